Background: an optimization exercise with open tools, aiming at small area, a short achievable clock period and few clock cycles. Do not read the settings as production practice. Only simulation tests tie the RTL to the original design; equivalence was not proved. The runs stand in the order in which they began. Some may have run side by side, so a run need not build on the results above it, and the first need not be the original design. Some runs may be left out. An edit can pass the tests and still lose a function that they never use. No activity file was given, so power comes from the tool's default toggle rates.

===== run.sh =====
#!/bin/bash
# synth_recipe.tcl (not shown) runs the flow's synth.tcl, then flattens the netlist and writes it again
# the make line also repeats each setting of config.mk as NAME=value (left out here)
make -C /OpenROAD-flow-scripts/flow DESIGN_CONFIG=/design/flow/config.mk WORK_HOME=/design/flow/orfs CLKGATE_MAP_FILE= SYNTH_SCRIPT=/design/flow/synth_recipe.tcl finish

===== config.mk =====
export PLATFORM = sky130hd
export DESIGN_NAME = row_damage_span_tracker
export DESIGN_NICKNAME = row_damage_span_tracker
export VERILOG_FILES = /design/flow/design.v
export SDC_FILE = /design/flow/constraint.sdc
export NUM_CORES = 4
export LEC_CHECK = 0
export CAP_MARGIN = 20
export CORE_MARGIN = 2
export CORE_UTILIZATION = 40
export SLEW_MARGIN = 20

===== constraint.sdc =====
create_clock -name core_clock -period 5.0 [get_ports {clk}]
set_input_delay 1.0000 -clock core_clock [delete_from_list [all_inputs] [get_ports {clk}]]
set_output_delay 1.0000 -clock core_clock [all_outputs]
set_load 0.01 [all_outputs]

===== design.v =====
package rdst_pkg;
    localparam int MAX_ROWS  = 64;
    localparam int MAX_COLS  = 1024;
    localparam int ROW_W     = $clog2(MAX_ROWS);
    localparam int ROW_CNT_W = ROW_W + 1;
    localparam int COL_W     = 11;
    localparam int SPAN_W    = 2 * COL_W;
    localparam int CMD_W     = 2;
    localparam int ROWS_REG_W = 7;
    localparam int COLS_REG_W = 11;
    localparam int DATA_W    = 32;
    localparam int PADDR_W   = 3;
    localparam int REG_IDX_W = 1;
    localparam logic [ROWS_REG_W-1:0] RESET_ROWS = ROWS_REG_W'(24);
    localparam logic [COLS_REG_W-1:0] RESET_COLS = COLS_REG_W'(80);
    localparam logic [ROW_CNT_W-1:0]  MAX_ROWS_V = ROW_CNT_W'(MAX_ROWS);
    localparam logic [COL_W-1:0]      MAX_COLS_V = COL_W'(MAX_COLS);
    localparam logic [CMD_W-1:0] CMD_ADD      = 2'd0;
    localparam logic [CMD_W-1:0] CMD_MARK_ALL = 2'd1;
    localparam logic [CMD_W-1:0] CMD_FLIP     = 2'd2;
    localparam logic [REG_IDX_W-1:0] REG_ROWS = 1'b0;
    localparam logic [REG_IDX_W-1:0] REG_COLS = 1'b1;
    typedef struct packed {
        logic [CMD_W-1:0] cmd;
        logic [ROW_W-1:0] row;
        logic [COL_W-1:0] span_start;
        logic [COL_W-1:0] span_end;
    } in_item_t;
    typedef struct packed {
        logic [ROW_W-1:0] out_row;
        logic [COL_W-1:0] out_start;
        logic [COL_W-1:0] out_end;
        logic             span_valid;
        logic             last_span;
    } out_item_t;
    typedef struct packed {
        logic [COL_W-1:0] lo;
        logic [COL_W-1:0] hi;
    } span_t;
    typedef struct packed {
        logic [ROW_CNT_W-1:0] eff_rows;
        logic [COL_W-1:0]     eff_cols;
        logic                 load;
    } cfg_t;
    typedef struct packed {
        logic [ROW_CNT_W-1:0] band_first;
        logic [ROW_CNT_W-1:0] band_end;
        logic [MAX_ROWS-1:0]  dmg;
        logic [MAX_ROWS-1:0]  full;
    } track_status_t;
    typedef struct packed {
        logic             en;
        logic [ROW_W-1:0] addr;
        span_t            data;
    } ram_wr_t;
    typedef enum logic [1:0] {
        FLIP_IDLE,
        FLIP_LOAD,
        FLIP_WALK,
        FLIP_DONE
    } flip_state_t;
    function automatic logic [MAX_ROWS-1:0] row_mask(input logic [ROW_CNT_W-1:0] nr);
        logic [MAX_ROWS-1:0] m;
        for (int i = 0; i < MAX_ROWS; i++)
        begin
            m[i] = (ROW_CNT_W'(i) < nr);
        end
        row_mask = m;
    endfunction
endpackage
module rdst_cfg (
    input  logic                          clk,
    input  logic                          rst_n,
    input  logic                          psel,
    input  logic                          penable,
    input  logic                          pwrite,
    input  logic [rdst_pkg::PADDR_W-1:0]  paddr,
    input  logic [rdst_pkg::DATA_W-1:0]   pwdata,
    output logic [rdst_pkg::DATA_W-1:0]   prdata,
    output logic                          pready,
    output rdst_pkg::cfg_t                cfg
);
    logic [rdst_pkg::ROWS_REG_W-1:0] rows_reg;
    logic [rdst_pkg::ROWS_REG_W-1:0] rows_next;
    logic [rdst_pkg::COLS_REG_W-1:0] cols_reg;
    logic [rdst_pkg::COLS_REG_W-1:0] cols_next;
    logic                            load_reg;
    logic                            wr;
    logic [rdst_pkg::REG_IDX_W-1:0]  idx;
    assign pready = 1'b1;
    assign wr     = psel && penable && pwrite;
    assign idx    = paddr[2];
    always_comb
    begin
        rows_next = rows_reg;
        cols_next = cols_reg;
        if (wr)
        begin
            case (idx)
                rdst_pkg::REG_ROWS: rows_next = pwdata[rdst_pkg::ROWS_REG_W-1:0];
                rdst_pkg::REG_COLS: cols_next = pwdata[rdst_pkg::COLS_REG_W-1:0];
                default: ;
            endcase
        end
    end
    always_ff @(posedge clk or negedge rst_n)
    begin
        if (!rst_n)
        begin
            rows_reg <= rdst_pkg::RESET_ROWS;
            cols_reg <= rdst_pkg::RESET_COLS;
            load_reg <= 1'b0;
        end
        else
        begin
            rows_reg <= rows_next;
            cols_reg <= cols_next;
            load_reg <= wr;
        end
    end
    always_comb
    begin
        case (idx)
            rdst_pkg::REG_ROWS: prdata = rdst_pkg::DATA_W'(rows_reg);
            rdst_pkg::REG_COLS: prdata = rdst_pkg::DATA_W'(cols_reg);
            default:            prdata = '0;
        endcase
    end
    always_comb
    begin
        cfg.eff_rows = (rows_reg > rdst_pkg::ROWS_REG_W'(rdst_pkg::MAX_ROWS_V))
                       ? rdst_pkg::MAX_ROWS_V : rdst_pkg::ROW_CNT_W'(rows_reg);
        cfg.eff_cols = (cols_reg > rdst_pkg::MAX_COLS_V)
                       ? rdst_pkg::MAX_COLS_V : cols_reg;
        cfg.load     = load_reg;
    end
endmodule
module rdst_ram #(
    parameter int WIDTH = 8,
    parameter int DEPTH = 16
) (
    input  logic                     clk,
    input  logic                     we,
    input  logic [$clog2(DEPTH)-1:0] waddr,
    input  logic [WIDTH-1:0]         wdata,
    input  logic [$clog2(DEPTH)-1:0] raddr,
    output logic [WIDTH-1:0]         rdata
);
    logic [WIDTH-1:0] mem [DEPTH];
    logic [WIDTH-1:0] rdata_reg;
    always_ff @(posedge clk)
    begin
        if (we)
        begin
            mem[waddr] <= wdata;
        end
        rdata_reg <= mem[raddr];
    end
    assign rdata = rdata_reg;
endmodule
module rdst_track (
    input  logic                        clk,
    input  logic                        rst_n,
    input  logic                        accept,
    input  rdst_pkg::in_item_t          item,
    input  rdst_pkg::cfg_t              cfg,
    input  logic                        clear,
    input  rdst_pkg::span_t             rdata,
    output logic [rdst_pkg::ROW_W-1:0]  raddr,
    output rdst_pkg::ram_wr_t           wr,
    output rdst_pkg::track_status_t     status
);
    logic                              s1_valid_reg;
    logic                              s1_valid_next;
    rdst_pkg::in_item_t                s1_item_reg;
    logic                              fwd_valid_reg;
    logic [rdst_pkg::ROW_W-1:0]        fwd_addr_reg;
    rdst_pkg::span_t                   fwd_data_reg;
    logic [rdst_pkg::MAX_ROWS-1:0]     dmg_reg;
    logic [rdst_pkg::MAX_ROWS-1:0]     dmg_next;
    logic [rdst_pkg::MAX_ROWS-1:0]     full_reg;
    logic [rdst_pkg::MAX_ROWS-1:0]     full_next;
    logic [rdst_pkg::ROW_CNT_W-1:0]    first_reg;
    logic [rdst_pkg::ROW_CNT_W-1:0]    first_next;
    logic [rdst_pkg::ROW_CNT_W-1:0]    end_reg;
    logic [rdst_pkg::ROW_CNT_W-1:0]    end_next;
    logic [rdst_pkg::MAX_ROWS-1:0]     mask;
    logic                              grid_ok;
    logic                              mark_all;
    logic                              take;
    logic [rdst_pkg::ROW_CNT_W-1:0]    row_x;
    logic [rdst_pkg::COL_W-1:0]        lo;
    logic [rdst_pkg::COL_W-1:0]        hi_c;
    rdst_pkg::span_t                   old;
    assign raddr         = item.row;
    assign s1_valid_next = accept && (item.cmd == rdst_pkg::CMD_ADD);
    assign mask          = rdst_pkg::row_mask(cfg.eff_rows);
    assign grid_ok       = (cfg.eff_rows != '0) && (cfg.eff_cols != '0);
    assign mark_all      = accept && (item.cmd == rdst_pkg::CMD_MARK_ALL) && grid_ok;
    always_comb
    begin
        row_x = rdst_pkg::ROW_CNT_W'(s1_item_reg.row);
        lo    = s1_item_reg.span_start;
        hi_c  = (s1_item_reg.span_end > cfg.eff_cols) ? cfg.eff_cols : s1_item_reg.span_end;
        take  = s1_valid_reg && (row_x < cfg.eff_rows)
                && (lo < s1_item_reg.span_end) && (lo < cfg.eff_cols);
        old   = (fwd_valid_reg && (fwd_addr_reg == s1_item_reg.row)) ? fwd_data_reg : rdata;
        wr.en   = take && !full_reg[s1_item_reg.row];
        wr.addr = s1_item_reg.row;
        if (dmg_reg[s1_item_reg.row])
        begin
            wr.data.lo = (old.lo < lo) ? old.lo : lo;
            wr.data.hi = (old.hi > hi_c) ? old.hi : hi_c;
        end
        else
        begin
            wr.data.lo = lo;
            wr.data.hi = hi_c;
        end
    end
    always_comb
    begin
        dmg_next   = dmg_reg;
        full_next  = full_reg;
        first_next = first_reg;
        end_next   = end_reg;
        if (cfg.load)
        begin
            if (grid_ok)
            begin
                dmg_next   = mask;
                full_next  = mask;
                first_next = '0;
                end_next   = cfg.eff_rows;
            end
            else
            begin
                dmg_next   = '0;
                full_next  = '0;
                first_next = cfg.eff_rows;
                end_next   = '0;
            end
        end
        else if (clear)
        begin
            dmg_next   = '0;
            full_next  = '0;
            first_next = cfg.eff_rows;
            end_next   = '0;
        end
        else if (mark_all)
        begin
            dmg_next   = mask;
            full_next  = mask;
            first_next = '0;
            end_next   = cfg.eff_rows;
        end
        else if (take)
        begin
            dmg_next[s1_item_reg.row] = 1'b1;
            if (row_x < first_reg)
            begin
                first_next = row_x;
            end
            if (row_x + rdst_pkg::ROW_CNT_W'(1) > end_reg)
            begin
                end_next = row_x + rdst_pkg::ROW_CNT_W'(1);
            end
        end
    end
    always_ff @(posedge clk or negedge rst_n)
    begin
        if (!rst_n)
        begin
            s1_valid_reg  <= 1'b0;
            fwd_valid_reg <= 1'b0;
            dmg_reg       <= rdst_pkg::row_mask(rdst_pkg::ROW_CNT_W'(rdst_pkg::RESET_ROWS));
            full_reg      <= rdst_pkg::row_mask(rdst_pkg::ROW_CNT_W'(rdst_pkg::RESET_ROWS));
            first_reg     <= '0;
            end_reg       <= rdst_pkg::ROW_CNT_W'(rdst_pkg::RESET_ROWS);
        end
        else
        begin
            s1_valid_reg  <= s1_valid_next;
            fwd_valid_reg <= wr.en;
            dmg_reg       <= dmg_next;
            full_reg      <= full_next;
            first_reg     <= first_next;
            end_reg       <= end_next;
        end
    end
    always_ff @(posedge clk)
    begin
        s1_item_reg  <= item;
        fwd_addr_reg <= wr.addr;
        fwd_data_reg <= wr.data;
    end
    assign status.band_first = first_reg;
    assign status.band_end   = end_reg;
    assign status.dmg        = dmg_reg;
    assign status.full       = full_reg;
endmodule
module rdst_flip (
    input  logic                        clk,
    input  logic                        rst_n,
    input  logic                        go,
    input  rdst_pkg::track_status_t     status,
    input  rdst_pkg::cfg_t              cfg,
    input  rdst_pkg::span_t             rdata,
    output logic [rdst_pkg::ROW_W-1:0]  raddr,
    output logic                        busy,
    output logic                        clear,
    output logic                        result_valid,
    output rdst_pkg::out_item_t         result
);
    rdst_pkg::flip_state_t             state_reg;
    rdst_pkg::flip_state_t             state_next;
    logic [rdst_pkg::ROW_CNT_W-1:0]    ptr_reg;
    logic [rdst_pkg::ROW_CNT_W-1:0]    ptr_next;
    logic                              tag_valid_reg;
    logic                              tag_valid_next;
    logic [rdst_pkg::ROW_W-1:0]        tag_row_reg;
    logic [rdst_pkg::ROW_W-1:0]        tag_row_next;
    logic                              tag_dmg_reg;
    logic                              tag_dmg_next;
    logic                              tag_full_reg;
    logic                              tag_full_next;
    logic                              pend_valid_reg;
    logic                              pend_valid_next;
    logic [rdst_pkg::ROW_W-1:0]        pend_row_reg;
    logic [rdst_pkg::ROW_W-1:0]        pend_row_next;
    rdst_pkg::span_t                   pend_span_reg;
    rdst_pkg::span_t                   pend_span_next;
    logic                              result_valid_reg;
    logic                              result_valid_next;
    rdst_pkg::out_item_t               result_reg;
    rdst_pkg::out_item_t               result_next;
    rdst_pkg::span_t                   cur;
    assign raddr        = ptr_reg[rdst_pkg::ROW_W-1:0];
    assign busy         = (state_reg != rdst_pkg::FLIP_IDLE);
    assign result_valid = result_valid_reg;
    assign result       = result_reg;
    always_comb
    begin
        state_next        = state_reg;
        ptr_next          = ptr_reg;
        tag_valid_next    = 1'b0;
        tag_row_next      = tag_row_reg;
        tag_dmg_next      = tag_dmg_reg;
        tag_full_next     = tag_full_reg;
        pend_valid_next   = pend_valid_reg;
        pend_row_next     = pend_row_reg;
        pend_span_next    = pend_span_reg;
        result_valid_next = 1'b0;
        result_next       = result_reg;
        clear             = 1'b0;
        if (tag_full_reg)
        begin
            cur.lo = '0;
            cur.hi = cfg.eff_cols;
        end
        else
        begin
            cur = rdata;
        end
        if (tag_valid_reg && tag_dmg_reg)
        begin
            if (pend_valid_reg)
            begin
                result_valid_next      = 1'b1;
                result_next.out_row    = pend_row_reg;
                result_next.out_start  = pend_span_reg.lo;
                result_next.out_end    = pend_span_reg.hi;
                result_next.span_valid = 1'b1;
                result_next.last_span  = 1'b0;
            end
            pend_valid_next = 1'b1;
            pend_row_next   = tag_row_reg;
            pend_span_next  = cur;
        end
        case (state_reg)
            rdst_pkg::FLIP_IDLE:
            begin
                if (go)
                begin
                    state_next = rdst_pkg::FLIP_LOAD;
                end
            end
            rdst_pkg::FLIP_LOAD:
            begin
                ptr_next   = status.band_first;
                state_next = rdst_pkg::FLIP_WALK;
            end
            rdst_pkg::FLIP_WALK:
            begin
                if (ptr_reg < status.band_end)
                begin
                    tag_valid_next = 1'b1;
                    tag_row_next   = ptr_reg[rdst_pkg::ROW_W-1:0];
                    tag_dmg_next   = status.dmg[ptr_reg[rdst_pkg::ROW_W-1:0]];
                    tag_full_next  = status.full[ptr_reg[rdst_pkg::ROW_W-1:0]];
                    ptr_next       = ptr_reg + rdst_pkg::ROW_CNT_W'(1);
                end
                else
                begin
                    state_next = rdst_pkg::FLIP_DONE;
                end
            end
            rdst_pkg::FLIP_DONE:
            begin
                result_valid_next = 1'b1;
                if (pend_valid_reg)
                begin
                    result_next.out_row    = pend_row_reg;
                    result_next.out_start  = pend_span_reg.lo;
                    result_next.out_end    = pend_span_reg.hi;
                    result_next.span_valid = 1'b1;
                end
                else
                begin
                    result_next.out_row    = '0;
                    result_next.out_start  = '0;
                    result_next.out_end    = '0;
                    result_next.span_valid = 1'b0;
                end
                result_next.last_span = 1'b1;
                pend_valid_next       = 1'b0;
                clear                 = 1'b1;
                state_next            = rdst_pkg::FLIP_IDLE;
            end
            default:
            begin
                state_next = rdst_pkg::FLIP_IDLE;
            end
        endcase
    end
    always_ff @(posedge clk or negedge rst_n)
    begin
        if (!rst_n)
        begin
            state_reg        <= rdst_pkg::FLIP_IDLE;
            tag_valid_reg    <= 1'b0;
            pend_valid_reg   <= 1'b0;
            result_valid_reg <= 1'b0;
        end
        else
        begin
            state_reg        <= state_next;
            tag_valid_reg    <= tag_valid_next;
            pend_valid_reg   <= pend_valid_next;
            result_valid_reg <= result_valid_next;
        end
    end
    always_ff @(posedge clk)
    begin
        ptr_reg       <= ptr_next;
        tag_row_reg   <= tag_row_next;
        tag_dmg_reg   <= tag_dmg_next;
        tag_full_reg  <= tag_full_next;
        pend_row_reg  <= pend_row_next;
        pend_span_reg <= pend_span_next;
        result_reg    <= result_next;
    end
endmodule
module row_damage_span_tracker (
    input  logic                          clk,
    input  logic                          rst_n,
    input  logic                          start,
    output logic                          busy,
    input  logic [29:0]                   item,
    output logic                          result_valid,
    output logic [29:0]                   result,
    input  logic                          psel,
    input  logic                          penable,
    input  logic                          pwrite,
    input  logic [rdst_pkg::PADDR_W-1:0]  paddr,
    input  logic [rdst_pkg::DATA_W-1:0]   pwdata,
    output logic [rdst_pkg::DATA_W-1:0]   prdata,
    output logic                          pready
);
    rdst_pkg::cfg_t                cfg;
    rdst_pkg::track_status_t       status;
    rdst_pkg::ram_wr_t             wr;
    rdst_pkg::span_t               rdata;
    logic [rdst_pkg::SPAN_W-1:0]   ram_rdata;
    logic [rdst_pkg::ROW_W-1:0]    add_raddr;
    logic [rdst_pkg::ROW_W-1:0]    walk_raddr;
    logic [rdst_pkg::ROW_W-1:0]    raddr;
    logic                          accept;
    logic                          flip_go;
    logic                          clear;
    rdst_pkg::in_item_t            item_s;
    rdst_pkg::out_item_t           result_s;
    assign item_s  = rdst_pkg::in_item_t'(item);
    assign result  = result_s;
    assign accept  = start && !busy;
    assign flip_go = accept && (item_s.cmd == rdst_pkg::CMD_FLIP);
    assign raddr   = busy ? walk_raddr : add_raddr;
    assign rdata   = rdst_pkg::span_t'(ram_rdata);
    rdst_cfg u_cfg (
        .clk     (clk),
        .rst_n   (rst_n),
        .psel    (psel),
        .penable (penable),
        .pwrite  (pwrite),
        .paddr   (paddr),
        .pwdata  (pwdata),
        .prdata  (prdata),
        .pready  (pready),
        .cfg     (cfg)
    );
    rdst_ram #(
        .WIDTH (rdst_pkg::SPAN_W),
        .DEPTH (rdst_pkg::MAX_ROWS)
    ) u_span_ram (
        .clk   (clk),
        .we    (wr.en),
        .waddr (wr.addr),
        .wdata (wr.data),
        .raddr (raddr),
        .rdata (ram_rdata)
    );
    rdst_track u_track (
        .clk    (clk),
        .rst_n  (rst_n),
        .accept (accept),
        .item   (item_s),
        .cfg    (cfg),
        .clear  (clear),
        .rdata  (rdata),
        .raddr  (add_raddr),
        .wr     (wr),
        .status (status)
    );
    rdst_flip u_flip (
        .clk          (clk),
        .rst_n        (rst_n),
        .go           (flip_go),
        .status       (status),
        .cfg          (cfg),
        .rdata        (rdata),
        .raddr        (walk_raddr),
        .busy         (busy),
        .clear        (clear),
        .result_valid (result_valid),
        .result       (result_s)
    );
endmodule

==> flow_summary.json, run 1 <==
{
  "period_needed_ns": 4.766,
  "dp_slack_ns": 0.2146,
  "wirelength_mm": 200.9,
  "drive_gt1_frac": 0.2675,
  "postSynthRegisterBits": 1727,
  "pwr_density_cell_nw_per_um2": 592.4,
  "fin_crit_sh": 0.9532,
  "wl_per_cell_um": 29.78,
  "cts_tree": "done",
  "grt_pass1_vias": 39080,
  "syn_avg_cell_area_um2": 18.04,
  "hold_ws_ns": 0.2654,
  "leakagePower_nw": 27.96,
  "p_seq_frac": 0.388,
  "p_sw_frac": 0.3312,
  "startpoint_type": "flop",
  "globalRouteOverflowTotal": 0,
  "place.gp.congestion": 0.8969,
  "cts-htree-levels": 4,
  "p_int_mw": 32.97,
  "grt_pass1_wl_mm": 287.4,
  "final-instance-count-excl-fill": 6745,
  "setup_violations": 0,
  "post-cts-setup-buffers": 0,
  "cts-resized-gates": 0,
  "die_area_um2": 180500,
  "first_iter_violations": 4700,
  "ys_warn_count": 4,
  "synth.top_cell.area_share": 0.6276,
  "fp.dieH_um": 424.9,
  "num_rows": 154,
  "synth_most_common_cell": "edfxtp_1",
  "insertion_delay_ns": 0.81,
  "slew_violations": 0,
  "total_power_mw": 49.29,
  "dr.pass1.iters": 6,
  "grt_max_degree": 86,
  "drc_errors": 0,
  "clkTransAtPathRegs_ns": 0.07,
  "hold_violations": 0,
  "boundaryPins": 136,
  "antenna_found_initial": 8,
  "cts_hold_buffers": 0,
  "synth_cell_types": 77,
  "cp_max_fo": 65,
  "synth.area.top_cells": "edfxtp_1, mux4_2, dfrtp_1, dfxtp_1, a22oi_1",
  "via_per_inst": 5.909,
  "clock-root-buffer": "clkbuf_16",
  "endpoint_kind": "flop",
  "hold_class": "primary input to async pin",
  "tns_ns": 0,
  "synth_edf_count": 1481,
  "dp.final_hpwl_mm": 123.5,
  "core-area_um2": 176100,
  "cp.arrival_ns": 5.21,
  "async_flop_share": 0.09728,
  "finalInstanceArea_um2": 83210,
  "maxCapViolCount": 0,
  "skew_ns": 0.05686,
  "irDropWorstVdd_v": 0.0005204,
  "num-nets-final": 4398,
  "fin_util": 0.4725,
  "dpl.cell_count": 6401,
  "clock-sinks": 1727,
  "r2r_slack_ns": 0.23,
  "vias": 39860,
  "post_dp_cell_area_um2": 77430,
  "syn-instance-count": 3928,
  "die_x_um": 424.9,
  "slew_headroom": 0.2394,
  "cts_buffer_depth": 3,
  "synth_area_leader_cell": "edfxtp_1",
  "fmax_mhz": 209.8,
  "worstPathRequired_ns": 5.45,
  "power_frac_comb": 0.348,
  "syn2layout_area_growth_pct": 17.42,
  "grt.total_usage": 0.2213,
  "rsz0062_at_grt": "false",
  "ys_seq_area_frac": 0.7099,
  "synthFlopType": "edfxtp_1",
  "largest_register_ffs": 1408,
  "p_sw_mw": 16.33,
  "syn-cell-area_um2": 70870,
  "tightest_slew_ns": 1.141,
  "synth_common_cells": "edfxtp_1, mux4_2, a22oi_1",
  "start_util": 0.4024,
  "drtAntennaViolNets": 0,
  "outcome": "no timing/DRC/antenna violations",
  "pwr-share-clk": 0.264,
  "io_buffers": 90,
  "path_class": "flop to flop",
  "setup_ws_ns": 0.2341,
  "numCtsBuffers": 178
}
==> cell families (layout without fill, tap and decap cells) <==
family / after synthesis / after routing / share of synthesized area
other: 2 / 31 / 0.0001060
flip-flops: 1727 / 1727 / 0.7099
adder cells (fa/ha/maj): 85 / 85 / 0.01501
AO/OA/AOI/OAI: 683 / 683 / 0.06386
XOR/XNOR: 19 / 19 / 0.002348
AND/OR/NAND/NOR: 527 / 527 / 0.03692
buffers and inverters: 343 / 791 / 0.02286
multiplexers: 542 / 542 / 0.1490
==> cell usage in the layout (no fill, tap or decap), drive strengths merged, types with 9 or more instances in the layout <==
master and n:
a211oi 11, a21o 55, a21oi 185, a22o 26, a22oi 191, a31oi 20
and2 38, buf 286, bufinv 11, clkbuf 242, clkdlybuf4s50 89, clkinv 71
conb 22, dfrtp 114, dfstp 54, dfxtp 78, diode 9, edfxtp 1481
ha 85, inv 85, mux2 64, mux2i 74, mux4 404, nand2 148
nand2b 9, nand3 30, nand4 10, nor2 89, nor2b 38, nor3 101
nor4 9, o21a 15, o21ai 78, o21bai 25, o22ai 18, o31ai 9
or4 22, xnor2 13
==> power by group through the flow <==
stage	registers (mW)	clock network, mW	logic (mW)
2_1_floorplan	19.1	0	10.5
3_5_place_dp	19.4	0	17.2
3_3_place_gp	19.4	0	17.0
4_1_cts	19.1	13.2	17.2
6_report	19.1	13.0	17.2
5_1_grt	19.2	13.8	18.3
==> path summary, 6_finish.rpt <==
check	startpoint	to	cells past startpoint
setup / recovery	u_cfg.cols_reg[6]	u_span_ram.mem[57][4]	19
hold / removal	rst_n	u_track.dmg_reg[36]	1
setup reg to reg	u_cfg.cols_reg[6]	u_span_ram.mem[57][4]	19
hold reg to reg	u_flip.tag_row_reg[2]	u_flip.pend_row_reg[2]	0
max in group asynchronous	rst_n	u_track.end_reg[3]	2
min in group core_clock	u_flip.tag_row_reg[2]	u_flip.pend_row_reg[2]	0
==> layer usage <==
layer / track usage / share of wire
met1: 0.3206 / 0.42
met2: 0.3463 / 0.47
met3: 0.03744 / 0.083
met4: 0.06164 / 0.027
met5: 0 / 0.00013
==> worst max-delay path: stages, from the launching register on <==
cell,delay [ns]
dfstp_2,0.56
nor2b_1,0.24
inv_1,0.11
ha_1,0.33
o21a_1,0.13
o211ai_1,0.07
a31o_2,0.23
a21oi_1,0.15
buf_4,0.24
mux2i_2,0.30
ha_1,0.29
o21a_1,0.19
o21ai_1,0.15
nor2_1,0.07
a211o_1,0.28
a21oi_1,0.23
nor3_2,0.08
buf_4,0.25
mux2i_4,0.23
buf_12,0.18
==> final cells by class <==
class / count / area (µm²)
flip-flops and latches: 1727 / 50310
repair buffers: 375 / 4263
fillers: 14760 / 92900
inverters: 82 / 307.8
diodes: 9 / 22.52
clock buffers: 242 / 4922
clock inverters: 92 / 797.0
multi-input cells: 1878 / 19660
well taps: 2340 / 2928
Testbench counts, summed over its fixed seeds: cycles 14,129.
==> run 2, diff against run 1 <==
==> design.v (replaced) <==
package rdst_pkg;
    localparam int MAX_ROWS  = 64;
    localparam int MAX_COLS  = 1024;
    localparam int ROW_W     = $clog2(MAX_ROWS);
    localparam int ROW_CNT_W = ROW_W + 1;
    localparam int COL_W     = 11;
    localparam int SPAN_W    = 2 * COL_W;
    localparam int CMD_W     = 2;
    localparam int ROWS_REG_W = 7;
    localparam int COLS_REG_W = 11;
    localparam int DATA_W    = 32;
    localparam int PADDR_W   = 3;
    localparam int REG_IDX_W = 1;
    localparam logic [ROWS_REG_W-1:0] RESET_ROWS = ROWS_REG_W'(24);
    localparam logic [COLS_REG_W-1:0] RESET_COLS = COLS_REG_W'(80);
    localparam logic [ROW_CNT_W-1:0]  MAX_ROWS_V = ROW_CNT_W'(MAX_ROWS);
    localparam logic [COL_W-1:0]      MAX_COLS_V = COL_W'(MAX_COLS);
    localparam logic [CMD_W-1:0] CMD_ADD      = 2'd0;
    localparam logic [CMD_W-1:0] CMD_MARK_ALL = 2'd1;
    localparam logic [CMD_W-1:0] CMD_FLIP     = 2'd2;
    localparam logic [REG_IDX_W-1:0] REG_ROWS = 1'b0;
    localparam logic [REG_IDX_W-1:0] REG_COLS = 1'b1;
    typedef struct packed {
        logic [CMD_W-1:0] cmd;
        logic [ROW_W-1:0] row;
        logic [COL_W-1:0] span_start;
        logic [COL_W-1:0] span_end;
    } in_item_t;
    typedef struct packed {
        logic [ROW_W-1:0] out_row;
        logic [COL_W-1:0] out_start;
        logic [COL_W-1:0] out_end;
        logic             span_valid;
        logic             last_span;
    } out_item_t;
    typedef struct packed {
        logic [COL_W-1:0] lo;
        logic [COL_W-1:0] hi;
    } span_t;
    typedef struct packed {
        logic [ROW_CNT_W-1:0] eff_rows;
        logic [COL_W-1:0]     eff_cols;
        logic                 load;
    } cfg_t;
    typedef struct packed {
        logic [ROW_CNT_W-1:0] band_first;
        logic [ROW_CNT_W-1:0] band_end;
        logic [MAX_ROWS-1:0]  dmg;
        logic [MAX_ROWS-1:0]  full;
    } track_status_t;
    typedef struct packed {
        logic             en;
        logic [ROW_W-1:0] addr;
        span_t            data;
    } ram_wr_t;
    typedef enum logic [1:0] {
        FLIP_IDLE,
        FLIP_LOAD,
        FLIP_WALK,
        FLIP_DONE
    } flip_state_t;
    function automatic logic [MAX_ROWS-1:0] row_mask(input logic [ROW_CNT_W-1:0] nr);
        logic [MAX_ROWS-1:0] m;
        for (int i = 0; i < MAX_ROWS; i++)
        begin
            m[i] = (ROW_CNT_W'(i) < nr);
        end
        row_mask = m;
    endfunction
endpackage
module row_damage_span_tracker (
    input  logic                          clk,
    input  logic                          rst_n,
    input  logic                          start,
    output logic                          busy,
    input  logic [29:0]                   item,
    output logic                          result_valid,
    output logic [29:0]                   result,
    input  logic                          psel,
    input  logic                          penable,
    input  logic                          pwrite,
    input  logic [rdst_pkg::PADDR_W-1:0]  paddr,
    input  logic [rdst_pkg::DATA_W-1:0]   pwdata,
    output logic [rdst_pkg::DATA_W-1:0]   prdata,
    output logic                          pready
);
    localparam int NR = rdst_pkg::MAX_ROWS;
    function automatic logic lt10(input logic [9:0] a, input logic [9:0] b);
        logic r;
        r = 1'b0;
        for (int i = 0; i < 10; i++)
        begin
            r = (~a[i] & b[i]) | ((~a[i] | b[i]) & r);
        end
        lt10 = r;
    endfunction
    logic [6:0]  rows_reg;
    logic [10:0] cols_reg;
    logic        load_reg;
    logic        apb_wr;
    assign apb_wr = psel && penable && pwrite;
    assign pready = 1'b1;
    assign prdata = paddr[2] ? {21'd0, cols_reg} : {25'd0, rows_reg};
    always_ff @(posedge clk or negedge rst_n)
    begin
        if (!rst_n)
        begin
            rows_reg <= rdst_pkg::RESET_ROWS;
            cols_reg <= rdst_pkg::RESET_COLS;
            load_reg <= 1'b0;
        end
        else
        begin
            if (apb_wr && !paddr[2])
                rows_reg <= pwdata[6:0];
            if (apb_wr && paddr[2])
                cols_reg <= pwdata[10:0];
            load_reg <= apb_wr;
        end
    end
    logic [6:0]    eff_rows;
    logic [10:0]   eff_cols;
    logic          grid_ok;
    logic [NR-1:0] mask;
    assign eff_rows = rows_reg[6] ? 7'd64 : rows_reg;
    assign eff_cols = cols_reg[10] ? 11'd1024 : cols_reg;
    assign grid_ok  = (rows_reg != 7'd0) && (cols_reg != 11'd0);
    assign mask     = rdst_pkg::row_mask(eff_rows);
    logic [1:0]  in_cmd;
    logic [5:0]  in_row;
    logic [9:0]  in_lo;
    logic [9:0]  in_hm;
    logic        in_ok;
    logic [10:0] in_s;
    logic [10:0] in_e;
    logic [10:0] in_hi;
    assign in_cmd = item[29:28];
    assign in_row = item[27:22];
    assign in_s   = item[21:11];
    assign in_e   = item[10:0];
    assign in_ok  = ({1'b0, in_row} < eff_rows) && (in_s < in_e) && (in_s < eff_cols);
    assign in_hi  = (in_e < eff_cols) ? in_e : eff_cols;
    assign in_lo  = in_s[9:0];
    assign in_hm  = 10'(in_hi - 11'd1);
    logic        a_v;
    logic [1:0]  a_cmd;
    logic [5:0]  a_row;
    logic [9:0]  a_lo;
    logic [9:0]  a_hm;
    logic        a_ok;
    logic        b_v;
    logic [1:0]  b_cmd;
    logic [5:0]  b_row;
    logic [9:0]  b_lo;
    logic [9:0]  b_hm;
    logic        b_ok;
    logic        accept;
    logic        a_stall;
    assign busy   = b_v;
    assign accept = start && !b_v;
    always_ff @(posedge clk or negedge rst_n)
    begin
        if (!rst_n)
        begin
            a_v <= 1'b0;
            b_v <= 1'b0;
        end
        else if (!a_stall)
        begin
            a_v <= b_v || accept;
            b_v <= 1'b0;
        end
        else if (accept)
        begin
            b_v <= 1'b1;
        end
    end
    always_ff @(posedge clk)
    begin
        if (!a_stall)
        begin
            if (b_v)
            begin
                a_cmd <= b_cmd;
                a_row <= b_row;
                a_lo  <= b_lo;
                a_hm  <= b_hm;
                a_ok  <= b_ok;
            end
            else
            begin
                a_cmd <= in_cmd;
                a_row <= in_row;
                a_lo  <= in_lo;
                a_hm  <= in_hm;
                a_ok  <= in_ok;
            end
        end
        if (accept)
        begin
            b_cmd <= in_cmd;
            b_row <= in_row;
            b_lo  <= in_lo;
            b_hm  <= in_hm;
            b_ok  <= in_ok;
        end
    end
    logic [NR-1:0] dmg;         
    logic [NR-1:0] full;        
    logic [NR-1:0] pend;        
    logic [NR-1:0] pend_full;   
    logic          pend_zero;   
    logic [NR-1:0] below;       
    logic [NR-1:0] pend_rest;   
    logic [NR-1:0] pend_low;    
    logic [NR-1:0] x;
    always_comb
    begin
        x = {pend[NR-2:0], 1'b0};
        for (int k = 1; k < NR; k = k * 2)
        begin
            for (int i = NR - 1; i >= 0; i--)
            begin
                if (i >= k)
                    x[i] = x[i] | x[i-k];
            end
        end
        below = x;
    end
    assign pend_rest = pend & below;
    assign pend_low  = pend & ~below;
    logic       e1_v;
    logic [5:0] e1_row;
    logic       e1_full;
    logic       e1_last;
    logic       e1_empty;
    logic       e_want;     
    logic       e_stall;    
    logic       r_v;
    logic       r_merge;
    logic [5:0] r_row;
    logic [9:0] r_lo;
    logic [9:0] r_hm;
    logic       x_v;
    logic       x_merge;
    logic [5:0] x_row;
    logic [9:0] x_lo;
    logic [9:0] x_hm;
    logic [9:0] x_old_lo;
    logic [9:0] x_old_hm;
    logic [9:0] x_new_lo;
    logic [9:0] x_new_hm;
    logic       is_add;
    logic       is_mark;
    logic       is_flip;
    logic       a_hold;
    logic       a_dmg;
    logic       a_full;
    logic       add_go;
    logic       q_free;
    logic       snap;
    logic       pop;
    assign is_add  = a_v && (a_cmd == rdst_pkg::CMD_ADD);
    assign is_mark = a_v && (a_cmd == rdst_pkg::CMD_MARK_ALL) && grid_ok;
    assign is_flip = a_v && (a_cmd == rdst_pkg::CMD_FLIP);
    assign a_dmg   = dmg[a_row];
    assign a_full  = full[a_row];
    assign a_hold  = (pend[a_row] && !pend_full[a_row]) || (e_want && (e1_row == a_row));
    assign add_go  = is_add && a_ok && !a_hold;
    assign e_want  = e1_v && !e1_full && !e1_empty;
    assign e_stall = e_want && r_v && r_merge;
    assign pop     = !e_stall;
    assign q_free  = e_stall ? ((pend == '0) && !pend_zero) : (pend_rest == '0);
    assign snap    = is_flip && q_free;
    assign a_stall = (is_add && a_hold) || (is_flip && !q_free);
    always_ff @(posedge clk or negedge rst_n)
    begin
        if (!rst_n)
        begin
            dmg       <= rdst_pkg::row_mask(7'(rdst_pkg::RESET_ROWS));
            full      <= rdst_pkg::row_mask(7'(rdst_pkg::RESET_ROWS));
            pend      <= '0;
            pend_zero <= 1'b0;
        end
        else
        begin
            if (load_reg)
            begin
                dmg  <= grid_ok ? mask : '0;
                full <= grid_ok ? mask : '0;
            end
            else if (snap)
            begin
                dmg  <= '0;
                full <= '0;
            end
            else if (is_mark)
            begin
                dmg  <= mask;
                full <= mask;
            end
            else if (add_go)
            begin
                dmg[a_row] <= 1'b1;
            end
            if (snap)
            begin
                pend      <= dmg;
                pend_zero <= (dmg == '0);
            end
            else if (pop)
            begin
                pend <= pend_rest;
                if (pend == '0)
                    pend_zero <= 1'b0;
            end
        end
    end
    always_ff @(posedge clk)
    begin
        if (snap)
            pend_full <= full;
    end
    logic [9:0] lo_mem [NR];
    logic [9:0] hm_mem [NR];
    logic [5:0] port_row;
    logic [9:0] rd_lo;
    logic [9:0] rd_hm;
    logic       r_fwd;
    assign port_row = (r_v && r_merge) ? r_row : e1_row;
    assign rd_lo    = lo_mem[port_row];
    assign rd_hm    = hm_mem[port_row];
    assign r_fwd    = x_v && (x_row == r_row);
    always_ff @(posedge clk or negedge rst_n)
    begin
        if (!rst_n)
        begin
            r_v <= 1'b0;
            x_v <= 1'b0;
        end
        else
        begin
            r_v <= add_go && !a_full;
            x_v <= r_v;
        end
    end
    always_ff @(posedge clk)
    begin
        r_merge  <= a_dmg;
        r_row    <= a_row;
        r_lo     <= a_lo;
        r_hm     <= a_hm;
        x_merge  <= r_merge;
        x_row    <= r_row;
        x_lo     <= r_lo;
        x_hm     <= r_hm;
        x_old_lo <= r_fwd ? x_new_lo : rd_lo;
        x_old_hm <= r_fwd ? x_new_hm : rd_hm;
    end
    assign x_new_lo = (!x_merge || lt10(x_lo, x_old_lo)) ? x_lo : x_old_lo;
    assign x_new_hm = (!x_merge || lt10(x_old_hm, x_hm)) ? x_hm : x_old_hm;
    genvar gi;
    generate
        for (gi = 0; gi < NR; gi++)
        begin : g_row
            always_ff @(posedge clk)
            begin
                if (x_v && (x_row == 6'(gi)))
                begin
                    lo_mem[gi] <= x_new_lo;
                    hm_mem[gi] <= x_new_hm;
                end
            end
        end
    endgenerate
    logic [5:0] low_idx;
    always_comb
    begin
        low_idx = '0;
        for (int i = 0; i < NR; i++)
        begin
            if (pend_low[i])
                low_idx = low_idx | 6'(i);
        end
    end
    always_ff @(posedge clk or negedge rst_n)
    begin
        if (!rst_n)
            e1_v <= 1'b0;
        else if (pop)
            e1_v <= (pend != '0) || pend_zero;
    end
    always_ff @(posedge clk)
    begin
        if (pop)
        begin
            e1_row   <= low_idx;
            e1_full  <= |(pend_low & pend_full);
            e1_last  <= (pend_rest == '0);
            e1_empty <= (pend == '0);
        end
    end
    logic        res_v;
    logic [29:0] res;
    logic [10:0] rd_hi;
    assign rd_hi = {1'b0, rd_hm} + 11'd1;
    always_ff @(posedge clk or negedge rst_n)
    begin
        if (!rst_n)
            res_v <= 1'b0;
        else
            res_v <= e1_v && pop;
    end
    always_ff @(posedge clk)
    begin
        if (e1_empty)
            res <= {6'd0, 11'd0, 11'd0, 1'b0, 1'b1};
        else if (e1_full)
            res <= {e1_row, 11'd0, eff_cols, 1'b1, e1_last};
        else
            res <= {e1_row, 1'b0, rd_lo, rd_hi, 1'b1, e1_last};
    end
    assign result_valid = res_v;
    assign result       = res;
endmodule
==> run 2 against run 1 <==
The layout now fails its checks (setup timing). Total power increased by 24%. Clock skew increased by 0.031 ns. Final cell count increased by 18%. Combinational power increased by 47%. Via count increased by 35%. Synthesized cell count increased by 30%. Area after synthesis increased by 1.1%. First-iteration DRC count increased by 98%. Setup slack got worse by 0.29 ns. Sequential power increased by 18%. Core utilization about the same. Fmax decreased by 5.7%. Largest power group is now combinational cells.
==> flow_summary.json, run 2 <==
{
  "outcome": "failed layout checks",
  "violations": "setup timing",
  "layout_commonest_cell": "edfxtp_1",
  "num-nets-final": 5556,
  "slew_violations": 0,
  "post-cts-setup-buffers": 0,
  "skew_ns": 0.08774,
  "period_needed_ns": 5.052,
  "fmax_mhz": 198.0,
  "irDropWorstVdd_v": 0.0005523,
  "fp.dieH_um": 427.2,
  "final_cell_mix": "edfxtp_1, a22oi_1, buf_4",
  "vias": 53750,
  "maxCapViolCount": 0,
  "p_sw_mw": 25.32,
  "syn_avg_cell_area_um2": 13.99,
  "slew_headroom": 0.1483,
  "async_flop_share": 0.1259,
  "fin_crit_sh": 1.010,
  "insertion_delay_ns": 0.86,
  "place.gp.congestion": 0.9743,
  "hold_violations": 0,
  "rsz0062_at_grt": "false",
  "fillers": 15470,
  "synth_cell_types": 87,
  "finalInstanceArea_um2": 84270,
  "cts_hold_buffers": 0,
  "synth.top_cell.area_share": 0.5916,
  "ys_warn_count": 3,
  "post_dp_cell_area_um2": 78390,
  "syn-cell-area_um2": 71620,
  "tightest_slew_ns": 1.275,
  "synth_edf_count": 1411,
  "die_x_um": 427.2,
  "cp_max_fo": 23,
  "grt_max_degree": 108,
  "first_iter_violations": 9297,
  "clkTransAtPathRegs_ns": 0.06,
  "syn-instance-count": 5120,
  "seq_area_um2": 49950,
  "antenna_found_initial": 12,
  "wl_per_cell_um": 37.44,
  "p_seq_frac": 0.369,
  "p_sw_frac": 0.4143,
  "power_frac_comb": 0.415,
  "die_area_um2": 182500,
  "io_buffers": 89,
  "cp.arrival_ns": 5.79,
  "cts_buffer_depth": 3,
  "ys_seq_area_frac": 0.6974,
  "numCtsBuffers": 176,
  "drive_gt1_frac": 0.1827,
  "fin_util": 0.4728,
  "clock-root-buffer": "clkbuf_16",
  "via_per_inst": 6.762,
  "grt.total_usage": 0.3203,
  "r2r_slack_ns": -0.05,
  "start_util": 0.4019,
  "core-area_um2": 178200,
  "dr.pass1.iters": 7,
  "total_power_mw": 61.11,
  "cts-htree-levels": 4,
  "drc_errors": 0,
  "synth_area_leader_cell": "edfxtp_1",
  "r2r-start": "r_v",
  "synthFlopType": "edfxtp_1",
  "path_class": "flop to flop",
  "syn2layout_area_growth_pct": 17.66,
  "synth.area.top_cells": "edfxtp_1, dfrtp_1, a22oi_1, dfxtp_1, a22o_1",
  "pwr_density_cell_nw_per_um2": 725.2,
  "synth_common_cells": "edfxtp_1, a22oi_1, nand2_1",
  "multiInputGateArea_um2": 20910,
  "grt_pass1_wl_mm": 404.7,
  "grt_pass1_vias": 49360,
  "hold_class": "primary input to async pin",
  "leakagePower_nw": 28.29,
  "num_rows": 155,
  "r2r_cells": 13,
  "boundaryPins": 136,
  "endpoint_kind": "flop",
  "globalRouteOverflowTotal": 0,
  "pwr-share-clk": 0.216,
  "startpoint_type": "flop",
  "p_int_mw": 35.79,
  "clock-sinks": 1732,
  "hold_ws_ns": 0.2679,
  "drtAntennaViolNets": 0,
  "postSynthRegisterBits": 1732,
  "dp.final_hpwl_mm": 193.5,
  "synth_most_common_cell": "edfxtp_1",
  "cts-resized-gates": 0,
  "setup_violations": 2,
  "cts_tree": "done",
  "worstPathRequired_ns": 5.74,
  "reg2reg_to": "res[10]",
  "wirelength_mm": 297.6,
  "setup_ws_ns": -0.05158
}
-- run 2: final cells by class --
cell class	count	share of cell area
antenna	6	0.0001782
multi-input combinational	2961	0.2481
sequential	1732	0.5927
tap	2355	0.03496
clock buffer	225	0.05637
inverter	85	0.003786
timing repair buffer	488	0.05158
clock inverter	97	0.01229
-- run 2: power groups by stage --
| stage | sequential [mW] | clock [mW] | combinational [mW] |
|---|---|---|---|
| after CTS | 22.4 | 13.3 | 24.4 |
| after detailed placement | 22.7 | 0 | 24.3 |
| after global placement | 22.7 | 0 | 24.0 |
| final | 22.5 | 13.2 | 25.3 |
| after floorplan | 21.7 | 0 | 13.5 |
| after global routing | 22.6 | 13.8 | 26.4 |
-- run 2: worst max-delay path, cell delays in order (launching register included) --
cell	delay [ns]
dfrtp_1	0.34
buf_4	0.27
a211oi_1	0.18
nor2_2	0.64
nor3_2	0.20
nor4_1	0.42
nand4_1	0.66
o22ai_1	0.94
inv_1	0.16
ha_1	0.28
o311ai_0	0.18
nor4_1	0.22
or3_1	0.37
nand3_1	0.09
-- run 2: how the worst max path moves through the flow --
| stage | from | slack, ns | depth (start not counted) | to |
|---|---|---|---|---|
| 6_report | r_v | -0.05 | 13 | res[10] |
| 5_1_grt | r_v | 0.008 | 14 | res[8] |
| 4_1_cts | pend[16] | 0.25 | 13 | dmg[33] |
| 3_5_place_dp | pend[16] | 0.30 | 13 | dmg[37] |
| 3_3_place_gp | pend[16] | 0.25 | 13 | dmg[38] |
| 2_1_floorplan | pend[10] | -0.28 | 11 | a_cmd[0] |
-- run 2: layer usage --
| metal | vias up | wire (µm) | global-route usage |
|---|---|---|---|
| met3 | 876 | 44360 | 0.1108 |
| met4 | 20 | 17430 | 0.1517 |
| met1 | 27160 | 110000 | 0.4330 |
| met2 | 4508 | 125500 | 0.4611 |
| li1 | 21180 | - | - |
| met5 | - | 226 | 0 |
-- run 2: per-stage QoR --
stage	setup TNS (ns)	worst slack, ns	cells
after floorplan	-8.519	-0.2835	5141
after global placement	0	0.2463	7616
after detailed placement	0	0.2968	7619
after CTS	0	0.2505	7941
after global routing	0	0.008264	7943
final	-0.07497	-0.05158	7949
-- run 2: kinds of logic (layout without fill, tap and decap cells) --
logic type | Yosys count | count (layout) | share of synthesized area
AOI/OAI and AO/OA | 1402 | 1402 | 0.1434
xor gates and xnor gates | 33 | 33 | 0.004035
adders and majority gates | 50 | 50 | 0.008420
buffers and inverters | 448 | 895 | 0.02578
DFF | 1732 | 1732 | 0.6974
muxes | 135 | 135 | 0.02916
other | 2 | 29 | 0.0001049
and+or+nand+nor | 1318 | 1318 | 0.09164
Testbench counts for the RTL of run 2, summed over its fixed seeds: cycles 5,037.
==> run 3, diff against run 2 <==
--- a/design.v
+++ b/design.v
@@ -86,13 +86,33 @@
 );
     localparam int NR = rdst_pkg::MAX_ROWS;
     function automatic logic lt10(input logic [9:0] a, input logic [9:0] b);
-        logic r;
-        r = 1'b0;
+        logic [9:0] l;
+        logic [9:0] e;
+        logic [4:0] l1;
+        logic [4:0] e1;
+        logic       l2a;
+        logic       e2a;
+        logic       l2b;
+        logic       e2b;
+        logic       l3;
+        logic       e3;
         for (int i = 0; i < 10; i++)
         begin
-            r = (~a[i] & b[i]) | ((~a[i] | b[i]) & r);
+            l[i] = ~a[i] & b[i];
+            e[i] = ~(~a[i] & b[i]) & ~(a[i] & ~b[i]);
         end
-        lt10 = r;
+        for (int i = 0; i < 5; i++)
+        begin
+            l1[i] = l[2*i+1] | (e[2*i+1] & l[2*i]);
+            e1[i] = e[2*i+1] & e[2*i];
+        end
+        l2a = l1[1] | (e1[1] & l1[0]);
+        e2a = e1[1] & e1[0];
+        l2b = l1[3] | (e1[3] & l1[2]);
+        e2b = e1[3] & e1[2];
+        l3  = l2b | (e2b & l2a);
+        e3  = e2b & e2a;
+        lt10 = l1[4] | (e1[4] & l3);
     endfunction
     logic [6:0]  rows_reg;
     logic [10:0] cols_reg;
@@ -206,10 +226,17 @@
         end
     end
     logic [NR-1:0] dmg;         
-    logic [NR-1:0] full;        
+    logic          full;        
     logic [NR-1:0] pend;        
-    logic [NR-1:0] pend_full;   
+    logic          pend_full;   
     logic          pend_zero;   
+    logic          p2_v;        
+    logic [NR-1:0] p2;
+    logic          p2_full;
+    logic          p2_zero;
+    logic [6:0]    dmg_cnt;     
+    logic [6:0]    pend_cnt;    
+    logic [6:0]    p2_cnt;      
     logic [NR-1:0] below;       
     logic [NR-1:0] pend_rest;   
     logic [NR-1:0] pend_low;    
@@ -250,13 +277,25 @@
     logic [9:0] x_old_hm;
     logic [9:0] x_new_lo;
     logic [9:0] x_new_hm;
+    logic       o_v;
+    logic [1:0] o_lvl;
+    logic [5:0] o_row;
+    logic [9:0] o_lo;
+    logic [9:0] o_hm;
+    logic       o_hit;      
+    logic       o_alloc;    
+    logic       e1_o;       
+    logic       r_o;
+    logic       x_o;
+    logic       r_rd;
     logic       is_add;
     logic       is_mark;
     logic       is_flip;
     logic       a_hold;
+    logic       a_blk;
     logic       a_dmg;
-    logic       a_full;
     logic       add_go;
+    logic       l1_done;    
     logic       q_free;
     logic       snap;
     logic       pop;
@@ -264,73 +303,135 @@
     assign is_mark = a_v && (a_cmd == rdst_pkg::CMD_MARK_ALL) && grid_ok;
     assign is_flip = a_v && (a_cmd == rdst_pkg::CMD_FLIP);
     assign a_dmg   = dmg[a_row];
-    assign a_full  = full[a_row];
-    assign a_hold  = (pend[a_row] && !pend_full[a_row]) || (e_want && (e1_row == a_row));
-    assign add_go  = is_add && a_ok && !a_hold;
-    assign e_want  = e1_v && !e1_full && !e1_empty;
-    assign e_stall = e_want && r_v && r_merge;
+    assign a_hold  = (pend[a_row] && !pend_full) || (p2_v && p2[a_row] && !p2_full)
+                     || (e_want && (e1_row == a_row));
+    assign o_hit   = o_v && (o_lvl == 2'd0) && (o_row == a_row);
+    assign o_alloc = !o_v;
+    assign a_blk   = a_hold && !o_hit && o_v;
+    assign add_go  = is_add && a_ok && !full && !a_blk;
+    assign e_want  = e1_v && !e1_full && !e1_empty && !e1_o;
+    assign e_stall = e_want && r_v && r_rd;
     assign pop     = !e_stall;
-    assign q_free  = e_stall ? ((pend == '0) && !pend_zero) : (pend_rest == '0);
+    assign l1_done = ((pend_cnt == 7'd0) && (!pend_zero || pop)) || ((pend_cnt == 7'd1) && pop);
+    assign q_free  = !p2_v || l1_done;
     assign snap    = is_flip && q_free;
-    assign a_stall = (is_add && a_hold) || (is_flip && !q_free);
+    assign a_stall = (is_add && a_ok && !full && a_blk) || (is_flip && !q_free);
     always_ff @(posedge clk or negedge rst_n)
     begin
         if (!rst_n)
         begin
             dmg       <= rdst_pkg::row_mask(7'(rdst_pkg::RESET_ROWS));
-            full      <= rdst_pkg::row_mask(7'(rdst_pkg::RESET_ROWS));
+            dmg_cnt   <= 7'(rdst_pkg::RESET_ROWS);
+            pend_cnt  <= 7'd0;
+            full      <= 1'b1;
             pend      <= '0;
             pend_zero <= 1'b0;
+            p2_v      <= 1'b0;
         end
         else
         begin
             if (load_reg)
             begin
-                dmg  <= grid_ok ? mask : '0;
-                full <= grid_ok ? mask : '0;
+                dmg     <= grid_ok ? mask : '0;
+                dmg_cnt <= grid_ok ? eff_rows : 7'd0;
+                full    <= grid_ok;
             end
             else if (snap)
             begin
-                dmg  <= '0;
-                full <= '0;
+                dmg     <= '0;
+                dmg_cnt <= 7'd0;
+                full    <= 1'b0;
             end
             else if (is_mark)
             begin
-                dmg  <= mask;
-                full <= mask;
+                dmg     <= mask;
+                dmg_cnt <= eff_rows;
+                full    <= 1'b1;
             end
             else if (add_go)
             begin
                 dmg[a_row] <= 1'b1;
+                if (!a_dmg)
+                    dmg_cnt <= dmg_cnt + 7'd1;
+            end
+            if (l1_done && p2_v)
+            begin
+                pend      <= p2;
+                pend_cnt  <= p2_cnt;
+                pend_zero <= p2_zero;
             end
-            if (snap)
+            else if (l1_done && snap)
             begin
                 pend      <= dmg;
-                pend_zero <= (dmg == '0);
+                pend_cnt  <= dmg_cnt;
+                pend_zero <= (dmg_cnt == 7'd0);
             end
             else if (pop)
             begin
                 pend <= pend_rest;
-                if (pend == '0)
+                if (pend_cnt != 7'd0)
+                    pend_cnt <= pend_cnt - 7'd1;
+                else
                     pend_zero <= 1'b0;
             end
+            if (snap && (p2_v || !l1_done))
+                p2_v <= 1'b1;
+            else if (l1_done)
+                p2_v <= 1'b0;
         end
     end
     always_ff @(posedge clk)
     begin
-        if (snap)
+        if (l1_done && p2_v)
+            pend_full <= p2_full;
+        else if (l1_done && snap)
             pend_full <= full;
+        if (snap)
+        begin
+            p2      <= dmg;
+            p2_full <= full;
+            p2_cnt  <= dmg_cnt;
+            p2_zero <= (dmg_cnt == 7'd0);
+        end
     end
     logic [9:0] lo_mem [NR];
     logic [9:0] hm_mem [NR];
-    logic [5:0] port_row;
-    logic [9:0] rd_lo;
-    logic [9:0] rd_hm;
-    logic       r_fwd;
-    assign port_row = (r_v && r_merge) ? r_row : e1_row;
-    assign rd_lo    = lo_mem[port_row];
-    assign rd_hm    = hm_mem[port_row];
-    assign r_fwd    = x_v && (x_row == r_row);
+    logic [NR-1:0] port_oh;     
+    logic [NR-1:0] a_oh;
+    logic [NR-1:0] e1_oh;
+    logic          rd_next;     
+    logic [9:0]    rd_lo;
+    logic [9:0]    rd_hm;
+    logic          r_fwd;
+    assign rd_next = add_go && a_dmg && !o_hit && !a_hold;
+    always_comb
+    begin
+        for (int i = 0; i < NR; i++)
+        begin
+            a_oh[i]  = (a_row == 6'(i));
+            e1_oh[i] = (e1_row == 6'(i));
+        end
+    end
+    always_ff @(posedge clk)
+    begin
+        if (rd_next)
+            port_oh <= a_oh;
+        else if (pop)
+            port_oh <= pend_low;
+        else
+            port_oh <= e1_oh;
+    end
+    always_comb
+    begin
+        rd_lo = '0;
+        rd_hm = '0;
+        for (int i = 0; i < NR; i++)
+        begin
+            rd_lo = rd_lo | (lo_mem[i] & {10{port_oh[i]}});
+            rd_hm = rd_hm | (hm_mem[i] & {10{port_oh[i]}});
+        end
+    end
+    assign r_fwd    = x_v && !x_o && (x_row == r_row);
     always_ff @(posedge clk or negedge rst_n)
     begin
         if (!rst_n)
@@ -340,13 +441,16 @@
         end
         else
         begin
-            r_v <= add_go && !a_full;
+            r_v <= add_go;
             x_v <= r_v;
         end
     end
     always_ff @(posedge clk)
     begin
         r_merge  <= a_dmg;
+        r_o      <= o_hit || (a_hold && o_alloc);
+        r_rd     <= a_dmg && !o_hit && !a_hold;
+        x_o      <= r_o;
         r_row    <= a_row;
         r_lo     <= a_lo;
         r_hm     <= a_hm;
@@ -357,15 +461,53 @@
         x_old_lo <= r_fwd ? x_new_lo : rd_lo;
         x_old_hm <= r_fwd ? x_new_hm : rd_hm;
     end
-    assign x_new_lo = (!x_merge || lt10(x_lo, x_old_lo)) ? x_lo : x_old_lo;
-    assign x_new_hm = (!x_merge || lt10(x_old_hm, x_hm)) ? x_hm : x_old_hm;
+    logic [9:0] x_src_lo;
+    logic [9:0] x_src_hm;
+    assign x_src_lo = x_o ? o_lo : x_old_lo;
+    assign x_src_hm = x_o ? o_hm : x_old_hm;
+    assign x_new_lo = (!x_merge || lt10(x_lo, x_src_lo)) ? x_lo : x_src_lo;
+    assign x_new_hm = (!x_merge || lt10(x_src_hm, x_hm)) ? x_hm : x_src_hm;
+    always_ff @(posedge clk)
+    begin
+        if (x_v && x_o)
+        begin
+            o_lo <= x_new_lo;
+            o_hm <= x_new_hm;
+        end
+    end
+    always_ff @(posedge clk or negedge rst_n)
+    begin
+        if (!rst_n)
+        begin
+            o_v <= 1'b0;
+        end
+        else
+        begin
+            if (load_reg)
+                o_v <= 1'b0;
+            else if (is_mark && (o_lvl == 2'd0))
+                o_v <= 1'b0;
+            else if (add_go && a_hold && !o_hit && o_alloc)
+            begin
+                o_v   <= 1'b1;
+                o_lvl <= 2'd0;
+                o_row <= a_row;
+            end
+            else if (o_v && e1_v && e1_o && pop)
+                o_v <= 1'b0;
+            else if (o_v && snap && (o_lvl == 2'd0))
+                o_lvl <= (l1_done && !p2_v) ? 2'd1 : 2'd2;
+            else if (o_v && l1_done && p2_v && (o_lvl == 2'd2))
+                o_lvl <= 2'd1;
+        end
+    end
     genvar gi;
     generate
         for (gi = 0; gi < NR; gi++)
         begin : g_row
             always_ff @(posedge clk)
             begin
-                if (x_v && (x_row == 6'(gi)))
+                if (x_v && !x_o && (x_row == 6'(gi)))
                 begin
                     lo_mem[gi] <= x_new_lo;
                     hm_mem[gi] <= x_new_hm;
@@ -388,37 +530,61 @@
         if (!rst_n)
             e1_v <= 1'b0;
         else if (pop)
-            e1_v <= (pend != '0) || pend_zero;
+            e1_v <= (pend_cnt != 7'd0) || pend_zero;
     end
     always_ff @(posedge clk)
     begin
         if (pop)
         begin
             e1_row   <= low_idx;
-            e1_full  <= |(pend_low & pend_full);
-            e1_last  <= (pend_rest == '0);
-            e1_empty <= (pend == '0);
+            e1_full  <= pend_full;
+            e1_last  <= (pend_cnt == 7'd1);
+            e1_empty <= (pend_cnt == 7'd0);
+            e1_o     <= o_v && (o_lvl == 2'd1) && (pend_low[o_row]);
         end
     end
+    logic       e2_v;
+    logic [5:0] e2_row;
+    logic       e2_full;
+    logic       e2_last;
+    logic       e2_empty;
+    logic [9:0] e2_lo;
+    logic [9:0] e2_hm;
+    always_ff @(posedge clk or negedge rst_n)
+    begin
+        if (!rst_n)
+            e2_v <= 1'b0;
+        else
+            e2_v <= e1_v && pop;
+    end
+    always_ff @(posedge clk)
+    begin
+        e2_row   <= e1_row;
+        e2_full  <= e1_full;
+        e2_last  <= e1_last;
+        e2_empty <= e1_empty;
+        e2_lo    <= e1_o ? o_lo : rd_lo;
+        e2_hm    <= e1_o ? o_hm : rd_hm;
+    end
     logic        res_v;
     logic [29:0] res;
-    logic [10:0] rd_hi;
-    assign rd_hi = {1'b0, rd_hm} + 11'd1;
+    logic [10:0] e2_hi;
+    assign e2_hi = {1'b0, e2_hm} + 11'd1;
     always_ff @(posedge clk or negedge rst_n)
     begin
         if (!rst_n)
             res_v <= 1'b0;
         else
-            res_v <= e1_v && pop;
+            res_v <= e2_v;
     end
     always_ff @(posedge clk)
     begin
-        if (e1_empty)
+        if (e2_empty)
             res <= {6'd0, 11'd0, 11'd0, 1'b0, 1'b1};
-        else if (e1_full)
-            res <= {e1_row, 11'd0, eff_cols, 1'b1, e1_last};
+        else if (e2_full)
+            res <= {e2_row, 11'd0, eff_cols, 1'b1, e2_last};
         else
-            res <= {e1_row, 1'b0, rd_lo, rd_hi, 1'b1, e1_last};
+            res <= {e2_row, 1'b0, e2_lo, e2_hi, 1'b1, e2_last};
     end
     assign result_valid = res_v;
     assign result       = res;
--- a/config.mk
+++ b/config.mk
@@ -5,7 +5,9 @@
 export SDC_FILE = /design/flow/constraint.sdc
 export NUM_CORES = 4
 export LEC_CHECK = 0
+export ABC_CLOCK_PERIOD_IN_PS = 3300
 export CAP_MARGIN = 20
 export CORE_MARGIN = 2
 export CORE_UTILIZATION = 40
+export SETUP_SLACK_MARGIN = 1.5
 export SLEW_MARGIN = 20
==> run 3 against run 2 <==
Now clean on timing, DRC and antenna. Sequential cell count is 89 higher. Sequential power is 7% lower. Global-route usage is 1.3 points lower. First-iteration DRC count is 0.31% higher. Clock power hardly changed. Wire length is 0.87% higher. Critical path depth is 7 lower. Clock skew is 0.00073 ns higher. Critical path type unchanged. Largest cell class unchanged.
==> flow_summary.json, run 3 <==
{
  "outcome": "no timing/DRC/antenna violations",
  "maxCapViolCount": 0,
  "wirelength_mm": 300.2,
  "slowest_stage": "or4_1",
  "cts-htree-levels": 4,
  "power_frac_comb": 0.372,
  "fmax_mhz": 278.9,
  "fp.dieH_um": 434.1,
  "cp.arrival_ns": 4.30,
  "met2_length_mm": 129.9,
  "r2r-start": "port_oh[0]",
  "first_iter_violations": 9326,
  "tns_ns": 0,
  "startpoint_type": "flop",
  "hold_class": "primary input to async pin",
  "async_flop_share": 0.09445,
  "numCtsBuffers": 180,
  "synth.area.top_cells": "edfxtp_1, dfxtp_1, dfrtp_1, a221oi_1, a22o_1",
  "grt_max_degree": 123,
  "slowest_delay_ns": 0.95,
  "cts_hold_buffers": 0,
  "grt_pass1_vias": 49130,
  "cts_buffer_depth": 3,
  "syn_avg_cell_area_um2": 14.49,
  "via_per_inst": 6.662,
  "ys_seq_area_frac": 0.7009,
  "core-area_um2": 183500,
  "start_util": 0.4034,
  "pwr_density_cell_nw_per_um2": 634.4,
  "syn2layout_area_growth_pct": 16.61,
  "m1WireLength_mm": 108.6,
  "final_cell_mix": "edfxtp_1, a221oi_1, a22o_1",
  "die_area_um2": 188500,
  "io_buffers": 89,
  "synthFlopType": "edfxtp_1",
  "period_needed_ns": 3.586,
  "skew_ns": 0.08847,
  "wl_met3_mm": 43.94,
  "insertion_delay_ns": 0.83,
  "num-nets-final": 5484,
  "seq_area_um2": 51890,
  "clkTransAtPathRegs_ns": 0.06,
  "grt_pass1_wl_mm": 400.8,
  "setup_violations": 0,
  "rsz0062_at_grt": "true",
  "vias": 53110,
  "antenna_found_initial": 16,
  "worstSetupStartpoint": "port_oh[0]",
  "boundaryPins": 136,
  "hold_violations": 0,
  "fin_crit_sh": 0.7172,
  "postSynthRegisterBits": 1821,
  "place.gp.congestion": 0.9426,
  "cp_max_fo": 11,
  "drtAntennaViolNets": 0,
  "highest_layer": "met5",
  "endpoint_kind": "flop",
  "clock-root-buffer": "clkbuf_16",
  "slew_violations": 0,
  "drive_gt1_frac": 0.1781,
  "synth.top_cell.area_share": 0.5883,
  "drc_errors": 0,
  "p_sw_frac": 0.3882,
  "p_int_mw": 33.49,
  "cts_tree": "done",
  "tightest_slew_ns": 1.260,
  "grt.total_usage": 0.3072,
  "hold_ws_ns": 0.1388,
  "irDropWorstVdd_v": 0.0004547,
  "layout_commonest_cell": "edfxtp_1",
  "die_x_um": 434.1,
  "globalRouteOverflowTotal": 0,
  "dp.final_hpwl_mm": 179.5,
  "leakagePower_nw": 29.28,
  "multiInputGateArea_um2": 21660,
  "synth_area_leader_cell": "edfxtp_1",
  "path_class": "flop to flop",
  "syn-instance-count": 5109,
  "fillers": 15980,
  "num_rows": 157,
  "dr.pass1.iters": 6,
  "slew_headroom": 0.1579,
  "ys_warn_count": 3,
  "worstPathCellList": "buf_4 > a22o_1 > a221oi_1 > nand4_1 > or4_1 > mux2_2",
  "p_seq_frac": 0.384,
  "synth_common_cells": "edfxtp_1, nor2_1, a221oi_1",
  "pwr-share-clk": 0.244,
  "worstPathRequired_ns": 5.72,
  "syn-cell-area_um2": 74010,
  "synth_cell_types": 89,
  "synth_edf_count": 1450,
  "synth_most_common_cell": "edfxtp_1",
  "p_sw_mw": 21.26,
  "wl_per_cell_um": 37.65,
  "clock-sinks": 1821
}
[run 3: kinds of logic (layout without fill, tap and decap cells)]
kind of cell,count (synthesis),count (layout),synth area share
compound gates,1348,1349,0.1391
xor+xnor,45,45,0.005326
fa+ha+maj,63,63,0.01065
buf+inv,446,804,0.02536
flops,1821,1821,0.7009
mux,216,227,0.03932
other cells,2,30,0.0001015
simple gates,1168,1169,0.07931
[run 3: power groups by stage]
stage	Sequential (mW)	Combinational [mW]	Clock (mW)
after floorplan	20.5	9.97	0
after CTS	20.9	18.6	13.4
after global placement	21.3	17.6	0
final	21.0	20.4	13.4
after global routing	21.1	21.0	14.0
after detailed placement	21.3	17.8	0
[run 3: metrics by stage]
step	total power [mW]	utilization	cells	setup slack [ns]	cell area (µm²)
after floorplan	30.50	-	5130	1.261	74240
after global placement	38.91	0.4303	7552	0.5146	78950
after detailed placement	39.09	0.4305	7553	0.6066	78990
after CTS	52.88	0.4658	7925	1.502	85470
after global routing	56.00	0.4703	7966	1.427	86290
final	54.75	0.4704	7972	1.414	86300
[run 3: critical path: cells and delay by family, from the launching register on]
| family | cells | cell delay [ns] |
|---|---|---|
| flops | 1 | 0.69 |
| buf+inv | 1 | 0.43 |
| simple gates | 2 | 1.47 |
| compound gates | 2 | 0.52 |
| mux | 1 | 0.39 |
[run 3: final cells by class]
class / instances / area share
sequential: 1821 / 0.6013
antenna: 7 / 0.0002030
timing repair buffer: 394 / 0.04145
clock buffer: 237 / 0.05591
tap: 2464 / 0.03572
clock inverter: 96 / 0.01103
inverter: 77 / 0.003422
multi-input combinational: 2876 / 0.2510
[run 3: layer usage]
| metal | global-route usage | vias up |
|---|---|---|
| met2 | 0.4612 | 4363 |
| met1 | 0.4087 | 26930 |
| met4 | 0.1509 | 12 |
| met5 | 0 | - |
| met3 | 0.08717 | 848 |
| li1 | - | 20950 |
[run 3: worst paths after layout]
| path | to | slack [ns] | cells after the start |
|---|---|---|---|
| setup / recovery | e2_hm[1] | 1.41 | 6 |
| hold / removal | b_v | 0.14 | 1 |
| setup reg to reg | e2_hm[1] | 1.41 | 6 |
| hold reg to reg | x_hm[3] | 0.32 | 0 |
| max in group asynchronous | dmg[46] | 3.72 | 2 |
| min in group core_clock | x_hm[3] | 0.32 | 0 |
[run 3: what timing repair did]
| item | in CTS | in global routing |
|---|---|---|
| pin swaps | 7 | 14 |
| gates resized for setup | 66 | 65 |
| gates cloned | 2 | 14 |
| setup buffers | 37 | 23 |
| endpoints found under the setup margin | 1521 | 1116 |
Testbench counts for the RTL of run 3, summed over its fixed seeds: cycles 4,436.
==> run 4, diff against run 3 <==
--- a/design.v
+++ b/design.v
@@ -116,6 +116,7 @@
     endfunction
     logic [6:0]  rows_reg;
     logic [10:0] cols_reg;
+    logic [9:0]  ecm1_reg;      
     logic        load_reg;
     logic        apb_wr;
     assign apb_wr = psel && penable && pwrite;
@@ -127,6 +128,7 @@
         begin
             rows_reg <= rdst_pkg::RESET_ROWS;
             cols_reg <= rdst_pkg::RESET_COLS;
+            ecm1_reg <= 10'(rdst_pkg::RESET_COLS - 11'd1);
             load_reg <= 1'b0;
         end
         else
@@ -134,7 +136,10 @@
             if (apb_wr && !paddr[2])
                 rows_reg <= pwdata[6:0];
             if (apb_wr && paddr[2])
+            begin
                 cols_reg <= pwdata[10:0];
+                ecm1_reg <= pwdata[10] ? 10'd1023 : 10'(pwdata[9:0] - 10'd1);
+            end
             load_reg <= apb_wr;
         end
     end
@@ -153,15 +158,13 @@
     logic        in_ok;
     logic [10:0] in_s;
     logic [10:0] in_e;
-    logic [10:0] in_hi;
     assign in_cmd = item[29:28];
     assign in_row = item[27:22];
     assign in_s   = item[21:11];
     assign in_e   = item[10:0];
     assign in_ok  = ({1'b0, in_row} < eff_rows) && (in_s < in_e) && (in_s < eff_cols);
-    assign in_hi  = (in_e < eff_cols) ? in_e : eff_cols;
     assign in_lo  = in_s[9:0];
-    assign in_hm  = 10'(in_hi - 11'd1);
+    assign in_hm  = (in_e <= eff_cols) ? 10'(in_e - 11'd1) : ecm1_reg;
     logic        a_v;
     logic [1:0]  a_cmd;
     logic [5:0]  a_row;
@@ -302,9 +305,32 @@
     assign is_add  = a_v && (a_cmd == rdst_pkg::CMD_ADD);
     assign is_mark = a_v && (a_cmd == rdst_pkg::CMD_MARK_ALL) && grid_ok;
     assign is_flip = a_v && (a_cmd == rdst_pkg::CMD_FLIP);
-    assign a_dmg   = dmg[a_row];
-    assign a_hold  = (pend[a_row] && !pend_full) || (p2_v && p2[a_row] && !p2_full)
-                     || (e_want && (e1_row == a_row));
+    logic [5:0]    nx_row;
+    logic          la_dmg;
+    logic          la_hold;
+    logic [NR-1:0] hold_vec;
+    logic [NR-1:0] a_oh;
+    logic          stay_hold;
+    logic          in_hold;
+    logic          in_dmg;
+    assign nx_row   = b_v ? b_row : in_row;
+    assign hold_vec = (pend & {NR{!pend_full}}) | (p2 & {NR{p2_v && !p2_full}});
+    always_comb
+    begin
+        for (int i = 0; i < NR; i++)
+            a_oh[i] = (a_row == 6'(i));
+    end
+    assign stay_hold = (|(a_oh & hold_vec)) || (e_stall && (e1_row == a_row));
+    assign in_hold   = hold_vec[nx_row] || (e_stall && (e1_row == nx_row))
+                       || (snap && !full && dmg[nx_row]);
+    assign in_dmg    = !(load_reg || snap) && (dmg[nx_row] || (add_go && (a_row == nx_row)));
+    always_ff @(posedge clk)
+    begin
+        la_hold <= a_stall ? stay_hold : in_hold;
+        la_dmg  <= a_stall ? la_dmg : in_dmg;
+    end
+    assign a_dmg   = la_dmg;
+    assign a_hold  = la_hold;
     assign o_hit   = o_v && (o_lvl == 2'd0) && (o_row == a_row);
     assign o_alloc = !o_v;
     assign a_blk   = a_hold && !o_hit && o_v;
@@ -397,7 +423,6 @@
     logic [9:0] lo_mem [NR];
     logic [9:0] hm_mem [NR];
     logic [NR-1:0] port_oh;     
-    logic [NR-1:0] a_oh;
     logic [NR-1:0] e1_oh;
     logic          rd_next;     
     logic [9:0]    rd_lo;
@@ -408,7 +433,6 @@
     begin
         for (int i = 0; i < NR; i++)
         begin
-            a_oh[i]  = (a_row == 6'(i));
             e1_oh[i] = (e1_row == 6'(i));
         end
     end
@@ -431,7 +455,7 @@
             rd_hm = rd_hm | (hm_mem[i] & {10{port_oh[i]}});
         end
     end
-    assign r_fwd    = x_v && !x_o && (x_row == r_row);
+    assign r_fwd    = x_v && (x_o ? r_o : (!r_o && (x_row == r_row)));
     always_ff @(posedge clk or negedge rst_n)
     begin
         if (!rst_n)
@@ -458,13 +482,13 @@
         x_row    <= r_row;
         x_lo     <= r_lo;
         x_hm     <= r_hm;
-        x_old_lo <= r_fwd ? x_new_lo : rd_lo;
-        x_old_hm <= r_fwd ? x_new_hm : rd_hm;
+        x_old_lo <= r_fwd ? x_new_lo : (r_o ? o_lo : rd_lo);
+        x_old_hm <= r_fwd ? x_new_hm : (r_o ? o_hm : rd_hm);
     end
     logic [9:0] x_src_lo;
     logic [9:0] x_src_hm;
-    assign x_src_lo = x_o ? o_lo : x_old_lo;
-    assign x_src_hm = x_o ? o_hm : x_old_hm;
+    assign x_src_lo = x_old_lo;
+    assign x_src_hm = x_old_hm;
     assign x_new_lo = (!x_merge || lt10(x_lo, x_src_lo)) ? x_lo : x_src_lo;
     assign x_new_hm = (!x_merge || lt10(x_src_hm, x_hm)) ? x_hm : x_src_hm;
     always_ff @(posedge clk)
@@ -515,6 +539,12 @@
             end
         end
     endgenerate
+    logic [NR-1:0] o_below;     
+    always_comb
+    begin
+        for (int i = 0; i < NR; i++)
+            o_below[i] = (6'(i) < o_row);
+    end
     logic [5:0] low_idx;
     always_comb
     begin
@@ -540,7 +570,7 @@
             e1_full  <= pend_full;
             e1_last  <= (pend_cnt == 7'd1);
             e1_empty <= (pend_cnt == 7'd0);
-            e1_o     <= o_v && (o_lvl == 2'd1) && (pend_low[o_row]);
+            e1_o     <= o_v && (o_lvl == 2'd1) && pend[o_row] && !(|(pend & o_below));
         end
     end
     logic       e2_v;
==> run 4 against run 3 <==
Final cell count rose by 2.5%. Clock power barely moved. Sequential power rose by 3%. Highest routed layer unchanged. Fmax rose by 1.4%. Cell area fell by 0.17%. Setup slack improved by 0.048 ns. Total power rose by 1.2%. Wire length rose by 3.9%. Critical endpoint is now x_old_lo[5]. Largest power group unchanged. Critical path depth rose by 1. Still clean on timing, DRC and antenna.
==> flow_summary.json, run 4 <==
{
  "wl_per_cell_um": 38.19,
  "period_needed_ns": 3.538,
  "pwr_density_cell_nw_per_um2": 642.8,
  "tightest_slew_ns": 1.290,
  "via_per_inst": 6.730,
  "tns_ns": 0,
  "hold_ws_ns": 0.2016,
  "insertion_delay_ns": 0.84,
  "synthFlopType": "edfxtp_1",
  "num-nets-final": 5646,
  "outcome": "no timing/DRC/antenna violations",
  "ys_seq_area_frac": 0.6934,
  "total_power_mw": 55.38,
  "rsz0062_at_grt": "false",
  "syn-cell-area_um2": 75240,
  "die_area_um2": 191600,
  "slew_violations": 0,
  "final_cell_mix": "edfxtp_1, a221oi_1, a22o_1",
  "grt.total_usage": 0.3173,
  "fp.dieH_um": 437.7,
  "endpoint_kind": "flop",
  "hold_violations": 0,
  "vias": 54980,
  "fillers": 16620,
  "skew_ns": 0.05019,
  "synth_common_cells": "edfxtp_1, a221oi_1, a22o_1",
  "synth_area_leader_cell": "edfxtp_1",
  "drtAntennaViolNets": 0,
  "first_iter_violations": 9529,
  "cp_max_fo": 10,
  "clock-root-buffer": "clkbuf_16",
  "boundaryPins": 136,
  "async_flop_share": 0.09929,
  "die_x_um": 437.7,
  "num_rows": 159,
  "irDropWorstVdd_v": 0.0006737,
  "core-area_um2": 187400,
  "place.gp.congestion": 0.9308,
  "cp.arrival_ns": 4.25,
  "drc_errors": 0,
  "path_class": "flop to flop",
  "grt_pass1_wl_mm": 421.6,
  "globalRouteOverflowTotal": 0,
  "cts_tree": "done",
  "fin_crit_sh": 0.7076,
  "antenna_found_initial": 12,
  "setup_violations": 0,
  "numCtsBuffers": 181,
  "worstPathRequired_ns": 5.71,
  "maxCapViolCount": 0,
  "wirelength_mm": 312.0,
  "hold_class": "primary input to async pin",
  "synth_cell_types": 103,
  "startpoint_type": "flop",
  "slew_headroom": 0.1391,
  "postSynthRegisterBits": 1833,
  "cts_hold_buffers": 0,
  "cts-htree-levels": 4,
  "layout_commonest_cell": "edfxtp_1",
  "syn2layout_area_growth_pct": 14.50,
  "grt_max_degree": 129,
  "leakagePower_nw": 29.52,
  "start_util": 0.4015,
  "dp.final_hpwl_mm": 192.6,
  "synth_most_common_cell": "edfxtp_1",
  "synth.top_cell.area_share": 0.5791,
  "drive_gt1_frac": 0.1419,
  "clock-sinks": 1833,
  "grt_pass1_vias": 50800,
  "cts_buffer_depth": 3,
  "syn_avg_cell_area_um2": 14.04,
  "synth_edf_count": 1451,
  "ys_warn_count": 3,
  "clkTransAtPathRegs_ns": 0.06,
  "synth.area.top_cells": "edfxtp_1, dfxtp_1, dfrtp_1, a221oi_1, a22o_1",
  "dr.pass1.iters": 6,
  "fmax_mhz": 282.7,
  "syn-instance-count": 5360,
  "io_buffers": 89
}
==> run 4: stage by stage <==
step           utilization  setup slack [ns]  area (µm²)  cells
3_3_place_gp        0.4259            0.8359       79820   7787
5_1_grt             0.4597             1.494       86140   8164
6_report            0.4597             1.462       86160   8170
3_5_place_dp        0.4262            0.8405       79870   7789
2_1_floorplan            -             1.662       75340   5381
4_1_cts             0.4579             1.455       85810   8134
==> run 4: critical path: stages, from the launching register on <==
cell and delay [ns]:
dfxtp_1 0.74, buf_4 0.43, a221oi_1 0.50, nand4_1 0.44
or4_1 0.86, mux2i_1 0.22, nand2_1 0.08, o21a_1 0.12
==> run 4: where the power goes <==
part	total (mW)	internal [mW]	switching (mW)	leakage, nW
Sequential	21.7	19.9	1.77	17.1
Clock	13.7	7.60	6.05	2.85
Combinational	20.0	6.03	14.0	9.55
==> run 4: layout make-up <==
cell class | count | area, µm² | share of cell area
inverters | 90 | 352.8 | 0.004095
diodes | 11 | 27.53 | 0.0003195
flip-flops and latches | 1833 | 52180 | 0.6056
multi-input cells | 3054 | 21670 | 0.2515
well taps | 2495 | 3122 | 0.03623
clock inverters | 102 | 965.9 | 0.01121
clock buffers | 235 | 4887 | 0.05672
repair buffers | 350 | 2955 | 0.03430
==> run 4: path summary, 6_finish.rpt <==
path	start	to	slack, ns	depth (start not counted)
max	port_oh[41]	x_old_lo[5]	1.46	7
max in group asynchronous	rst_n	pend[51]	3.43	2
min	rst_n	dmg[29]	0.20	1
min in group core_clock	r_hm[3]	x_hm[3]	0.29	0
min reg2reg	r_hm[3]	x_hm[3]	0.29	0
max reg2reg	port_oh[41]	x_old_lo[5]	1.46	7
==> run 4: routing by layer <==
metal | GRT usage | share of wire | up-vias
li1 | - | - | 21680
met1 | 0.4228 | 0.37 | 27910
met2 | 0.4712 | 0.43 | 4396
met3 | 0.07634 | 0.13 | 994
met4 | 0.1890 | 0.074 | 2
met5 | 0 | 0.000058 | -
==> run 4: repair_timing <==
item                       CTS  global route
gates resized for setup      8            18
setup buffers                8            25
setup endpoints to repair  238           197
pin swaps                    2             2
==> run 4: cell families (layout without fill, tap and decap cells) <==
kind of cell               Yosys count  after routing  synth area share
other                                2             34        0.00009981
AOI/OAI and AO/OA                 1606           1606            0.1564
buffers and inverters              494            777           0.02737
adders and majority gates           67             67           0.01107
DFF                               1833           1833            0.6934
and+or+nand+nor                   1106           1106           0.07360
xor gates and xnor gates            64             64          0.007450
muxes                              188            188           0.03060
Testbench counts for the RTL of run 4, summed over its fixed seeds: cycles 4,445.
==> run 5, diff against run 4 <==
--- a/config.mk
+++ b/config.mk
@@ -5,9 +5,11 @@
 export SDC_FILE = /design/flow/constraint.sdc
 export NUM_CORES = 4
 export LEC_CHECK = 0
-export ABC_CLOCK_PERIOD_IN_PS = 3300
+export ABC_CLOCK_PERIOD_IN_PS = 2800
 export CAP_MARGIN = 20
 export CORE_MARGIN = 2
 export CORE_UTILIZATION = 40
-export SETUP_SLACK_MARGIN = 1.5
+export CTS_CLUSTER_DIAMETER = 80
+export CTS_CLUSTER_SIZE = 25
+export SETUP_SLACK_MARGIN = 2.2
 export SLEW_MARGIN = 20
==> run 5 against run 4 <==
Combinational power up 21%. Fmax grew 14%. Still clean. Area after synthesis stayed put. Core utilization up 0.79 points. Die area did not move. Setup slack gained 0.43 ns. Via count up 2.2%. Register-to-register slack gained 0.43 ns. Cell area rose by 1.7%.
==> flow_summary.json, run 5 <==
{
  "outcome": "no timing/DRC/antenna violations",
  "setup_violations": 0,
  "worstPathCellList": "buf_6 > buf_8 > or3b_4 > o21ai_0 > nand4b_1 > a2111oi_4 > nor2_1 > or4_4 > a221oi_4 > buf_6",
  "synth_cell_types": 103,
  "drc_errors": 0,
  "cts_tree": "done",
  "cts_buffer_depth": 3,
  "timing.critical_path.mode_cell": "buf_6",
  "post_dp_cell_area_um2": 79950,
  "postSynthRegisterBits": 1833,
  "vias": 56170,
  "fin_util": 0.4676,
  "start_util": 0.4015,
  "syn-instance-count": 5360,
  "first_iter_violations": 10350,
  "slowest_stage": "or4_4",
  "num_rows": 159,
  "leakagePower_nw": 29.95,
  "syn_avg_cell_area_um2": 14.04,
  "grt_pass1_vias": 51140,
  "insertion_delay_ns": 0.80,
  "drtAntennaViolNets": 0,
  "irDropWorstVdd_v": 0.0006403,
  "setup_ws_ns": 1.895,
  "cp.arrival_ns": 3.75,
  "r2r_slack_ns": 1.90,
  "clkTransAtPathRegs_ns": 0.10,
  "numCtsBuffers": 92,
  "layout_commonest_cell": "edfxtp_1",
  "clock-sinks": 1833,
  "die_area_um2": 191600,
  "boundaryPins": 136,
  "syn-cell-area_um2": 75240,
  "ys_seq_area_frac": 0.6934,
  "synth_area_leader_cell": "edfxtp_1",
  "synth_edf_count": 1451,
  "grt_pass1_wl_mm": 430.0,
  "synth_common_cells": "edfxtp_1, a221oi_1, a22o_1",
  "cts-htree-levels": 3,
  "hold_violations": 0,
  "final_cell_mix": "edfxtp_1, buf_4, a22o_1",
  "hold_class": "primary input to async pin",
  "synth.top_cell.area_share": 0.5791,
  "skew_ns": 0.04198,
  "antenna_found_initial": 11,
  "ys_warn_count": 3,
  "slew_headroom": 0.09614,
  "dp_slack_ns": 0.8143,
  "pwr_density_cell_nw_per_um2": 626.0,
  "fin_crit_sh": 0.6209,
  "worstPathRequired_ns": 5.64,
  "slew_violations": 0,
  "rsz0062_at_grt": "true",
  "slowest_delay_ns": 0.55,
  "wirelength_mm": 324.5,
  "wl_per_cell_um": 39.53,
  "grt.total_usage": 0.3239,
  "syn2layout_area_growth_pct": 16.47,
  "via_per_inst": 6.843,
  "fmax_mhz": 322.1,
  "final-instance-count-excl-fill": 8209,
  "path_class": "flop to flop",
  "period_needed_ns": 3.105,
  "clock-root-buffer": "clkbuf_16",
  "startpoint_type": "flop",
  "endpoint_kind": "flop",
  "dp.final_hpwl_mm": 189.5,
  "fp.dieH_um": 437.7,
  "hold_ws_ns": 0.2560,
  "dr.pass1.iters": 6,
  "synth_most_common_cell": "edfxtp_1",
  "synthFlopType": "edfxtp_1",
  "io_buffers": 89,
  "die_x_um": 437.7,
  "tns_ns": 0,
  "grt_max_degree": 75,
  "tightest_slew_ns": 1.342,
  "total_power_mw": 54.86,
  "finalInstanceArea_um2": 87640,
  "maxCapViolCount": 0,
  "globalRouteOverflowTotal": 0,
  "place.gp.congestion": 0.9500,
  "dpl.cell_count": 7772,
  "num-nets-final": 5783,
  "cp_max_fo": 14,
  "core-area_um2": 187400,
  "async_flop_share": 0.09929,
  "drive_gt1_frac": 0.2123,
  "synth.area.top_cells": "edfxtp_1, dfxtp_1, dfrtp_1, a221oi_1, a22o_1"
}
[run 5: cell types whose count changed in the layout (fill, tap and decap cells not counted), moves of 35 or more]
cell       previous run  this run
clkbuf_16           185        98
dfrtp_1             145        90
clkinv_1             46         1
dfrtp_2               1        54
buf_6                 2        39
buf_4               251       356
buf_12                7        42
a21oi_2               2        47
a21oi_1             295       250
[run 5: final cells by class]
cell class              instances  area [µm²]
clock buffers                 123        2461
repair inverters                1       6.256
clock inverters                29       430.4
repair buffers                558        5558
fillers                     16530       99760
multi-input cells            3071       23390
inverters                      90       366.6
flip-flops and latches       1833       52280
well taps                    2495        3122
diodes                          9       22.52
[run 5: final timing paths]
check,to,cells past startpoint,start
min reg2reg,x_hm[5],0,r_hm[5]
max in group asynchronous,p2_v,2,rst_n
min,dmg[54],1,rst_n
min in group core_clock,x_hm[5],0,r_hm[5]
max,e1_o,10,o_row[3]
max reg2reg,e1_o,10,o_row[3]
[run 5: power breakdown]
group          total [mW]  switching (mW)  internal, mW
registers            21.8            1.85          19.9
clock network        8.92            5.19          3.72
logic                24.2            15.6          8.55
total                54.9            22.7          32.2
[run 5: logic make-up after synthesis]
group,Yosys count,synth area share
AND/OR/NAND/NOR,1106,0.07360
XOR/XNOR,64,0.007450
AO/OA/AOI/OAI,1606,0.1564
adder cells (fa/ha/maj),67,0.01107
multiplexers,188,0.03060
other,2,0.00009981
buffers and inverters,494,0.02737
flip-flops,1833,0.6934
[run 5: timing repair]
| item | in CTS | in global routing |
|---|---|---|
| resized for setup | 360 | 207 |
| endpoints found under the setup margin | 1725 | 1359 |
| pin swaps | 54 | 56 |
| setup buffers | 168 | 73 |
| cloned | 18 | 16 |
| hold buffers | 0 | 0 |
[run 5: per-layer routing]
layer	routed length, µm	vias up	GRT usage
met2	138600	4677	0.4790
met5	238	-	0.002233
met4	26740	14	0.1962
met1	116300	28560	0.4334
met3	42630	1031	0.07571
li1	-	21890	-
[run 5: critical path, delay by kind of cell, from the launching register on]
kind	cells	cell delay, ns
AO/OA/AOI/OAI	3	0.73
buffers and inverters	3	0.49
flip-flops	1	0.44
AND/OR/NAND/NOR	4	1.28
==> run 6, diff against run 5 <==
--- a/design.v
+++ b/design.v
@@ -154,7 +154,7 @@
     logic [1:0]  in_cmd;
     logic [5:0]  in_row;
     logic [9:0]  in_lo;
-    logic [9:0]  in_hm;
+    logic [10:0] in_hm;         
     logic        in_ok;
     logic [10:0] in_s;
     logic [10:0] in_e;
@@ -164,18 +164,18 @@
     assign in_e   = item[10:0];
     assign in_ok  = ({1'b0, in_row} < eff_rows) && (in_s < in_e) && (in_s < eff_cols);
     assign in_lo  = in_s[9:0];
-    assign in_hm  = (in_e <= eff_cols) ? 10'(in_e - 11'd1) : ecm1_reg;
+    assign in_hm  = {(in_e <= eff_cols), in_e[9:0]};
     logic        a_v;
     logic [1:0]  a_cmd;
     logic [5:0]  a_row;
     logic [9:0]  a_lo;
-    logic [9:0]  a_hm;
+    logic [10:0] a_hm;
     logic        a_ok;
     logic        b_v;
     logic [1:0]  b_cmd;
     logic [5:0]  b_row;
     logic [9:0]  b_lo;
-    logic [9:0]  b_hm;
+    logic [10:0] b_hm;
     logic        b_ok;
     logic        accept;
     logic        a_stall;
@@ -288,6 +288,7 @@
     logic       o_hit;      
     logic       o_alloc;    
     logic       e1_o;       
+    logic       e1_ol1;     
     logic       r_o;
     logic       x_o;
     logic       r_rd;
@@ -335,7 +336,8 @@
     assign o_alloc = !o_v;
     assign a_blk   = a_hold && !o_hit && o_v;
     assign add_go  = is_add && a_ok && !full && !a_blk;
-    assign e_want  = e1_v && !e1_full && !e1_empty && !e1_o;
+    assign e_want  = e1_v && !e1_full && !e1_empty;
+    assign e1_o    = e1_ol1 && !e1_empty && (o_row == e1_row);
     assign e_stall = e_want && r_v && r_rd;
     assign pop     = !e_stall;
     assign l1_done = ((pend_cnt == 7'd0) && (!pend_zero || pop)) || ((pend_cnt == 7'd1) && pop);
@@ -477,7 +479,7 @@
         x_o      <= r_o;
         r_row    <= a_row;
         r_lo     <= a_lo;
-        r_hm     <= a_hm;
+        r_hm     <= a_hm[10] ? (a_hm[9:0] - 10'd1) : ecm1_reg;
         x_merge  <= r_merge;
         x_row    <= r_row;
         x_lo     <= r_lo;
@@ -539,12 +541,6 @@
             end
         end
     endgenerate
-    logic [NR-1:0] o_below;     
-    always_comb
-    begin
-        for (int i = 0; i < NR; i++)
-            o_below[i] = (6'(i) < o_row);
-    end
     logic [5:0] low_idx;
     always_comb
     begin
@@ -570,7 +566,7 @@
             e1_full  <= pend_full;
             e1_last  <= (pend_cnt == 7'd1);
             e1_empty <= (pend_cnt == 7'd0);
-            e1_o     <= o_v && (o_lvl == 2'd1) && pend[o_row] && !(|(pend & o_below));
+            e1_ol1   <= o_v && (o_lvl == 2'd1) && !(e1_v && e1_o);
         end
     end
     logic       e2_v;
--- a/config.mk
+++ b/config.mk
@@ -5,11 +5,11 @@
 export SDC_FILE = /design/flow/constraint.sdc
 export NUM_CORES = 4
 export LEC_CHECK = 0
-export ABC_CLOCK_PERIOD_IN_PS = 2800
+export ABC_CLOCK_PERIOD_IN_PS = 2700
 export CAP_MARGIN = 20
 export CORE_MARGIN = 2
 export CORE_UTILIZATION = 40
 export CTS_CLUSTER_DIAMETER = 80
 export CTS_CLUSTER_SIZE = 25
-export SETUP_SLACK_MARGIN = 2.2
+export SETUP_SLACK_MARGIN = 2.3
 export SLEW_MARGIN = 20
==> run 6 against run 5 <==
Still clean on timing, DRC and antenna. Sequential cell count rose by 2. Critical path depth unchanged. Non-clock buffer count up 46. Area after synthesis down 1.9%. First-iteration DRC count grew 5.6%. Hold slack improved by 0.021 ns. Fmax grew 6.2%. Sequential power up 4%. Synthesized cell count is 3.6% lower. Critical endpoint is now e1_row[2]. Largest power group unchanged.
==> flow_summary.json, run 6 <==
{
  "startpoint_type": "flop",
  "fmax_mhz": 342.0,
  "synthFlopType": "edfxtp_1",
  "hold_violations": 0,
  "die_x_um": 433.5,
  "wirelength_mm": 324.9,
  "final_cell_mix": "edfxtp_1, buf_4, a22o_1",
  "worstSetupStartpoint": "pend[29]",
  "outcome": "no timing/DRC/antenna violations",
  "synth.area.top_cells": "edfxtp_1, dfxtp_1, dfrtp_1, a221oi_1, a22o_1",
  "ys_warn_count": 3,
  "fillers": 15710,
  "r2r-start": "pend[29]",
  "ys_seq_area_frac": 0.7077,
  "setup_violations": 0,
  "tns_ns": 0,
  "p_sw_mw": 25.15,
  "dp.final_hpwl_mm": 180.0,
  "async_flop_share": 0.09918,
  "irDropWorstVdd_v": 0.0007106,
  "p_int_mw": 34.85,
  "syn-instance-count": 5166,
  "leakagePower_nw": 30.09,
  "worstPathRequired_ns": 5.63,
  "synth_area_leader_cell": "edfxtp_1",
  "endpoint_kind": "flop",
  "fp.dieH_um": 433.5,
  "via_per_inst": 6.908,
  "grt_max_degree": 100,
  "grt.total_usage": 0.3222,
  "grt_pass1_wl_mm": 415.7,
  "tightest_slew_ns": 1.187,
  "cts_tree": "done",
  "clkTransAtPathRegs_ns": 0.11,
  "pwr_density_cell_nw_per_um2": 681.6,
  "antenna_found_initial": 16,
  "drive_gt1_frac": 0.2294,
  "reg2reg_to": "e1_row[2]",
  "multiInputGateArea_um2": 23180,
  "post_dp_cell_area_um2": 78540,
  "die_area_um2": 188000,
  "slew_violations": 0,
  "hold_class": "primary input to async pin",
  "hold_ws_ns": 0.2769,
  "maxCapViolCount": 0,
  "start_util": 0.4027,
  "syn-cell-area_um2": 73800,
  "first_iter_violations": 10930,
  "synth_edf_count": 1453,
  "postSynthRegisterBits": 1835,
  "cts_buffer_depth": 3,
  "io_buffers": 89,
  "core-area_um2": 183300,
  "vias": 55950,
  "wl_per_cell_um": 40.11,
  "fin_util": 0.4804,
  "skew_ns": 0.03650,
  "p_sw_frac": 0.4192,
  "place.gp.congestion": 0.9600,
  "num-nets-final": 5706,
  "dr.pass1.iters": 6,
  "path_class": "flop to flop",
  "insertion_delay_ns": 0.78,
  "slew_headroom": 0.2023,
  "pwr-share-clk": 0.143,
  "layout_commonest_cell": "edfxtp_1",
  "num_rows": 157,
  "synth.top_cell.area_share": 0.5912,
  "globalRouteOverflowTotal": 0,
  "drtAntennaViolNets": 0,
  "r2r_slack_ns": 2.08,
  "numCtsBuffers": 87,
  "rsz0062_at_grt": "true",
  "cp.arrival_ns": 3.55,
  "power_frac_comb": 0.479,
  "p_seq_frac": 0.378,
  "drc_errors": 0,
  "synth_common_cells": "edfxtp_1, a221oi_1, a22o_1",
  "cp_max_fo": 4,
  "clock-sinks": 1835,
  "boundaryPins": 136,
  "syn2layout_area_growth_pct": 19.29,
  "finalInstanceArea_um2": 88040,
  "clock-root-buffer": "clkbuf_16",
  "period_needed_ns": 2.924,
  "fin_crit_sh": 0.5849,
  "cts-htree-levels": 3,
  "syn_avg_cell_area_um2": 14.29,
  "synth_cell_types": 91,
  "grt_pass1_vias": 49790,
  "synth_most_common_cell": "edfxtp_1",
  "r2r_cells": 10,
  "seq_area_um2": 52380
}
==> run 6: layout make-up <==
| cell class | instances | area share |
|---|---|---|
| multi-input combinational | 2958 | 0.2633 |
| clock buffer | 126 | 0.02740 |
| antenna | 12 | 0.0003411 |
| timing repair buffer | 604 | 0.07198 |
| clock inverter | 18 | 0.002984 |
| sequential | 1835 | 0.5949 |
| timing repair inverter | 1 | 0.00005685 |
| tap | 2464 | 0.03502 |
| inverter | 82 | 0.004008 |
==> run 6: layer usage <==
metal  GRT usage  wire length (µm)  vias up
li1            -                 -    21450
met1      0.4218            110200    28040
met2      0.4719            135700     5135
met3     0.08418             46740     1311
met4      0.2137             32170       12
met5           0                84        -
==> run 6: worst max path at each step <==
stage / endpoint / slack (ns) / depth (start not counted)
final: e1_row[2] / 2.08 / 10
after global routing: pend[60] / 2.09 / 9
after CTS: e1_row[4] / 2.13 / 9
after detailed placement: la_hold / 1.13 / 9
after global placement: la_hold / 1.09 / 8
after floorplan: dmg[34] / 1.55 / 11
==> run 6: what timing repair did <==
item,CTS,global route
setup buffers,180,105
hold buffers,0,0
pin swaps,101,97
resized for setup,445,321
setup endpoints to repair,1855,1215
gates cloned,21,53
==> run 6: worst max-delay path: stages, from the launching register on <==
cell,delay [ns]
dfrtp_1,0.39
buf_6,0.13
or4_4,0.48
or2_4,0.29
buf_4,0.15
nor4_2,0.25
and3_1,0.31
o21ai_0,0.20
o21ai_0,0.32
nor3_1,0.13
nand4_1,0.13
==> run 6: through the flow <==
step | worst slack [ns] | total power [mW] | std cells
after global placement | 1.091 | 41.55 | 7584
after floorplan | 1.553 | 32.92 | 5187
after CTS | 2.126 | 54.70 | 7930
after detailed placement | 1.129 | 41.75 | 7585
after global routing | 2.087 | 60.81 | 8090
final | 2.076 | 60.01 | 8100
==> run 6: power groups by stage <==
stage	Combinational [mW]	Sequential [mW]	Clock, mW
floorplan	11.3	21.6	0
CTS	23.9	22.3	8.51
finish	28.7	22.7	8.56
detailed placement	19.0	22.7	0
global route	29.1	22.7	9.03
global placement	18.9	22.7	0
==> run 6: kinds of logic after synthesis <==
kind of cell,share of synthesized area
muxes,0.02226
other,0.0001018
xor gates and xnor gates,0.007951
DFF,0.7077
and+or+nand+nor,0.06964
adders and majority gates,0.01119
AOI/OAI and AO/OA,0.1568
buffers and inverters,0.02428
Testbench counts for the RTL of run 6, summed over its fixed seeds: cycles 4,445.
==> run 7, diff against run 6 <==
--- a/config.mk
+++ b/config.mk
@@ -8,7 +8,7 @@
 export ABC_CLOCK_PERIOD_IN_PS = 2700
 export CAP_MARGIN = 20
 export CORE_MARGIN = 2
-export CORE_UTILIZATION = 40
+export CORE_UTILIZATION = 55
 export CTS_CLUSTER_DIAMETER = 80
 export CTS_CLUSTER_SIZE = 25
 export SETUP_SLACK_MARGIN = 2.3
==> run 7 against run 6 <==
First-iteration DRC count fell by 3.7%. Non-clock buffer count rose by 29. Fmax rose by 0.12%. Core utilization rose by 18 points. Final cell count fell by 8.1%. Combinational power rose by 12%. Hold slack got worse by 0.099 ns. Critical path type unchanged. Critical endpoint is now e1_row[5]. Largest cell class unchanged. Largest power group unchanged.
==> flow_summary.json, run 7 <==
{
  "met2_usage": 0.6634,
  "boundaryPins": 136,
  "hold_violations": 0,
  "postSynthRegisterBits": 1835,
  "cp.arrival_ns": 3.53,
  "core-area_um2": 133300,
  "gr-max-usage-layer": "met2",
  "first_iter_violations": 10530,
  "fp.dieH_um": 370.3,
  "timing.critical_path.mode_cell": "or4_4",
  "fin_util": 0.6605,
  "die_x_um": 370.3,
  "slowest_delay_ns": 0.55,
  "synthFlopType": "edfxtp_1",
  "antenna_found_initial": 20,
  "cts-htree-levels": 3,
  "clock-root-buffer": "clkbuf_16",
  "synth_area_leader_cell": "edfxtp_1",
  "r2r_cells": 10,
  "fillers": 9707,
  "period_needed_ns": 2.921,
  "cp_num_buf_inv": 2,
  "skew_ns": 0.04012,
  "synth.top_cell.area_share": 0.5912,
  "synth_common_cells": "edfxtp_1, a221oi_1, a22o_1",
  "fmax_mhz": 342.4,
  "clkTransAtPathRegs_ns": 0.10,
  "worstPathRequired_ns": 5.61,
  "final_cell_mix": "edfxtp_1, buf_4, a22o_1",
  "synth.area.top_cells": "edfxtp_1, dfxtp_1, dfrtp_1, a221oi_1, a22o_1",
  "numCtsBuffers": 92,
  "drive_gt1_frac": 0.2396,
  "vias": 56430,
  "tns_ns": 0,
  "num_rows": 134,
  "cp_max_fo": 7,
  "r2r-start": "pend[10]",
  "crit_family": "simple AND/OR/NAND/NOR gates",
  "synth_cell_types": 91,
  "wirelength_mm": 331.3,
  "slew_headroom": 0.1661,
  "drc_errors": 0,
  "layout_commonest_cell": "edfxtp_1",
  "ys_warn_count": 3,
  "path_class": "flop to flop",
  "fin_crit_sh": 0.5842,
  "hold_class": "primary input to async pin",
  "slowest_stage": "or4_4",
  "grt.total_usage": 0.4487,
  "slew_violations": 0,
  "cts_buffer_depth": 3,
  "leakagePower_nw": 30.34,
  "num-nets-final": 5744,
  "synth_edf_count": 1453,
  "rsz0062_at_grt": "true",
  "pwr_density_cell_nw_per_um2": 725.4,
  "cts_tree": "done",
  "seq_area_um2": 52380,
  "place.gp.congestion": 0.9822,
  "globalRouteOverflowTotal": 0,
  "via_per_inst": 7.579,
  "cts_hold_buffers": 0,
  "grt_pass1_vias": 49690,
  "async_flop_share": 0.09918,
  "outcome": "no timing/DRC/antenna violations",
  "grt_pass1_wl_mm": 417.0,
  "syn2layout_area_growth_pct": 19.29,
  "syn-instance-count": 5166,
  "endpoint_kind": "flop",
  "tightest_slew_ns": 1.239,
  "multiInputGateArea_um2": 23520,
  "die_area_um2": 137100,
  "syn_avg_cell_area_um2": 14.29,
  "grt_max_degree": 134,
  "irDropWorstVdd_v": 0.0009286,
  "maxCapViolCount": 0,
  "reg2reg_to": "e1_row[5]",
  "startpoint_type": "flop",
  "start_util": 0.5537,
  "clock-sinks": 1835,
  "use_met1": 0.5800,
  "drtAntennaViolNets": 0,
  "io_buffers": 89,
  "synth_most_common_cell": "edfxtp_1",
  "worstPathCellList": "or4_4 > nor4_4 > buf_6 > nand4_4 > buf_6 > or4_4 > o211ai_1 > or4_4 > nor4_2 > nand4_1",
  "dr.pass1.iters": 8,
  "syn-cell-area_um2": 73800,
  "grt_use_met3": 0.1343,
  "wl_per_cell_um": 44.50,
  "setup_violations": 0,
  "insertion_delay_ns": 0.77,
  "dp.final_hpwl_mm": 184.1,
  "ys_seq_area_frac": 0.7077,
  "r2r_slack_ns": 2.08
}
-- run 7: per-layer routing --
layer  share of wire  vias to the layer above
met2            0.42                     5358
met4           0.093                       16
met5         0.00034                        -
li1                -                    21540
met1            0.33                    28080
met3            0.16                     1427
-- run 7: repair_timing --
action,4_1_cts,5_1_grt
endpoints found under the setup margin,1849,1514
resized for setup,391,425
setup buffers,158,142
pin swaps,106,108
cloned,14,68
-- run 7: cells by family after synthesis --
| group | synth area share |
|---|---|
| compound gates | 0.1568 |
| flops | 0.7077 |
| fa+ha+maj | 0.01119 |
| other cells | 0.0001018 |
| xor+xnor | 0.007951 |
| simple gates | 0.06964 |
| buf+inv | 0.02428 |
| mux | 0.02226 |
-- run 7: final cells by class --
class | instances | area share
flip-flops and latches | 1835 | 0.5950
multi-input cells | 2963 | 0.2671
repair buffers | 633 | 0.07562
clock buffers | 118 | 0.02822
well taps | 1768 | 0.02513
clock inverters | 29 | 0.004477
inverters | 82 | 0.003965
diodes | 17 | 0.0004832
-- run 7: power breakdown --
group	switching, mW	total [mW]	leakage (nW)	internal (mW)
registers	2.27	22.9	17.1	20.6
logic	19.9	32.1	11.8	12.2
clock network	5.15	8.91	1.40	3.75
total	27.3	63.9	30.3	36.6
-- run 7: metrics by stage --
stage	instance area [µm²]	setup WS (ns)	total power [mW]	std cells	hold slack (ns)
after floorplan	74070	1.553	32.92	5187	0.3096
after global placement	77750	1.005	42.58	6896	0.3113
after detailed placement	77800	0.9766	42.66	6898	0.3121
after CTS	83880	2.029	56.58	7217	0.1907
after global routing	88000	1.973	64.50	7428	0.2104
final	88040	2.079	63.86	7445	0.1777
-- run 7: worst max-delay path by stage --
stage               startpoint         to  slack (ns)  cells after the start
global placement      item[23]    la_hold        1.00                      9
finish                pend[10]  e1_row[5]        2.08                     10
detailed placement    item[23]    la_hold        0.98                      9
global route           pend[8]  e1_row[5]        1.97                     10
CTS                    pend[0]   pend[57]        2.03                      9
floorplan             e1_empty    dmg[34]        1.55                     11
==> run 8, diff against run 7 <==
--- a/config.mk
+++ b/config.mk
@@ -8,8 +8,9 @@
 export ABC_CLOCK_PERIOD_IN_PS = 2700
 export CAP_MARGIN = 20
 export CORE_MARGIN = 2
-export CORE_UTILIZATION = 55
+export CORE_UTILIZATION = 40
 export CTS_CLUSTER_DIAMETER = 80
 export CTS_CLUSTER_SIZE = 25
 export SETUP_SLACK_MARGIN = 2.3
 export SLEW_MARGIN = 20
+export TNS_END_PERCENT = 5
==> run 8 against run 7 <==
Register-to-register slack got worse by 0.23 ns. Cell area shrank 2.4%. Core utilization is 19 points lower. Non-clock buffer count decreased by 111. Sequential power hardly changed. Clock skew up 0.023 ns. Critical path type unchanged. Largest power group unchanged. Highest routed layer unchanged.
==> flow_summary.json, run 8 <==
{
  "die_area_um2": 188000,
  "dpl.cell_count": 7594,
  "synthFlopType": "edfxtp_1",
  "num_rows": 157,
  "io_buffers": 89,
  "first_iter_violations": 9875,
  "syn_avg_cell_area_um2": 14.29,
  "num-nets-final": 5596,
  "clock-root-buffer": "clkbuf_16",
  "hold_ws_ns": 0.1887,
  "period_needed_ns": 3.147,
  "vias": 54590,
  "wl_per_cell_um": 39.37,
  "startpoint_type": "flop",
  "irDropWorstVdd_v": 0.0006995,
  "p_int_mw": 33.30,
  "wirelength_mm": 314.7,
  "grt_pass1_vias": 49260,
  "synth_edf_count": 1453,
  "highest_layer": "met5",
  "dp.final_hpwl_mm": 185.4,
  "cp_max_fo": 20,
  "wl_met3_mm": 49.05,
  "skew_ns": 0.06350,
  "fmax_mhz": 317.7,
  "syn-instance-count": 5166,
  "synth.top_cell.area_share": 0.5912,
  "synth_area_leader_cell": "edfxtp_1",
  "insertion_delay_ns": 0.81,
  "grt_max_degree": 115,
  "endpoint_kind": "flop",
  "m1WireLength_mm": 113.4,
  "met2_length_mm": 133.6,
  "cts_hold_buffers": 0,
  "syn-cell-area_um2": 73800,
  "outcome": "no timing/DRC/antenna violations",
  "total_power_mw": 57.55,
  "worstPathCellList": "buf_4 > a22o_1 > a221oi_1 > nand4_1 > or4_1 > mux2i_1 > nand2_1 > o21a_1",
  "grt.total_usage": 0.3181,
  "fin_crit_sh": 0.6294,
  "layout_commonest_cell": "edfxtp_1",
  "cts_tree": "done",
  "die_x_um": 433.5,
  "boundaryPins": 136,
  "slew_headroom": 0.1725,
  "hold_violations": 0,
  "tns_ns": 0,
  "clkTransAtPathRegs_ns": 0.11,
  "ys_seq_area_frac": 0.7077,
  "synth_common_cells": "edfxtp_1, a221oi_1, a22o_1",
  "p_seq_frac": 0.395,
  "core-area_um2": 183300,
  "start_util": 0.4027,
  "p_sw_mw": 24.25,
  "rsz0062_at_grt": "true",
  "ys_warn_count": 3,
  "setup_violations": 0,
  "globalRouteOverflowTotal": 0,
  "tightest_slew_ns": 1.230,
  "cp.arrival_ns": 3.84,
  "async_flop_share": 0.09918,
  "cts_buffer_depth": 3,
  "worstPathRequired_ns": 5.70,
  "syn2layout_area_growth_pct": 16.40,
  "final-instance-count-excl-fill": 7994,
  "clock-sinks": 1835,
  "cts-htree-levels": 3,
  "path_class": "flop to flop",
  "synth_cell_types": 91,
  "postSynthRegisterBits": 1835,
  "final_cell_mix": "edfxtp_1, a221oi_1, a22o_1",
  "via_per_inst": 6.829,
  "drive_gt1_frac": 0.1886,
  "pwr-share-clk": 0.157,
  "fp.dieH_um": 433.5,
  "slew_violations": 0,
  "synth.area.top_cells": "edfxtp_1, dfxtp_1, dfrtp_1, a221oi_1, a22o_1",
  "drtAntennaViolNets": 0,
  "maxCapViolCount": 0,
  "dr.pass1.iters": 9,
  "slowest_stage": "or4_1",
  "numCtsBuffers": 91,
  "slowest_delay_ns": 0.81,
  "p_sw_frac": 0.4214,
  "pwr_density_cell_nw_per_um2": 669.9,
  "synth_most_common_cell": "edfxtp_1",
  "hold_class": "primary input to async pin",
  "leakagePower_nw": 29.09,
  "grt_pass1_wl_mm": 411.7,
  "power_frac_comb": 0.449,
  "antenna_found_initial": 16,
  "drc_errors": 0,
  "place.gp.congestion": 1.002
}
==> run 8: cell counts after synthesis <==
No cell type changed its count.
==> run 8: repair_timing <==
item / in CTS / in global routing
resized for setup: 228 / 311
cloned: 13 / 26
setup buffers: 85 / 110
setup endpoints to repair: 1867 / 1773
pin swaps: 35 / 61
==> run 8: worst paths after layout <==
path / start / endpoint / slack [ns] / depth (start not counted)
worst max-delay path: port_oh[41] / x_old_lo[1] / 1.85 / 8
worst min-delay path: rst_n / dmg[50] / 0.19 / 1
worst max register to register: port_oh[41] / x_old_lo[1] / 1.85 / 8
worst min register to register: r_hm[3] / x_hm[3] / 0.31 / 0
max in group asynchronous: rst_n / pend[39] / 3.36 / 2
min in group core_clock: r_hm[3] / x_hm[3] / 0.31 / 0
==> run 8: final cells by class <==
| cell class | count | area, µm² |
|---|---|---|
| clock buffers | 126 | 2475 |
| clock inverters | 29 | 461.7 |
| well taps | 2464 | 3083 |
| inverters | 82 | 336.6 |
| flip-flops and latches | 1835 | 52320 |
| multi-input cells | 2926 | 21810 |
| fillers | 15840 | 97370 |
| repair inverters | 1 | 7.507 |
| repair buffers | 522 | 5391 |
| diodes | 9 | 22.52 |
==> run 8: per-layer routing <==
layer / global-route usage / vias up
li1: - / 21160
met1: 0.4260 / 27730
met2: 0.4697 / 4771
met3: 0.1025 / 913
met4: 0.1465 / 22
met5: 0 / -
==> run 8: through the flow <==
step | util | setup slack [ns] | cell area (µm²)
after CTS | 0.4542 | 1.970 | 83240
after global routing | 0.4686 | 1.928 | 85890
after global placement | 0.4284 | 0.9856 | 78520
after detailed placement | 0.4286 | 1.000 | 78560
final | 0.4687 | 1.853 | 85910
after floorplan | - | 1.553 | 73960
==> run 8: kinds of logic (layout without fill, tap and decap cells) <==
| group | after synthesis | after routing | synth area share |
|---|---|---|---|
| other | 2 | 32 | 0.0001018 |
| AND/OR/NAND/NOR | 1041 | 1047 | 0.06964 |
| AO/OA/AOI/OAI | 1577 | 1577 | 0.1568 |
| adder cells (fa/ha/maj) | 66 | 66 | 0.01119 |
| XOR/XNOR | 67 | 67 | 0.007951 |
| flip-flops | 1835 | 1835 | 0.7077 |
| multiplexers | 139 | 146 | 0.02226 |
| buffers and inverters | 439 | 760 | 0.02428 |
==> run 8: critical path, delay by kind of cell, from the launching register on <==
| family | cells | cell delay [ns] |
|---|---|---|
| flops | 1 | 0.31 |
| simple gates | 3 | 1.31 |
| buf+inv | 1 | 0.28 |
| compound gates | 3 | 0.89 |
| mux | 1 | 0.22 |
==> run 8: power by group through the flow <==
stage,registers (mW),logic [mW],clock network (mW)
floorplan,21.6,11.2,0
global placement,22.7,19.0,0
detailed placement,22.8,19.2,0
CTS,22.4,22.0,9.00
global route,22.7,26.3,9.49
finish,22.7,25.8,9.02
==> run 9, diff against run 8 <==
--- a/config.mk
+++ b/config.mk
@@ -6,11 +6,10 @@
 export NUM_CORES = 4
 export LEC_CHECK = 0
 export ABC_CLOCK_PERIOD_IN_PS = 2700
-export CAP_MARGIN = 20
+export CAP_MARGIN = 10
 export CORE_MARGIN = 2
 export CORE_UTILIZATION = 40
 export CTS_CLUSTER_DIAMETER = 80
 export CTS_CLUSTER_SIZE = 25
 export SETUP_SLACK_MARGIN = 2.3
-export SLEW_MARGIN = 20
-export TNS_END_PERCENT = 5
+export SLEW_MARGIN = 10
==> run 9 against run 8 <==
Largest cell class unchanged. Still clean on timing, DRC and antenna. Clock-buffer cell count stayed put. Wire length is 3.2% higher. Area after synthesis stayed put. Synthesized cell count stayed put. Non-clock buffer count is 82 higher. Clock skew is 0.025 ns lower. Core utilization is 1.2 points higher. Sequential power hardly changed. Final cell count is 1.4% higher. Combinational power is 12% higher. Clock power is 5.1% lower. Critical path type unchanged.
==> flow_summary.json, run 9 <==
{
  "outcome": "no timing/DRC/antenna violations",
  "fp.dieH_um": 433.5,
  "slew_violations": 0,
  "vias": 55990,
  "insertion_delay_ns": 0.79,
  "worstPathRequired_ns": 5.63,
  "io_buffers": 89,
  "cp_max_fo": 4,
  "final_cell_mix": "edfxtp_1, buf_4, a22o_1",
  "cts_buffer_depth": 3,
  "cp.arrival_ns": 3.55,
  "synth_common_cells": "edfxtp_1, a221oi_1, a22o_1",
  "dp_slack_ns": 1.129,
  "tightest_slew_ns": 1.220,
  "num_rows": 157,
  "globalRouteOverflowTotal": 0,
  "setup_violations": 0,
  "die_area_um2": 188000,
  "wl_per_cell_um": 40.09,
  "layout_commonest_cell": "edfxtp_1",
  "crit_family": "simple AND/OR/NAND/NOR gates",
  "clock-root-buffer": "clkbuf_16",
  "synth_edf_count": 1453,
  "grt_max_degree": 100,
  "syn-instance-count": 5166,
  "numCtsBuffers": 87,
  "rsz0062_at_grt": "true",
  "fin_crit_sh": 0.5843,
  "num-nets-final": 5706,
  "fillers": 15700,
  "final-instance-count-excl-fill": 8102,
  "die_x_um": 433.5,
  "syn-cell-area_um2": 73800,
  "endpoint_kind": "flop",
  "slowest_delay_ns": 0.48,
  "syn_avg_cell_area_um2": 14.29,
  "wirelength_mm": 324.8,
  "dp.final_hpwl_mm": 180.0,
  "via_per_inst": 6.911,
  "dpl.cell_count": 7585,
  "timing.critical_path.mode_cell": "o21ai_0",
  "postSynthRegisterBits": 1835,
  "core-area_um2": 183300,
  "slowest_stage": "or4_4",
  "skew_ns": 0.03848,
  "clkTransAtPathRegs_ns": 0.11,
  "fin_util": 0.4804,
  "cts_tree": "done",
  "hold_violations": 0,
  "irDropWorstVdd_v": 0.0007099,
  "syn2layout_area_growth_pct": 19.30,
  "synth.area.top_cells": "edfxtp_1, dfxtp_1, dfrtp_1, a221oi_1, a22o_1",
  "cp_num_buf_inv": 2,
  "drive_gt1_frac": 0.2292,
  "pwr_density_cell_nw_per_um2": 681.8,
  "grt_pass1_vias": 49790,
  "place.gp.congestion": 0.9600,
  "first_iter_violations": 10930,
  "startpoint_type": "flop",
  "synth_most_common_cell": "edfxtp_1",
  "grt_pass1_wl_mm": 415.7,
  "async_flop_share": 0.09918,
  "synth_cell_types": 91,
  "ys_seq_area_frac": 0.7077,
  "synth_area_leader_cell": "edfxtp_1",
  "synth.top_cell.area_share": 0.5912,
  "tns_ns": 0,
  "fmax_mhz": 342.3,
  "maxCapViolCount": 0,
  "leakagePower_nw": 30.09,
  "slew_headroom": 0.1868,
  "start_util": 0.4027,
  "period_needed_ns": 2.921,
  "synthFlopType": "edfxtp_1",
  "cts-htree-levels": 3,
  "worstPathCellList": "buf_6 > or4_4 > or2_4 > buf_4 > nor4_2 > and3_1 > o21ai_0 > o21ai_0 > nor3_1 > nand4_1",
  "ys_warn_count": 3,
  "antenna_found_initial": 16,
  "hold_class": "primary input to async pin",
  "drtAntennaViolNets": 0,
  "path_class": "flop to flop",
  "clock-sinks": 1835,
  "dr.pass1.iters": 8,
  "boundaryPins": 136,
  "grt.total_usage": 0.3222,
  "setup_ws_ns": 2.079,
  "drc_errors": 0
}
run 9: area by class of cell:
class                      count  area [µm²]  area share
timing repair buffer         604        6337     0.07198
antenna                       14       35.03   0.0003979
inverter                      82       352.8    0.004007
multi-input combinational   2958       23180      0.2633
clock inverter                18       262.8    0.002984
tap                         2464        3083     0.03502
clock buffer                 126        2412     0.02740
sequential                  1835       52380      0.5949
timing repair inverter         1       5.005  0.00005684
run 9: repair_timing:
| action | CTS | global route |
|---|---|---|
| pin swaps | 101 | 97 |
| setup buffers | 180 | 105 |
| setup endpoints to repair | 1855 | 1215 |
| cloned | 21 | 53 |
| gates resized for setup | 445 | 321 |
| hold buffers | 0 | 0 |
run 9: cell families after synthesis:
logic type | share of synthesized area
fa+ha+maj | 0.01119
buf+inv | 0.02428
compound gates | 0.1568
other cells | 0.0001018
mux | 0.02226
xor+xnor | 0.007951
flops | 0.7077
simple gates | 0.06964
run 9: path summary, 6_finish.rpt:
kind                       startpoint        end  slack, ns  depth (start not counted)
hold / removal                  rst_n    dmg[55]       0.28                          1
max in group asynchronous       rst_n   pend[31]       3.50                          2
hold reg to reg               r_hm[2]    x_hm[2]       0.32                          0
setup / recovery             pend[29]  e1_row[2]       2.08                         10
setup reg to reg             pend[29]  e1_row[2]       2.08                         10
min in group core_clock       r_hm[2]    x_hm[2]       0.32                          0
run 9: per-stage QoR:
stage	power [mW]	cell area (µm²)	hold WS, ns
final	60.03	88050	0.2768
after global routing	60.81	88020	0.3202
after detailed placement	41.75	78540	0.3121
after floorplan	32.92	74070	0.3096
after CTS	54.70	85010	0.3112
after global placement	41.55	78520	0.3117
run 9: report_power, final:
part / switching, mW / internal (mW)
logic: 18.1 / 10.7
registers: 2.10 / 20.6
clock network: 5.00 / 3.56
total: 25.2 / 34.9
run 9: worst register-to-register path, stage by stage, from the launching register on:
cell and delay (ns):
dfrtp_1 0.39, buf_6 0.13, or4_4 0.48, or2_4 0.29, buf_4 0.15, nor4_2 0.25, and3_1 0.31, o21ai_0 0.20
o21ai_0 0.32, nor3_1 0.13, nand4_1 0.13
run 9: metal layers:
metal	share of wire	GRT usage
met1	0.34	0.4218
met2	0.42	0.4719
met3	0.14	0.08418
met4	0.098	0.2137
met5	0.00026	0
==> run 10, diff against run 9 <==
--- a/config.mk
+++ b/config.mk
@@ -5,11 +5,12 @@
 export SDC_FILE = /design/flow/constraint.sdc
 export NUM_CORES = 4
 export LEC_CHECK = 0
+export ABC_AREA = 1
 export ABC_CLOCK_PERIOD_IN_PS = 2700
-export CAP_MARGIN = 10
+export CAP_MARGIN = 20
 export CORE_MARGIN = 2
 export CORE_UTILIZATION = 40
 export CTS_CLUSTER_DIAMETER = 80
 export CTS_CLUSTER_SIZE = 25
 export SETUP_SLACK_MARGIN = 2.3
-export SLEW_MARGIN = 10
+export SLEW_MARGIN = 20
==> run 10 against run 9 <==
Clock power up 13%. Sequential power down 5%. Critical path type unchanged. Sequential share of layout area down 1.4 points. Die area up 5.4%. Highest routed layer unchanged. Still clean. Setup slack better by 0.12 ns. Clock-buffer cell count up 6. Hold slack worse by 0.11 ns. Area after synthesis up 5.5%. Final cell count up 24%. Combinational power down 22%. First-iteration DRC count down 8.2%.
==> flow_summary.json, run 10 <==
{
  "outcome": "no timing/DRC/antenna violations",
  "grt_pass1_wl_mm": 460.0,
  "cts-htree-levels": 3,
  "hold_violations": 0,
  "worstPathRequired_ns": 5.70,
  "vias": 62180,
  "synth_most_common_cell": "nand2_1",
  "fin_util": 0.4665,
  "die_x_um": 445.2,
  "setup_violations": 0,
  "maxCapViolCount": 0,
  "synth.area.top_cells": "edfxtp_1, nand2_1, dfxtp_1, dfrtp_1, nand3_1",
  "io_buffers": 89,
  "postSynthRegisterBits": 1835,
  "endpoint_kind": "flop",
  "drc_errors": 0,
  "synth_comb_area_leader": "simple AND/OR/NAND/NOR gates",
  "ys_seq_area_frac": 0.6710,
  "hold_class": "primary input to async pin",
  "antenna_found_initial": 19,
  "final_cell_mix": "nand2_1, edfxtp_1, nand3_1",
  "synth.top_cell.area_share": 0.5605,
  "fp.dieH_um": 445.2,
  "rsz0062_at_grt": "true",
  "dp.final_hpwl_mm": 221.3,
  "boundaryPins": 136,
  "synth_compound_area_frac": 0.08762,
  "grt.total_usage": 0.3357,
  "clkTransAtPathRegs_ns": 0.10,
  "synthFlopType": "edfxtp_1",
  "place.gp.congestion": 0.9715,
  "synth_fa_ha_area_frac": 0.01061,
  "start_util": 0.4034,
  "synth_cell_types": 63,
  "path_class": "flop to flop",
  "drive_gt1_frac": 0.1466,
  "synth_mux_area_frac": 0,
  "slowest_delay_ns": 0.69,
  "slowest_stage": "nand4_1",
  "num-nets-final": 7542,
  "insertion_delay_ns": 0.82,
  "syn-cell-area_um2": 77850,
  "num_rows": 161,
  "first_iter_violations": 10040,
  "async_flop_share": 0.09918,
  "ys_warn_count": 3,
  "irDropWorstVdd_v": 0.0004208,
  "layout_commonest_cell": "nand2_1",
  "syn_avg_cell_area_um2": 11.03,
  "worstPathCellList": "buf_6 > a221oi_4 > nand4_1 > nor2_1 > nand4_1 > nor2_4 > buf_6 > nand2_1 > nand2_1 > nand2_1",
  "dr.pass1.iters": 6,
  "slew_violations": 0,
  "syn2layout_area_growth_pct": 15.63,
  "grt_max_degree": 132,
  "timing.critical_path.mode_cell": "nand2_1",
  "via_per_inst": 6.209,
  "tns_ns": 0,
  "cts_tree": "done",
  "syn-instance-count": 7059,
  "synth_xor_area_frac": 0.003472,
  "cp.arrival_ns": 3.50,
  "grt_pass1_vias": 56410,
  "numCtsBuffers": 101,
  "clock-sinks": 1835,
  "period_needed_ns": 2.806,
  "crit_family": "simple AND/OR/NAND/NOR gates",
  "core-area_um2": 193000,
  "clock-root-buffer": "clkbuf_16",
  "cp_max_fo": 20,
  "tightest_slew_ns": 1.004,
  "pwr_density_cell_nw_per_um2": 598.2,
  "slew_headroom": 0.3296,
  "synth_edf_count": 1453,
  "cts_buffer_depth": 3,
  "synthSimpleGateAreaFrac": 0.1811,
  "wl_per_cell_um": 35.07,
  "die_area_um2": 198200,
  "wirelength_mm": 351.2,
  "synth_area_leader_cell": "edfxtp_1",
  "synth_common_cells": "nand2_1, edfxtp_1, nand3_1",
  "cp_num_buf_inv": 2,
  "leakagePower_nw": 33.59,
  "startpoint_type": "flop",
  "drtAntennaViolNets": 0,
  "skew_ns": 0.1002,
  "globalRouteOverflowTotal": 0,
  "fmax_mhz": 356.4,
  "fin_crit_sh": 0.5612
}
==> run 10: cell types whose count changed in the layout (fill, tap and decap cells not counted), moves of 95 or more <==
cell	delta
o211ai_1	+115
a221oi_1	-140
a22o_1	-138
nand2_1	+1445
a21oi_1	-105
nand3_1	+517
nand4_1	+95
nor2_1	+233
inv_1	+417
==> run 10: routing by layer <==
metal / up-vias / share of wire / track usage
li1: 25710 / - / -
met1: 30850 / 0.37 / 0.4502
met2: 4689 / 0.43 / 0.5088
met3: 926 / 0.14 / 0.08460
met4: 8 / 0.063 / 0.1628
met5: - / 0.00026 / 0
==> run 10: logic make-up after synthesis <==
group / after synthesis
xor gates and xnor gates: 30
AOI/OAI and AO/OA: 956
adders and majority gates: 66
DFF: 1835
buffers and inverters: 880
other: 2
and+or+nand+nor: 3290
==> run 10: final timing paths <==
kind / start / endpoint / depth (start not counted) / slack, ns
worst max-delay path: port_oh[1] / x_old_lo[6] / 10 / 2.19
worst min-delay path: rst_n / dmg_cnt[5] / 1 / 0.17
worst max register to register: port_oh[1] / x_old_lo[6] / 10 / 2.19
worst min register to register: r_merge / x_merge / 0 / 0.32
max in group asynchronous: rst_n / pend[37] / 2 / 3.52
min in group core_clock: r_merge / x_merge / 0 / 0.32
==> run 10: repair_timing <==
| item | CTS | global route |
|---|---|---|
| hold buffers | 0 | 0 |
| resized for setup | 337 | 263 |
| setup buffers | 69 | 102 |
| gates cloned | 20 | 29 |
| pin swaps | 41 | 66 |
| setup endpoints to repair | 1808 | 1210 |
==> run 10: cell type report <==
class / count / area [µm²]
Fill cell: 17680 / 103000
Timing Repair inverter: 4 / 27.53
Multi-Input combinational cell: 4400 / 23940
Sequential cell: 1835 / 52320
Timing Repair Buffer: 530 / 5086
Clock inverter: 47 / 659.4
Clock buffer: 132 / 2689
Antenna cell: 8 / 20.02
Tap cell: 2526 / 3161
Inverter: 533 / 2115
==> run 10: metrics by stage <==
step / hold slack [ns] / setup slack, ns / instance area [µm²] / instances / power (mW)
detailed placement: 0.3121 / 1.237 / 82770 / 9608 / 39.72
global placement: 0.3113 / 1.201 / 82760 / 9608 / 39.57
CTS: 0.1457 / 2.208 / 87740 / 9876 / 50.67
finish: 0.1663 / 2.194 / 90020 / 10020 / 53.85
floorplan: 0.3096 / 2.169 / 77960 / 7080 / 30.49
global route: 0.1826 / 2.165 / 90000 / 10010 / 55.05
==> run 10: where the power goes <==
group	total, mW	switching (mW)	leakage (nW)	internal [mW]
clock network	9.70	5.56	1.61	4.14
logic	22.5	16.8	14.9	5.73
registers	21.6	1.16	17.1	20.5
total	53.8	23.5	33.6	30.3
==> run 11, diff against run 10 <==
--- a/config.mk
+++ b/config.mk
@@ -6,11 +6,11 @@
 export NUM_CORES = 4
 export LEC_CHECK = 0
 export ABC_AREA = 1
-export ABC_CLOCK_PERIOD_IN_PS = 2700
+export ABC_CLOCK_PERIOD_IN_PS = 2600
 export CAP_MARGIN = 20
 export CORE_MARGIN = 2
 export CORE_UTILIZATION = 40
 export CTS_CLUSTER_DIAMETER = 80
 export CTS_CLUSTER_SIZE = 25
-export SETUP_SLACK_MARGIN = 2.3
+export SETUP_SLACK_MARGIN = 2.4
 export SLEW_MARGIN = 20
==> run 11 against run 10 <==
Final cell count is 0.17% higher. Fmax is 1.3% higher. Die area unchanged. First-iteration DRC count grew 2.9%. Core utilization rose by 0.34 points. Synthesized cell count unchanged. Non-clock buffer count rose by 21. Total power increased by 0.28%. Clock skew grew 0.023 ns. Sequential power is essentially flat. Critical path type is now flop to primary output. Largest cell class unchanged. Highest routed layer unchanged.
==> flow_summary.json, run 11 <==
{
  "slew_headroom": 0.2247,
  "clkTransAtPathRegs_ns": 0.10,
  "syn-cell-area_um2": 77850,
  "cts-htree-levels": 3,
  "cts_hold_buffers": 0,
  "path_class": "flop to primary output",
  "via_per_inst": 6.236,
  "dr.pass1.iters": 7,
  "wl_per_cell_um": 34.59,
  "postSynthRegisterBits": 1835,
  "startpoint_type": "flop",
  "leakagePower_nw": 33.88,
  "dp.final_hpwl_mm": 215.7,
  "clock-root-buffer": "clkbuf_16",
  "drc_errors": 0,
  "grt_max_degree": 106,
  "syn-instance-count": 7059,
  "wirelength_mm": 347.0,
  "place.gp.congestion": 0.9727,
  "total_power_mw": 53.99,
  "worstPathRequired_ns": 4.00,
  "layout_commonest_cell": "nand2_1",
  "endpoint_kind": "primary output",
  "skew_ns": 0.1228,
  "cp.arrival_ns": 1.77,
  "setup_ws_ns": 2.231,
  "irDropWorstVdd_v": 0.0004347,
  "grt_pass1_vias": 56160,
  "cts_buffer_depth": 3,
  "num-nets-final": 7565,
  "hold_violations": 0,
  "io_buffers": 89,
  "drtAntennaViolNets": 0,
  "fp.dieH_um": 445.2,
  "synth.top_cell.area_share": 0.5605,
  "fillers": 17660,
  "die_area_um2": 198200,
  "slowest_delay_ns": 0.62,
  "tns_ns": 0,
  "dp_slack_ns": 1.202,
  "synth_edf_count": 1453,
  "first_iter_violations": 10320,
  "num_rows": 161,
  "vias": 62560,
  "synth_cell_types": 63,
  "slew_violations": 0,
  "reg2reg_to": "lo_mem[7][3]",
  "synth.area.top_cells": "edfxtp_1, nand2_1, dfxtp_1, dfrtp_1, nand3_1",
  "synthFlopType": "edfxtp_1",
  "fin_util": 0.4698,
  "die_x_um": 445.2,
  "drive_gt1_frac": 0.1556,
  "cp_max_fo": 4,
  "syn2layout_area_growth_pct": 16.47,
  "fmax_mhz": 361.1,
  "antenna_found_initial": 20,
  "worstSetupStartpoint": "rows_reg[4]",
  "fin_crit_sh": 0.5539,
  "pwr_density_cell_nw_per_um2": 595.5,
  "r2r_slack_ns": 2.31,
  "boundaryPins": 136,
  "tightest_slew_ns": 1.163,
  "grt_pass1_wl_mm": 454.0,
  "numCtsBuffers": 101,
  "final_cell_mix": "nand2_1, edfxtp_1, nand3_1",
  "outcome": "no timing/DRC/antenna violations",
  "grt.total_usage": 0.3304,
  "hold_ws_ns": 0.2441,
  "worstPathCellList": "inv_4 > o21ai_2 > buf_2",
  "syn_avg_cell_area_um2": 11.03,
  "synth_most_common_cell": "nand2_1",
  "start_util": 0.4034,
  "insertion_delay_ns": 0.84,
  "maxCapViolCount": 0,
  "cts_tree": "done",
  "clock-sinks": 1835,
  "r2r_cells": 5,
  "globalRouteOverflowTotal": 0,
  "synth_common_cells": "nand2_1, edfxtp_1, nand3_1",
  "async_flop_share": 0.09918,
  "hold_class": "primary input to async pin",
  "slowest_stage": "dfstp_2",
  "setup_violations": 0,
  "ys_warn_count": 3,
  "crit_path_end": "prdata[4]",
  "rsz0062_at_grt": "true",
  "core-area_um2": 193000,
  "r2r-start": "x_row[2]",
  "period_needed_ns": 2.769,
  "ys_seq_area_frac": 0.6710,
  "synth_area_leader_cell": "edfxtp_1"
}
[run 11: timing repair]
| action | in CTS | in global routing |
|---|---|---|
| gates resized for setup | 408 | 285 |
| setup buffers | 101 | 105 |
| setup endpoints to repair | 2005 | 1632 |
| pin swaps | 51 | 96 |
| gates cloned | 19 | 36 |
[run 11: per-stage QoR]
step	cells	instance area (µm²)
finish	10030	90670
global route	10030	90660
CTS	9885	88220
detailed placement	9590	82630
global placement	9589	82620
floorplan	7080	78000
[run 11: worst min path at each step]
stage,slack [ns],end,from,cells after the start
floorplan,0.31,x_hm[0],r_hm[0],0
global placement,0.31,x_lo[2],r_lo[2],0
detailed placement,0.31,x_hm[1],r_hm[1],0
CTS,0.24,b_v,rst_n,1
global route,0.29,b_v,rst_n,1
finish,0.24,b_v,rst_n,1
[run 11: cell type report]
type,count,area (µm²),area share
tap,2526,3161,0.03486
sequential,1835,52310,0.5769
timing repair inverter,4,30.03,0.0003312
inverter,533,2145,0.02365
timing repair buffer,551,5326,0.05874
clock inverter,53,794.5,0.008762
multi-input combinational,4402,24190,0.2668
antenna,6,15.01,0.0001656
clock buffer,122,2700,0.02978
[run 11: cells by family (layout without fill, tap and decap cells)]
logic type / Yosys count / in the layout / synth area share
buf+inv: 880 / 1263 / 0.04613
fa+ha+maj: 66 / 66 / 0.01061
other cells: 2 / 29 / 0.00009647
simple gates: 3290 / 3327 / 0.1811
xor+xnor: 30 / 30 / 0.003472
compound gates: 956 / 956 / 0.08762
flops: 1835 / 1835 / 0.6710
[run 11: power breakdown]
group / switching, mW / internal (mW)
clock: 5.59 / 4.27
sequential: 1.15 / 20.4
combinational: 16.6 / 5.92
[run 11: routing by layer]
metal / wire (µm) / track usage / vias up
li1: - / - / 25760
met1: 126700 / 0.4411 / 30840
met2: 146500 / 0.4994 / 4879
met3: 49410 / 0.08395 / 1078
met4: 24150 / 0.1667 / 10
met5: 260 / 0 / -
[run 11: worst max-delay path: cells and delay by family, from the launching register on]
family,cells,cell delay (ns)
compound gates,1,0.12
buf+inv,2,0.22
flops,1,0.62

-- separate check: timing with driven ports --
In the flow no input, the clock included, has a driving cell. The finished layouts below were timed again as built, in two steps. Step 1: set_driving_cell puts a clkbuf_16 on clk and a buf_2 on each other input, an assumption about the parent block. Step 2 moves the port delays by t, midway between the first and last clock arrival at a register: inputs arrive t later, outputs are due t later. That takes back most of the time a late clock gives input paths. a / b / c = ideal / step 1 / step 2; a / b = the first two.
run | t, ns | setup WS [ns] | worst setup path at the end | clock arrival spread, ns
run 1 | 0.867 | 0.234 / 0.234 / 0.234 | register to register | 0.057 / 0.057
run 2 | 0.906 | -0.052 / -0.052 / -0.052 | register to register | 0.089 / 0.089
run 3 | 0.886 | 1.414 / 1.414 / 0.882 | input to register | 0.106 / 0.106
run 4 | 0.903 | 1.462 / 1.462 / 0.977 | input to register | 0.053 / 0.053
run 5 | 0.863 | 1.895 / 1.895 / 1.288 | input to register | 0.054 / 0.055
run 6 | 0.859 | 2.076 / 2.076 / 1.447 | input to register | 0.040 / 0.040
run 7 | 0.834 | 2.079 / 2.079 / 1.595 | input to register | 0.043 / 0.043
run 8 | 0.863 | 1.853 / 1.853 / 1.480 | input to register | 0.065 / 0.065
run 9 | 0.860 | 2.079 / 2.079 / 1.445 | input to register | 0.043 / 0.042
run 10 | 0.868 | 2.194 / 2.194 / 1.675 | input to register | 0.112 / 0.113
run 11 | 0.872 | 2.231 / 2.136 / 1.674 | input to register | 0.130 / 0.130
For run 9, which loses most, drivers alone change the setup slack by 0.000 ns; drivers and shift together by -0.634 ns.
